Context: an optimization exercise on an open-source flow, tuned for small area, a short achievable clock period and few clock cycles. The choices shown serve that exercise and are no tape-out recipe. The RTL was checked by simulation tests, not by an equivalence proof against the original design. The runs stand in the order in which they began. Some may have run side by side, so a run need not build on the results above it, and the first need not be the original design. Some runs may be left out. An edit can pass the tests and still lose a function that they never use. No activity file was given, so power comes from the tool's default toggle rates.

--- flow/constraint.sdc ---
create_clock -name core_clock -period 9.0 [get_ports {clk}]
set_input_delay 1.8000 -clock core_clock [delete_from_list [all_inputs] [get_ports {clk}]]
set_output_delay 1.8000 -clock core_clock [all_outputs]
set_load 0.01 [all_outputs]
--- flow/config.mk ---
export PLATFORM = sky130hd
export DESIGN_NAME = camera_smooth_approach
export DESIGN_NICKNAME = camera_smooth_approach
export VERILOG_FILES = /design/flow/design.v
export SDC_FILE = /design/flow/constraint.sdc
export NUM_CORES = 4
export LEC_CHECK = 0
export CAP_MARGIN = 20
export CORE_MARGIN = 2
export CORE_UTILIZATION = 40
export SLEW_MARGIN = 20
--- flow/design.v ---
package csa_pkg;
	localparam logic [1:0] OP_TICK   = 2'd0;
	localparam logic [1:0] OP_TARGET = 2'd1;
	localparam logic [1:0] OP_EFFECT = 2'd2;
	localparam logic [2:0] REG_MIN_X = 3'd0;
	localparam logic [2:0] REG_MAX_X = 3'd1;
	localparam logic [2:0] REG_MIN_Y = 3'd2;
	localparam logic [2:0] REG_MAX_Y = 3'd3;
	localparam logic [2:0] REG_MIN_Z = 3'd4;
	localparam logic [2:0] REG_MAX_Z = 3'd5;
	localparam int US_BITS  = 20;
	localparam int DEN_BITS = 22;
	localparam logic [31:0] BOUND_LO_RST = 32'h8000_0000;
	localparam logic [31:0] BOUND_HI_RST = 32'h7FFF_FFFF;
	typedef struct packed {
		logic       load;
		logic       div_start;
		logic       div_sel;
		logic       m_load;
		logic       rate_set;
		logic       rate_div;
		logic       mul_en;
		logic [3:0] step;
		logic       clamp;
		logic       snap;
		logic       finish;
		logic       out_load;
	} cmd_t;
	typedef struct packed {
		logic op_tick;
		logic us_zero;
		logic m_zero;
		logic div_done;
	} sts_t;
endpackage
module csa_div #(
	parameter int NW = 20,
	parameter int DW = 22
) (
	input  logic          clk,
	input  logic          arst_n,
	input  logic          start,
	input  logic [NW-1:0] num,
	input  logic [DW-1:0] den,
	output logic          done,
	output logic [NW-1:0] quo
);
	localparam int CNTW = $clog2(NW + 1);
	logic [DW-1:0]   rem_q;
	logic [DW-1:0]   den_q;
	logic [NW-1:0]   sh_q;
	logic [CNTW-1:0] cnt_q;
	logic            busy_q;
	logic            done_q;
	logic [DW:0]     trial;
	logic            ge;
	assign trial = {rem_q, sh_q[NW-1]};
	assign ge    = trial >= {1'b0, den_q};
	assign done  = done_q;
	assign quo   = sh_q;
	always_ff @(posedge clk or negedge arst_n) begin
		if (!arst_n) begin
			busy_q <= 1'b0;
			done_q <= 1'b0;
			cnt_q  <= '0;
		end else begin
			done_q <= 1'b0;
			if (start && !busy_q) begin
				busy_q <= 1'b1;
				cnt_q  <= CNTW'(NW);
			end else if (busy_q) begin
				cnt_q <= cnt_q - 1'b1;
				if (cnt_q == CNTW'(1)) begin
					busy_q <= 1'b0;
					done_q <= 1'b1;
				end
			end
		end
	end
	always_ff @(posedge clk) begin
		if (start && !busy_q) begin
			rem_q <= '0;
			den_q <= den;
			sh_q  <= num;
		end else if (busy_q) begin
			rem_q <= ge ? DW'(trial - {1'b0, den_q}) : DW'(trial);
			sh_q  <= {sh_q[NW-2:0], ge};
		end
	end
endmodule
import csa_pkg::*;
module csa_dp #(
	parameter int FRAC_BITS  = 16,
	parameter int COORD_BITS = 32
) (
	input  logic                         clk,
	input  logic                         arst_n,
	input  csa_pkg::cmd_t                cmd,
	output csa_pkg::sts_t                sts,
	input  logic                         cfg_we,
	input  logic [2:0]                   cfg_idx,
	input  logic [31:0]                  cfg_data,
	input  logic [1:0]                   op,
	input  logic [19:0]                  elapsed_us,
	input  logic signed [COORD_BITS-1:0] pos_x,
	input  logic signed [COORD_BITS-1:0] pos_y,
	input  logic signed [COORD_BITS-1:0] pos_z,
	input  logic signed [COORD_BITS-1:0] end_x,
	input  logic signed [COORD_BITS-1:0] end_y,
	input  logic signed [COORD_BITS-1:0] end_z,
	output logic signed [COORD_BITS-1:0] cam_x_out,
	output logic signed [COORD_BITS-1:0] cam_y_out,
	output logic signed [COORD_BITS-1:0] cam_z_out,
	output logic                         bounced,
	output logic                         arrived,
	output logic [2:0]                   phase_out
);
	localparam int F  = FRAC_BITS;
	localparam int CW = COORD_BITS;
	localparam int NW = (F + 3 > US_BITS) ? F + 3 : US_BITS;
	localparam int MW = (CW - F > F) ? CW - F : F;
	localparam logic [F:0]    ONE_Q    = (F+1)'(1) << F;
	localparam logic [F:0]    RATE_Z   = (F+1)'((5 * (2 ** F)) / 21);
	localparam logic [NW-1:0] NUM_MEGA = NW'(1000000);
	localparam logic [NW-1:0] NUM_FAST = NW'(5 * (2 ** F));
	localparam logic [CW-1:0] SNAP_MAX = CW'((2 ** F - 1) / 200);
	logic [31:0] min_q [3];
	logic [31:0] max_q [3];
	logic signed [CW-1:0] cam_q [3];
	logic signed [CW-1:0] tgt_q [3];
	logic signed [CW-1:0] st_q  [3];
	logic signed [CW-1:0] en_q  [3];
	logic [2:0]           phase_q;
	logic                 was_q;
	logic                 bnc_q;
	logic [US_BITS-1:0]   us_q;
	logic [US_BITS-1:0]   m_q;
	logic [F:0]           r_q;
	logic [CW-1:0]        gap_q;
	logic                 up_q;
	logic [MW+F:0]        ph_q;
	logic [MW+F:0]        pl_q;
	logic signed [CW-1:0] lo [3];
	logic signed [CW-1:0] hi [3];
	logic signed [CW-1:0] nt [3];
	logic signed [CW-1:0] c_sel;
	logic signed [CW-1:0] t_sel;
	logic [1:0]           ax;
	logic [MW-1:0]        mop;
	logic [MW+F:0]        prod;
	logic [MW+F:0]        sum;
	logic [CW-1:0]        sc;
	logic                 slow;
	logic                 match;
	logic [2:0]           phase_nx;
	logic                 div_done;
	logic [NW-1:0]        quo;
	logic [NW-1:0]        div_num;
	logic [DEN_BITS-1:0]  div_den;
	logic [DEN_BITS-1:0]  m2;
	logic [DEN_BITS-1:0]  m3;
	assign ax    = cmd.step[3:2];
	assign c_sel = cam_q[ax];
	assign t_sel = tgt_q[ax];
	assign mop   = cmd.step[1:0] == 2'd1 ? MW'(gap_q[CW-1:F]) : MW'(gap_q[F-1:0]);
	assign prod  = (MW+F+1)'(mop * r_q);
	assign sum   = ph_q + (pl_q >> F);
	assign sc    = CW'(sum);
	assign slow  = phase_q >= 3'd2;
	assign match = cam_q[0] == tgt_q[0] && cam_q[1] == tgt_q[1] && cam_q[2] == tgt_q[2];
	assign m2      = {1'b0, m_q, 1'b0};
	assign m3      = m2 + {2'b0, m_q};
	assign div_num = cmd.div_sel ? (slow ? NW'(ONE_Q) : NUM_FAST) : NUM_MEGA;
	assign div_den = cmd.div_sel ? (slow ? m3 : m2) : {2'b0, us_q};
	assign sts.op_tick  = op == OP_TICK;
	assign sts.us_zero  = us_q == '0;
	assign sts.m_zero   = m_q == '0;
	assign sts.div_done = div_done;
	csa_div #(.NW(NW), .DW(DEN_BITS)) u_div (
		.clk    (clk),
		.arst_n (arst_n),
		.start  (cmd.div_start),
		.num    (div_num),
		.den    (div_den),
		.done   (div_done),
		.quo    (quo)
	);
	always_comb begin
		for (int a = 0; a < 3; a++) begin
			lo[a] = CW'($signed(min_q[a]));
			hi[a] = CW'($signed(max_q[a]));
			case (phase_q)
				3'd1:    nt[a] = st_q[a];
				3'd3:    nt[a] = en_q[a];
				default: nt[a] = tgt_q[a];
			endcase
		end
		case (phase_q)
			3'd0:    phase_nx = 3'd0;
			3'd1:    phase_nx = 3'd2;
			3'd2:    phase_nx = was_q ? 3'd3 : 3'd2;
			3'd3:    phase_nx = 3'd4;
			3'd4:    phase_nx = was_q ? 3'd0 : 3'd4;
			default: phase_nx = 3'd0;
		endcase
	end
	always_ff @(posedge clk or negedge arst_n) begin
		if (!arst_n) begin
			for (int a = 0; a < 3; a++) begin
				min_q[a] <= BOUND_LO_RST;
				max_q[a] <= BOUND_HI_RST;
				cam_q[a] <= '0;
				tgt_q[a] <= '0;
			end
			phase_q <= '0;
		end else begin
			if (cfg_we) begin
				case (cfg_idx)
					REG_MIN_X: min_q[0] <= cfg_data;
					REG_MAX_X: max_q[0] <= cfg_data;
					REG_MIN_Y: min_q[1] <= cfg_data;
					REG_MAX_Y: max_q[1] <= cfg_data;
					REG_MIN_Z: min_q[2] <= cfg_data;
					REG_MAX_Z: max_q[2] <= cfg_data;
					default: ;
				endcase
			end
			if (cmd.load) begin
				case (op)
					OP_TARGET: begin
						tgt_q[0] <= pos_x;
						tgt_q[1] <= pos_y;
						tgt_q[2] <= pos_z;
						phase_q  <= 3'd0;
					end
					OP_EFFECT: phase_q <= 3'd1;
					default: ;
				endcase
			end
			if (cmd.mul_en && cmd.step[1:0] == 2'd3)
				cam_q[ax] <= up_q ? c_sel + $signed(sc) : c_sel - $signed(sc);
			if (cmd.clamp) begin
				phase_q <= phase_nx;
				for (int a = 0; a < 3; a++) begin
					if (cam_q[a] < lo[a]) begin
						cam_q[a] <= lo[a];
						tgt_q[a] <= lo[a];
					end else if (cam_q[a] > hi[a]) begin
						cam_q[a] <= hi[a];
						tgt_q[a] <= hi[a];
					end else begin
						tgt_q[a] <= nt[a];
					end
				end
			end
			if (cmd.snap) begin
				for (int a = 0; a < 3; a++) begin
					if ((tgt_q[a] > cam_q[a] ? CW'(tgt_q[a] - cam_q[a])
					     : CW'(cam_q[a] - tgt_q[a])) <= SNAP_MAX)
						cam_q[a] <= tgt_q[a];
				end
			end
			if (cmd.finish && match)
				phase_q <= 3'd0;
		end
	end
	always_ff @(posedge clk) begin
		if (cmd.load) begin
			us_q  <= elapsed_us;
			was_q <= match;
			bnc_q <= 1'b0;
			if (op == OP_EFFECT) begin
				st_q[0] <= pos_x;
				st_q[1] <= pos_y;
				st_q[2] <= pos_z;
				en_q[0] <= end_x;
				en_q[1] <= end_y;
				en_q[2] <= end_z;
			end
		end
		if (cmd.m_load)
			m_q <= quo[US_BITS-1:0];
		if (cmd.rate_set)
			r_q <= (sts.us_zero && slow) ? RATE_Z : ONE_Q;
		if (cmd.rate_div)
			r_q <= quo > NW'(ONE_Q) ? ONE_Q : quo[F:0];
		if (cmd.mul_en) begin
			case (cmd.step[1:0])
				2'd0: begin
					up_q  <= t_sel > c_sel;
					gap_q <= t_sel > c_sel ? CW'(t_sel - c_sel) : CW'(c_sel - t_sel);
				end
				2'd1:    ph_q <= prod;
				2'd2:    pl_q <= prod;
				default: ;
			endcase
		end
		if (cmd.clamp) begin
			for (int a = 0; a < 3; a++)
				if (cam_q[a] < lo[a] || cam_q[a] > hi[a])
					bnc_q <= 1'b1;
		end
		if (cmd.out_load) begin
			cam_x_out <= cam_q[0];
			cam_y_out <= cam_q[1];
			cam_z_out <= cam_q[2];
			bounced   <= bnc_q;
			arrived   <= match;
			phase_out <= phase_q;
		end
	end
endmodule
import csa_pkg::*;
module csa_ctrl (
	input  logic          clk,
	input  logic          arst_n,
	input  logic          in_valid,
	output logic          in_ready,
	output logic          out_valid,
	input  logic          out_ready,
	input  csa_pkg::sts_t sts,
	output csa_pkg::cmd_t cmd
);
	typedef enum logic [9:0] {
		S_IDLE  = 10'b00_0000_0001,
		S_RATE  = 10'b00_0000_0010,
		S_DIV1  = 10'b00_0000_0100,
		S_MCHK  = 10'b00_0000_1000,
		S_DIV2  = 10'b00_0001_0000,
		S_MUL   = 10'b00_0010_0000,
		S_CLAMP = 10'b00_0100_0000,
		S_SNAP  = 10'b00_1000_0000,
		S_FIN   = 10'b01_0000_0000,
		S_DONE  = 10'b10_0000_0000
	} state_t;
	state_t     state_q, state_nx;
	logic [3:0] step_q;
	logic       ov_q;
	logic       out_free;
	assign in_ready  = state_q == S_IDLE;
	assign out_valid = ov_q;
	assign out_free  = !ov_q || out_ready;
	always_comb begin
		cmd      = '0;
		cmd.step = step_q;
		state_nx = state_q;
		case (state_q)
			S_IDLE: begin
				if (in_valid) begin
					cmd.load = 1'b1;
					state_nx = sts.op_tick ? S_RATE : S_DONE;
				end
			end
			S_RATE: begin
				if (sts.us_zero) begin
					cmd.rate_set = 1'b1;
					state_nx     = S_MUL;
				end else begin
					cmd.div_start = 1'b1;
					state_nx      = S_DIV1;
				end
			end
			S_DIV1: begin
				if (sts.div_done) begin
					cmd.m_load = 1'b1;
					state_nx   = S_MCHK;
				end
			end
			S_MCHK: begin
				if (sts.m_zero) begin
					cmd.rate_set = 1'b1;
					state_nx     = S_MUL;
				end else begin
					cmd.div_start = 1'b1;
					cmd.div_sel   = 1'b1;
					state_nx      = S_DIV2;
				end
			end
			S_DIV2: begin
				if (sts.div_done) begin
					cmd.rate_div = 1'b1;
					state_nx     = S_MUL;
				end
			end
			S_MUL: begin
				cmd.mul_en = 1'b1;
				if (step_q == 4'd11)
					state_nx = S_CLAMP;
			end
			S_CLAMP: begin
				cmd.clamp = 1'b1;
				state_nx  = S_SNAP;
			end
			S_SNAP: begin
				cmd.snap = 1'b1;
				state_nx = S_FIN;
			end
			S_FIN: begin
				cmd.finish = 1'b1;
				state_nx   = S_DONE;
			end
			S_DONE: begin
				if (out_free) begin
					cmd.out_load = 1'b1;
					state_nx     = S_IDLE;
				end
			end
			default: state_nx = S_IDLE;
		endcase
	end
	always_ff @(posedge clk or negedge arst_n) begin
		if (!arst_n) begin
			state_q <= S_IDLE;
			step_q  <= '0;
			ov_q    <= 1'b0;
		end else begin
			state_q <= state_nx;
			step_q  <= (state_q == S_MUL) ? step_q + 1'b1 : '0;
			if (cmd.out_load)
				ov_q <= 1'b1;
			else if (out_ready)
				ov_q <= 1'b0;
		end
	end
endmodule
import csa_pkg::*;
module camera_smooth_approach #(
	parameter int FRAC_BITS  = 16,
	parameter int COORD_BITS = 32
) (
	input  logic                         clk,
	input  logic                         arst_n,
	input  logic                         cfg_we,
	input  logic [2:0]                   cfg_idx,
	input  logic [31:0]                  cfg_data,
	input  logic                         in_valid,
	output logic                         in_ready,
	input  logic [1:0]                   op,
	input  logic [19:0]                  elapsed_us,
	input  logic signed [COORD_BITS-1:0] pos_x,
	input  logic signed [COORD_BITS-1:0] pos_y,
	input  logic signed [COORD_BITS-1:0] pos_z,
	input  logic signed [COORD_BITS-1:0] end_x,
	input  logic signed [COORD_BITS-1:0] end_y,
	input  logic signed [COORD_BITS-1:0] end_z,
	output logic                         out_valid,
	input  logic                         out_ready,
	output logic signed [COORD_BITS-1:0] cam_x_out,
	output logic signed [COORD_BITS-1:0] cam_y_out,
	output logic signed [COORD_BITS-1:0] cam_z_out,
	output logic                         bounced,
	output logic                         arrived,
	output logic [2:0]                   phase_out
);
	csa_pkg::cmd_t cmd;
	csa_pkg::sts_t sts;
	csa_ctrl u_ctrl (
		.clk       (clk),
		.arst_n    (arst_n),
		.in_valid  (in_valid),
		.in_ready  (in_ready),
		.out_valid (out_valid),
		.out_ready (out_ready),
		.sts       (sts),
		.cmd       (cmd)
	);
	csa_dp #(.FRAC_BITS(FRAC_BITS), .COORD_BITS(COORD_BITS)) u_dp (
		.clk        (clk),
		.arst_n     (arst_n),
		.cmd        (cmd),
		.sts        (sts),
		.cfg_we     (cfg_we),
		.cfg_idx    (cfg_idx),
		.cfg_data   (cfg_data),
		.op         (op),
		.elapsed_us (elapsed_us),
		.pos_x      (pos_x),
		.pos_y      (pos_y),
		.pos_z      (pos_z),
		.end_x      (end_x),
		.end_y      (end_y),
		.end_z      (end_z),
		.cam_x_out  (cam_x_out),
		.cam_y_out  (cam_y_out),
		.cam_z_out  (cam_z_out),
		.bounced    (bounced),
		.arrived    (arrived),
		.phase_out  (phase_out)
	);
endmodule
--- flow/run.sh ---
#!/bin/bash
# synth_recipe.tcl (not shown) runs the flow's synth.tcl, then flattens the netlist and writes it again
# the make line also repeats each setting of config.mk as NAME=value (left out here)
make -C /OpenROAD-flow-scripts/flow DESIGN_CONFIG=/design/flow/config.mk WORK_HOME=/design/flow/orfs CLKGATE_MAP_FILE= SYNTH_SCRIPT=/design/flow/synth_recipe.tcl finish
==> results of run 1 <==
[area by class of cell]
class / count / area (sq um)
tap: 2355 / 2947
sequential: 907 / 25080
clock inverter: 68 / 679.4
fill: 17190 / 97020
antenna: 7 / 17.52
timing repair buffer: 460 / 4399
clock buffer: 132 / 2851
inverter: 835 / 3136
multi-input combinational: 5605 / 42100
[worst min-delay path by stage]
stage	startpoint	end	slack, ns	cells after the start
after global placement	u_dp.bnc_q	u_dp.bounced	0.42	0
final	u_dp.bnc_q	u_dp.bounced	0.43	0
after detailed placement	u_dp.bnc_q	u_dp.bounced	0.42	0
after global routing	u_dp.bnc_q	u_dp.bounced	0.45	0
after CTS	u_dp.bnc_q	u_dp.bounced	0.43	0
after floorplan	u_dp.bnc_q	u_dp.bounced	0.41	0
[cell families (layout without fill, tap and decap cells)]
family	Yosys count	in the layout	share of synthesized area (%)
AOI/OAI and AO/OA	2117	2117	18.82
and+or+nand+nor	1988	1988	13.33
buffers and inverters	1212	1495	6.571
DFF	907	907	35.01
adders and majority gates	877	877	17.62
muxes	374	374	5.589
xor gates and xnor gates	249	249	3.045
other	0	7	0
[critical path: stages, from the launching register on]
cell and delay [ns]:
dfrtp_1 0.41, inv_1 0.09, ha_1 0.57, mux2_2 0.53, nand2_1 0.14, fa_1 0.58
inv_1 0.06, fa_1 0.53, inv_1 0.06, fa_1 0.49, inv_1 0.05, fa_1 0.52
inv_1 0.05, fa_1 0.48, inv_1 0.06, fa_1 0.37, ha_1 0.36, a21o_1 0.20
or3_1 0.32, a211oi_1 0.36, nor3_1 0.18, o21ai_0 0.42, a31o_2 0.26, o21ai_0 0.18
a21o_1 0.22, a21oi_1 0.17, xnor2_1 0.10
[flip-flops by register name (all words and copies together) (netlist names), 96 cells and up]
register    count
u_dp.cam_q     96
u_dp.en_q      96
u_dp.max_q     96
u_dp.st_q      96
u_dp.min_q     96
u_dp.tgt_q     96
[stage by stage]
stage | total power, mW | cell area, sq um | hold slack [ns] | std cells
3_3_place_gp | 14.67 | 77630 | 0.4155 | 10160
2_1_floorplan | 11.78 | 71630 | 0.4081 | 7724
4_1_cts | 19.24 | 81170 | 0.4327 | 10360
6_report | 19.43 | 81210 | 0.4313 | 10370
5_1_grt | 20.39 | 81200 | 0.4505 | 10360
3_5_place_dp | 14.74 | 77640 | 0.4176 | 10160
[per-layer routing]
metal	part of all wire (%)	up-vias
met4	6.6	26
met2	43	2921
met5	0.060	-
li1	-	27790
met3	8.6	638
met1	42	30800
[report_power, final]
part | internal (mW) | total [mW] | switching [mW] | leakage [nW]
logic | 3.15 | 8.69 | 5.54 | 23.2
registers | 5.25 | 6.27 | 1.02 | 9.73
clock network | 2.50 | 4.47 | 1.98 | 1.69
total | 10.9 | 19.4 | 8.53 | 34.6
[cells in the final DEF, fill, tap and decap left out, types with 207 or more instances in the layout]
| cell | instances |
|---|---|
| dfrtp_1 | 312 |
| mux2i_1 | 207 |
| inv_1 | 834 |
| nand2_1 | 652 |
| a21o_1 | 210 |
| fa_1 | 220 |
| edfxtp_1 | 475 |
| ha_1 | 654 |
| clkdlybuf4s50_1 | 355 |
| nor2_1 | 506 |
| a21oi_1 | 575 |
| o21ai_0 | 487 |
==> impl_metrics.yaml, run 1 <==
logic_synthesis:
  yosysTopAreaCell: "edfxtp_1"
  synth_edf_count: 475
  synthesis.nets: 8855
  synth_top_area_share_pct: 19.91
  synth_seq_cells: 907
  yosys.cell_count.top_type: "inv_1"
  synthesis.area_sq_mm: 0.07163
  synth.avg_cell_area_sq_um: 9.274
  synth.area.top_cells: "edfxtp_1, ha_1, dfrtp_1"
  synth_common_cells: "inv_1, ha_1, nand2_1, a21oi_1, nor2_1"
  synthFlopType: "edfxtp_1"
  async_flop_share_pct: 45.09
  synth_cell_types: 113
  yosysSeqAreaShare_pct: 35.01
  synth-warning-count: 12
  syn-instance-count: 7724
setup_path:
  reg2reg_from: "u_ctrl.step_q[1]"
  reg2reg_to: "u_dp.ph_q[30]"
  cp-end-kind: "register"
  required_ns: 9.49
  arrival_ns: 8.52
  cp-endpoint: "u_dp.ph_q[30]"
  cp-start-kind: "register"
  startpoint: "u_ctrl.step_q[1]"
  crit_path_max_fanout: 17
  critPathKind: "reg -> reg"
  rr_worst_depth: 26
  regToRegSetupSlack_ns: 0.96
detailed_routing:
  ant_nets: 0
  first_iter_violations: 6916
  route.detailed.drc: 0
  wl_per_cell_microns: 27.81
  viasPerCell: 5.996
  drt-pass1-iter-count: 6
  vias: 62170
  wirelength_mm: 288.4
job:
  cap_viol_max_count: 0
sta:
  max_slew.worst_pin.slew_ns: 1.319
  fin_crit_sh_pct: 89.28
  rsz0062_at_grt: "false"
  fin_tns_setup_ns: 0
  fin_ws_ns: 0.9649
  final-hold-violation-count: 0
  setup_viol: 0
  skew_ns: 0.06640
  report.final.slew_viol_count: 0
  post-route-min-period_ns: 8.035
  maxSlewHeadroom_pct: 12.06
  fmax_mhz: 124.5
cts:
  cts_hold_buf: 0
  clk_pin_slew_worst_paths_ns: 0.06
  postCtsSetupBuffers: 0
  cts.sinks: 907
  ctsResizeCount: 0
  cts_buffers: 106
  clk_latency_ns: 0.81
  cts.htree.levels: 3
  clock-root-buffer: "clkbuf_16"
  clockBufferDepth: 3
  cts_tree: "done"
grt:
  antenna_found_initial: 23
  grt_util_met1_pct: 41.48
  grt_pass1_wl_mm: 414.7
  top_usage_layer: "met2"
  grt_util_met2_pct: 46.72
  grt_overflow: 0
  met3_usage_pct: 6.393
  grt_pass1_vias: 59640
  track_usage_pct: 31.03
  grt_max_degree: 163
layout:
  syn_to_final_growth_pct: 13.37
  post-route-util_pct: 45.57
  drive_above_1_share_pct: 7.756
  final_nets: 9046
outcome:
  run_status: "no timing/DRC/antenna violations"
floorplanning:
  initial_core_util_pct: 40.19
  rows: 155
  fp.dieH_microns: 427.2
  die_area_sq_mm: 0.1825
  io-pin-count: 357
  coreArea_sq_mm: 0.1782
  die_w_microns: 427.2
placed_design:
  gp_congestion: 1.045
  portBuffers: 356
  dp_hpwl_mm: 221.0
  dp_slack_ns: 0.9820
min_path:
  hp-class: "reg -> reg"
power:
  power_density_mw_per_mm2: 239.3
  total_leakage_power_nw: 34.61
  ir_drop_mv: 0.1928
Testbench counts, summed over its fixed seeds: cycles 86,674.
==> run 2, diff against run 1 <==
==> flow/design.v (replaced) <==
package csa_pkg;
	localparam logic [1:0] OP_TICK   = 2'd0;
	localparam logic [1:0] OP_TARGET = 2'd1;
	localparam logic [1:0] OP_EFFECT = 2'd2;
	localparam logic [2:0] REG_MIN_X = 3'd0;
	localparam logic [2:0] REG_MAX_X = 3'd1;
	localparam logic [2:0] REG_MIN_Y = 3'd2;
	localparam logic [2:0] REG_MAX_Y = 3'd3;
	localparam logic [2:0] REG_MIN_Z = 3'd4;
	localparam logic [2:0] REG_MAX_Z = 3'd5;
	localparam int US_BITS  = 20;
	localparam int DEN_BITS = 22;
	localparam logic [31:0] BOUND_LO_RST = 32'h8000_0000;
	localparam logic [31:0] BOUND_HI_RST = 32'h7FFF_FFFF;
	typedef struct packed {
		logic       load;
		logic       div_start;
		logic       div_sel;
		logic       m_load;
		logic       rate_set;
		logic       rate_div;
		logic       mul_en;
		logic [3:0] step;
		logic       clamp;
		logic       snap;
		logic       finish;
		logic       out_load;
	} cmd_t;
	typedef struct packed {
		logic op_tick;
		logic us_zero;
		logic m_zero;
		logic div_done;
	} sts_t;
endpackage
import csa_pkg::*;
module camera_smooth_approach #(
	parameter int FRAC_BITS  = 16,
	parameter int COORD_BITS = 32
) (
	input  logic                         clk,
	input  logic                         arst_n,
	input  logic                         cfg_we,
	input  logic [2:0]                   cfg_idx,
	input  logic [31:0]                  cfg_data,
	input  logic                         in_valid,
	output logic                         in_ready,
	input  logic [1:0]                   op,
	input  logic [19:0]                  elapsed_us,
	input  logic signed [COORD_BITS-1:0] pos_x,
	input  logic signed [COORD_BITS-1:0] pos_y,
	input  logic signed [COORD_BITS-1:0] pos_z,
	input  logic signed [COORD_BITS-1:0] end_x,
	input  logic signed [COORD_BITS-1:0] end_y,
	input  logic signed [COORD_BITS-1:0] end_z,
	output logic                         out_valid,
	input  logic                         out_ready,
	output logic signed [COORD_BITS-1:0] cam_x_out,
	output logic signed [COORD_BITS-1:0] cam_y_out,
	output logic signed [COORD_BITS-1:0] cam_z_out,
	output logic                         bounced,
	output logic                         arrived,
	output logic [2:0]                   phase_out
);
	localparam logic [2:0] S_IDLE = 3'd0;
	localparam logic [2:0] S_D1   = 3'd1;
	localparam logic [2:0] S_D2   = 3'd2;
	localparam logic [2:0] S_F1   = 3'd3;
	localparam logic [2:0] S_F2   = 3'd4;
	localparam logic [20:0] N_MEGA = 21'd1000000;
	localparam logic [20:0] N_FAST = 21'd163840;
	localparam logic [20:0] N_SLOW = 21'd21845;
	localparam logic [20:0] N_ZERO = 21'd15603;
	logic [2:0][31:0] cam_q, tgt_q, ws_q, we_q, lo_q, hi_q;
	logic [2:0]       ph_q;
	logic [2:0] st_q;
	logic       pend_q;      
	logic       ov_q;
	logic       res_bnc_q, res_arr_q;
	logic [2:0] res_ph_q;
	logic       pf_q;        
	logic       full_q;      
	logic       hfirst_q;
	logic       there_q;
	logic [19:0] dv_rem_q, dv_d_q, dv_q_q;
	logic [2:0]  dv_cnt_q;
	logic [1:0]  dv_n_q;
	logic        uz_q, big1_q, big3_q;
	logic [2:0]  c2f_q, c2s_q;
	logic [19:0] r2f_q, r2s_q;
	logic [2:0][47:0] hs_q, hc_q;
	logic [2:0][31:0] hg_q;
	logic [2:0]       hup_q;
	logic [2:0]       hb_q;
	assign in_ready  = !pend_q && (st_q == S_IDLE || st_q == S_F2);
	assign out_valid = ov_q;
	assign cam_x_out = cam_q[0];
	assign cam_y_out = cam_q[1];
	assign cam_z_out = cam_q[2];
	assign bounced   = res_bnc_q;
	assign arrived   = res_arr_q;
	assign phase_out = res_ph_q;
	wire acc      = in_valid && in_ready;
	wire is_tick  = op == 2'd0;
	wire acc_tick = acc && is_tick;
	wire acc_oth  = acc && !is_tick;
	function automatic logic [20:0] nconst(input logic [1:0] n);
		case (n)
			2'd0:    nconst = N_MEGA;
			2'd1:    nconst = N_FAST;
			2'd2:    nconst = N_SLOW;
			default: nconst = N_ZERO;
		endcase
	endfunction
	logic [2:0]  nb;
	logic [2:0]  qb;
	logic [19:0] rem_n;
	logic [19:0] q_n;
	always_comb begin
		logic [20:0] nk;
		logic [20:0] trial;
		logic [19:0] r;
		nk = nconst(dv_n_q);
		case (dv_cnt_q)
			3'd1:    nb = nk[2:0];
			3'd2:    nb = nk[5:3];
			3'd3:    nb = nk[8:6];
			3'd4:    nb = nk[11:9];
			3'd5:    nb = nk[14:12];
			3'd6:    nb = nk[17:15];
			3'd7:    nb = nk[20:18];
			default: nb = 3'd0;
		endcase
		r = dv_rem_q;
		for (int k = 0; k < 3; k++) begin
			trial = {r, nb[2-k]};
			if (trial >= {1'b0, dv_d_q}) begin
				r       = 20'(trial - {1'b0, dv_d_q});
				qb[2-k] = 1'b1;
			end else begin
				r       = trial[19:0];
				qb[2-k] = 1'b0;
			end
		end
		rem_n = r;
		q_n   = {dv_q_q[16:0], qb};
	end
	function automatic logic [2:0] cyc1(input logic [4:0] b);
		if (b >= 5'd17)      cyc1 = 3'd1;
		else if (b >= 5'd14) cyc1 = 3'd2;
		else if (b >= 5'd11) cyc1 = 3'd3;
		else if (b >= 5'd8)  cyc1 = 3'd4;
		else if (b >= 5'd5)  cyc1 = 3'd5;
		else if (b >= 5'd2)  cyc1 = 3'd6;
		else                 cyc1 = 3'd7;
	endfunction
	function automatic logic [2:0] cyc2f(input logic [4:0] b);
		if (b >= 5'd16)      cyc2f = 3'd6;
		else if (b >= 5'd13) cyc2f = 3'd5;
		else if (b >= 5'd10) cyc2f = 3'd4;
		else if (b >= 5'd7)  cyc2f = 3'd3;
		else if (b >= 5'd4)  cyc2f = 3'd2;
		else                 cyc2f = 3'd1;
	endfunction
	function automatic logic [2:0] cyc2s(input logic [4:0] b);
		if (b >= 5'd16)      cyc2s = 3'd5;
		else if (b >= 5'd13) cyc2s = 3'd4;
		else if (b >= 5'd10) cyc2s = 3'd3;
		else if (b >= 5'd7)  cyc2s = 3'd2;
		else                 cyc2s = 3'd1;
	endfunction
	function automatic logic [19:0] rem0(input logic [1:0] n, input logic [2:0] c);
		logic [20:0] nk;
		nk = nconst(n);
		case (c)
			3'd1:    rem0 = 20'(nk >> 3);
			3'd2:    rem0 = 20'(nk >> 6);
			3'd3:    rem0 = 20'(nk >> 9);
			3'd4:    rem0 = 20'(nk >> 12);
			3'd5:    rem0 = 20'(nk >> 15);
			3'd6:    rem0 = 20'(nk >> 18);
			default: rem0 = 20'd0;
		endcase
	endfunction
	logic [4:0]  pb1;
	logic [2:0]  pc1;
	logic [19:0] prem1;
	logic        puz, pbig1, pbig3;
	always_comb begin
		pb1 = 5'd0;
		for (int i = 0; i < 20; i++)
			if (elapsed_us[i]) pb1 = 5'(i);
		puz   = elapsed_us == 20'd0;
		pbig1 = elapsed_us > 20'd1000000;
		pbig3 = elapsed_us >= 20'd333334;
		pc1   = cyc1(pb1);
		prem1 = rem0(2'd0, pc1);
		if (puz || pbig1) pc1 = 3'd0;
	end
	logic        slow_sel;
	logic [19:0] m_in;
	logic        s_full;
	logic [1:0]  s_n;
	logic [2:0]  s_c;
	logic [19:0] s_rem, s_d;
	always_comb begin
		s_full = big1_q || (!slow_sel && (uz_q || big3_q));
		if (slow_sel && uz_q) begin
			s_n   = 2'd3;
			s_c   = 3'd5;
			s_d   = 20'd1;
			s_rem = 20'd0;
		end else if (slow_sel) begin
			s_n   = 2'd2;
			s_c   = c2s_q;
			s_d   = m_in;
			s_rem = r2s_q;
		end else begin
			s_n   = 2'd1;
			s_c   = c2f_q;
			s_d   = m_in;
			s_rem = r2f_q;
		end
	end
	function automatic logic [95:0] hstep(input logic [47:0] s, input logic [47:0] c,
			input logic [31:0] g, input logic [2:0] b);
		logic [47:0] a0, a1, a2, x, y, s1, c1, s2, c2, s3, c3;
		a0 = b[2] ? {14'd0, g, 2'd0} : 48'd0;
		a1 = b[1] ? {15'd0, g, 1'd0} : 48'd0;
		a2 = b[0] ? {16'd0, g}       : 48'd0;
		x  = s << 3;
		y  = c << 3;
		s1 = x ^ y ^ a0;
		c1 = ((x & y) | (x & a0) | (y & a0)) << 1;
		s2 = s1 ^ c1 ^ a1;
		c2 = ((s1 & c1) | (s1 & a1) | (c1 & a1)) << 1;
		s3 = s2 ^ c2 ^ a2;
		c3 = ((s2 & c2) | (s2 & a2) | (c2 & a2)) << 1;
		hstep = {s3, c3};
	endfunction
	logic [2:0][47:0] hs_n, hc_n;
	logic [2:0][31:0] cam_mv;
	always_comb begin
		logic [47:0] s, c, r0, r1, r2, t0, t1, sum;
		for (int a = 0; a < 3; a++) begin
			{s, c} = hstep(hs_q[a], hc_q[a], hg_q[a], hb_q);
			hs_n[a] = s;
			hc_n[a] = c;
			if (hup_q[a]) begin
				r0 = {cam_q[a], 16'h0000};
				r1 = s;
				r2 = c;
			end else begin
				r0 = {32'(cam_q[a] + 32'd1), 16'h0001};
				r1 = ~s;
				r2 = ~c;
			end
			t0  = r0 ^ r1 ^ r2;
			t1  = ((r0 & r1) | (r0 & r2) | (r1 & r2)) << 1;
			sum = t0 + t1;
			cam_mv[a] = full_q ? tgt_q[a] : sum[47:16];
		end
	end
	logic [2:0][31:0] cam_f, tgt_f;
	logic [2:0]       p_c;
	logic             match_c, bnc_c;
	always_comb begin
		logic [31:0] nt;
		logic        cl, ch, sn;
		logic [32:0] dif;
		logic [2:0]  p4;
		match_c = 1'b1;
		bnc_c   = 1'b0;
		for (int a = 0; a < 3; a++) begin
			case (ph_q)
				3'd1:    nt = ws_q[a];
				3'd3:    nt = we_q[a];
				default: nt = tgt_q[a];
			endcase
			cl  = $signed(cam_q[a]) < $signed(lo_q[a]);
			ch  = $signed(cam_q[a]) > $signed(hi_q[a]);
			dif = {nt[31], nt} - {cam_q[a][31], cam_q[a]};
			sn  = ($signed(dif) <= 33'sd327) && ($signed(dif) >= -33'sd327);
			if (cl) begin
				cam_f[a] = lo_q[a];
				tgt_f[a] = lo_q[a];
			end else if (ch) begin
				cam_f[a] = hi_q[a];
				tgt_f[a] = hi_q[a];
			end else begin
				cam_f[a] = sn ? nt : cam_q[a];
				tgt_f[a] = nt;
			end
			match_c = match_c & (cl | ch | sn);
			bnc_c   = bnc_c | cl | ch;
		end
		case (ph_q)
			3'd1:    p4 = 3'd2;
			3'd2:    p4 = there_q ? 3'd3 : 3'd2;
			3'd3:    p4 = 3'd4;
			3'd4:    p4 = there_q ? 3'd0 : 3'd4;
			default: p4 = 3'd0;
		endcase
		p_c = match_c ? 3'd0 : p4;
	end
	assign slow_sel = (st_q == S_F2) ? (p_c >= 3'd2) : (ph_q >= 3'd2);
	wire cam_eq_tgt = cam_q == tgt_q;
	wire f1_go      = !(ov_q && !out_ready);
	wire d1_done = dv_cnt_q <= 3'd1;
	assign m_in  = (dv_cnt_q == 3'd1) ? q_n : dv_q_q;
	always_ff @(posedge clk or negedge arst_n) begin
		if (!arst_n) begin
			st_q     <= S_IDLE;
			pend_q   <= 1'b0;
			ov_q     <= 1'b0;
			pf_q     <= 1'b0;
		end else begin
			if (st_q == S_F2) begin
				ov_q <= 1'b1;
			end else if (pend_q && (!ov_q || out_ready)) begin
				ov_q   <= 1'b1;
				pend_q <= 1'b0;
			end else if (out_ready) begin
				ov_q <= 1'b0;
			end
			if (acc_oth)
				pend_q <= 1'b1;
			case (st_q)
				S_D1: if (d1_done) st_q <= s_full ? S_F1 : S_D2;
				S_D2: if (dv_cnt_q == 3'd1) st_q <= S_F1;
				S_F1: if (f1_go) st_q <= S_F2;
				default: begin  
					st_q <= S_IDLE;
					if (acc_tick) begin
						if (pf_q && d1_done)
							st_q <= s_full ? S_F1 : S_D2;
						else
							st_q <= S_D1;
					end
				end
			endcase
			if (st_q == S_D1 || (st_q == S_D2 && dv_cnt_q != 3'd1))
				pf_q <= 1'b0;
			else if (acc)
				pf_q <= 1'b0;
			else
				pf_q <= in_valid && is_tick;
		end
	end
	wire dv_busy   = st_q == S_D1 || (st_q == S_D2 && dv_cnt_q != 3'd1);
	wire go_setup  = (st_q == S_D1 && d1_done) ||
	                 ((st_q == S_IDLE || st_q == S_F2) && acc_tick && pf_q && d1_done);
	wire go_init   = !dv_busy && !go_setup && in_valid && is_tick && !pf_q;
	wire go_iter   = (dv_busy || (pf_q && in_valid)) && dv_cnt_q != 3'd0;
	always_ff @(posedge clk) begin
		if (go_setup) begin
			dv_n_q   <= s_n;
			dv_cnt_q <= s_c;
			dv_rem_q <= s_rem;
			dv_d_q   <= s_d;
			dv_q_q   <= 20'd0;
			full_q   <= s_full;
			hfirst_q <= 1'b1;
		end else if (go_init) begin
			dv_n_q   <= 2'd0;
			dv_cnt_q <= pc1;
			dv_rem_q <= prem1;
			dv_d_q   <= elapsed_us;
			dv_q_q   <= 20'd0;
			uz_q     <= puz;
			big1_q   <= pbig1;
			big3_q   <= pbig3;
			c2f_q    <= cyc2f(pb1);
			c2s_q    <= cyc2s(pb1);
			r2f_q    <= rem0(2'd1, cyc2f(pb1));
			r2s_q    <= rem0(2'd2, cyc2s(pb1));
		end else if (go_iter) begin
			dv_cnt_q <= dv_cnt_q - 3'd1;
			dv_rem_q <= rem_n;
			dv_q_q   <= q_n;
		end
		if (st_q == S_D2) begin
			hb_q     <= qb;
			hfirst_q <= 1'b0;
			for (int a = 0; a < 3; a++) begin
				if (hfirst_q) begin
					hs_q[a]  <= 48'd0;
					hc_q[a]  <= 48'd0;
					hup_q[a] <= $signed(tgt_q[a]) > $signed(cam_q[a]);
					hg_q[a]  <= $signed(tgt_q[a]) > $signed(cam_q[a]) ?
					            32'(tgt_q[a] - cam_q[a]) : 32'(cam_q[a] - tgt_q[a]);
				end else begin
					hs_q[a] <= hs_n[a];
					hc_q[a] <= hc_n[a];
				end
			end
		end
		if (st_q == S_F1)
			there_q <= cam_eq_tgt;
		if (st_q == S_F2) begin
			res_bnc_q <= bnc_c;
			res_arr_q <= match_c;
			res_ph_q  <= p_c;
		end else if (pend_q && (!ov_q || out_ready)) begin
			res_bnc_q <= 1'b0;
			res_arr_q <= cam_eq_tgt;
			res_ph_q  <= ph_q;
		end
		if (acc_oth && op == 2'd2) begin
			ws_q <= {pos_z, pos_y, pos_x};
			we_q <= {end_z, end_y, end_x};
		end
	end
	always_ff @(posedge clk or negedge arst_n) begin
		if (!arst_n) begin
			for (int a = 0; a < 3; a++) begin
				cam_q[a] <= 32'd0;
				tgt_q[a] <= 32'd0;
				lo_q[a]  <= 32'h8000_0000;
				hi_q[a]  <= 32'h7FFF_FFFF;
			end
			ph_q <= 3'd0;
		end else begin
			if (cfg_we) begin
				case (cfg_idx)
					3'd0: lo_q[0] <= cfg_data;
					3'd1: hi_q[0] <= cfg_data;
					3'd2: lo_q[1] <= cfg_data;
					3'd3: hi_q[1] <= cfg_data;
					3'd4: lo_q[2] <= cfg_data;
					3'd5: hi_q[2] <= cfg_data;
					default: ;
				endcase
			end
			if (st_q == S_F1 && f1_go)
				cam_q <= cam_mv;
			if (st_q == S_F2) begin
				cam_q <= cam_f;
				tgt_q <= tgt_f;
				ph_q  <= p_c;
			end
			if (acc_oth) begin
				if (op == 2'd1) begin
					tgt_q <= {pos_z, pos_y, pos_x};
					ph_q  <= 3'd0;
				end else if (op == 2'd2) begin
					ph_q  <= 3'd1;
				end
			end
		end
	end
endmodule
==> impl_metrics.yaml, run 2 <==
logic_synthesis:
  synth-warning-count: 1
  synth.area.top_cells: "edfxtp_1, ha_1, dfrtp_1"
  yosysSeqAreaShare_pct: 32.40
  synth_common_cells: "nand2_1, inv_1, ha_1, o21ai_0, a21oi_1"
  synthFlopType: "edfxtp_1"
  synthesis.area_sq_mm: 0.09024
  synth.avg_cell_area_sq_um: 9.084
  yosysTopAreaCell: "edfxtp_1"
  synth_seq_cells: 1042
  synthesis.nets: 11420
  syn-instance-count: 9934
  synth_edf_count: 628
  yosys.cell_count.top_type: "nand2_1"
  async_flop_share_pct: 37.72
  synth_top_area_share_pct: 20.90
  synth_cell_types: 93
placed_design:
  dp_hpwl_mm: 268.0
  dp_cells: 12960
  gp_congestion: 0.9808
  portBuffers: 356
cts:
  cts.htree.levels: 4
  cts.sinks: 1042
  clk_pin_slew_worst_paths_ns: 0.06
  clk_latency_ns: 0.81
  cts_tree: "done"
  cts_buffers: 135
  clock-root-buffer: "clkbuf_16"
  clockBufferDepth: 3
  cts_hold_buf: 0
setup_path:
  cp-end-kind: "register"
  required_ns: 9.53
  cp-start-kind: "register"
  slowest_delay_ns: 0.47
  arrival_ns: 9.13
  startpoint: "dv_cnt_q[0]"
  slowest_stage: "a2111o_1"
  crit_path_max_fanout: 23
  reg2reg_from: "dv_cnt_q[0]"
  critPathKind: "reg -> reg"
sta:
  post-route-min-period_ns: 8.595
  report.final.slew_viol_count: 0
  maxSlewHeadroom_pct: 13.04
  max_slew.worst_pin.slew_ns: 1.304
  fin_tns_setup_ns: 0
  skew_ns: 0.04242
  final-hold-violation-count: 0
  setup_viol: 0
  fmax_mhz: 116.3
  fin_crit_sh_pct: 95.50
detailed_routing:
  vias: 76540
  drt-pass1-iter-count: 7
  wl_per_cell_microns: 25.48
  ant_nets: 0
  route.detailed.drc: 0
  viasPerCell: 5.784
  first_iter_violations: 7824
  wirelength_mm: 337.2
layout:
  multi_input_area_sq_mm: 0.05615
  syn_to_final_growth_pct: 12.91
  post-route-util_pct: 45.39
  n_fill_cell: 21620
  fin_cells: 13230
  regMostFlops: "hs_q"
  final_common_cell: "nand2_1"
  drive_above_1_share_pct: 6.882
  final_nets: 11600
  top_regs: "hs_q x135, hc_q x129"
  final_cell_mix: "nand2_1, inv_1, ha_1, o21ai_0, a21oi_1"
  largest_register_ff_count: 135
  register_area_sq_mm: 0.02924
grt:
  antenna_found_initial: 30
  grt_pass1_vias: 74950
  grt_pass1_wl_mm: 497.4
  grt_max_degree: 157
  grt_overflow: 0
  track_usage_pct: 28.79
floorplanning:
  die_area_sq_mm: 0.2294
  initial_core_util_pct: 40.20
  rows: 174
  die_w_microns: 479.0
  fp.dieH_microns: 479.0
  io-pin-count: 357
  coreArea_sq_mm: 0.2245
min_path:
  holdCritStartpoint: "dv_q_q[18]"
  hp-class: "reg -> reg"
outcome:
  run_status: "no timing/DRC/antenna violations"
job:
  cap_viol_max_count: 0
run 2: through the flow:
step	area [sq um]	setup slack, ns	hold slack (ns)
after global routing	101900	-0.002909	0.5413
after floorplan	90260	0.5562	0.4635
after detailed placement	97190	0.01190	0.4963
final	101900	0.4048	0.5068
after CTS	101600	0.06427	0.5143
after global placement	97180	0.1323	0.4796
run 2: kinds of logic (layout without fill, tap and decap cells):
logic type | after synthesis | in the layout | synth area share [%]
compound gates | 2497 | 2497 | 16.84
xor+xnor | 644 | 644 | 6.251
fa+ha+maj | 1229 | 1229 | 20.09
buf+inv | 1360 | 1656 | 5.695
flops | 1042 | 1042 | 32.40
mux | 385 | 385 | 4.502
other cells | 0 | 10 | 0
simple gates | 2777 | 2777 | 14.23
run 2: cell type report:
| class | instances | share of cell area (%) |
|---|---|---|
| tap | 2992 | 3.674 |
| sequential | 1042 | 28.70 |
| timing repair buffer | 500 | 4.786 |
| antenna | 10 | 0.02456 |
| clock buffer | 192 | 3.746 |
| inverter | 908 | 3.345 |
| multi-input combinational | 7532 | 55.11 |
| clock inverter | 56 | 0.6140 |
run 2: what timing repair did:
| item | CTS | global route |
|---|---|---|
| gates resized for setup | 2 | 25 |
| gates cloned | 0 | 1 |
| pin swaps | 0 | 9 |
| endpoints found under the setup margin | 1 | 22 |
| setup buffers | 0 | 10 |
run 2: critical path, delay by kind of cell (launching register included):
| family | cells | cell delay, ns |
|---|---|---|
| AO/OA/AOI/OAI | 21 | 4.63 |
| adder cells (fa/ha/maj) | 4 | 1.02 |
| buffers and inverters | 5 | 0.86 |
| multiplexers | 3 | 0.75 |
| AND/OR/NAND/NOR | 6 | 0.62 |
| flip-flops | 1 | 0.42 |
run 2: final timing paths:
path / slack, ns / cells after the start / to
max in group asynchronous: 5.76 / 3 / tgt_q[34]
worst min register to register: 0.51 / 2 / dv_q_q[18]
worst min-delay path: 0.51 / 2 / dv_q_q[18]
worst max register to register: 0.40 / 39 / dv_rem_q[0]
min in group asynchronous: 1.04 / 1 / tgt_q[15]
worst max-delay path: 0.40 / 39 / dv_rem_q[0]
run 2: per-layer routing:
metal	vias up	wire length [microns]	GRT usage, %
met3	441	29750	5.740
li1	35090	-	-
met1	37760	150600	41.41
met4	6	13850	10.70
met2	3240	143000	42.53
met5	-	38	0
Testbench counts for the RTL of run 2, summed over its fixed seeds: cycles 10,496.
Power of run 2 is left out: the tool's default activity adds up to more than one toggle a clock period on the data nets, which glitch-free logic cannot reach.
==> run 3, diff against run 2 <==
==> flow/design.v (replaced) <==
package csa_pkg;
	localparam logic [1:0] OP_TICK   = 2'd0;
	localparam logic [1:0] OP_TARGET = 2'd1;
	localparam logic [1:0] OP_EFFECT = 2'd2;
	localparam logic [2:0] REG_MIN_X = 3'd0;
	localparam logic [2:0] REG_MAX_X = 3'd1;
	localparam logic [2:0] REG_MIN_Y = 3'd2;
	localparam logic [2:0] REG_MAX_Y = 3'd3;
	localparam logic [2:0] REG_MIN_Z = 3'd4;
	localparam logic [2:0] REG_MAX_Z = 3'd5;
	localparam int US_BITS  = 20;
	localparam int DEN_BITS = 22;
	localparam logic [31:0] BOUND_LO_RST = 32'h8000_0000;
	localparam logic [31:0] BOUND_HI_RST = 32'h7FFF_FFFF;
	typedef struct packed {
		logic       load;
		logic       div_start;
		logic       div_sel;
		logic       m_load;
		logic       rate_set;
		logic       rate_div;
		logic       mul_en;
		logic [3:0] step;
		logic       clamp;
		logic       snap;
		logic       finish;
		logic       out_load;
	} cmd_t;
	typedef struct packed {
		logic op_tick;
		logic us_zero;
		logic m_zero;
		logic div_done;
	} sts_t;
endpackage
module csa_add #(
	parameter int W = 8
) (
	input  logic [W-1:0] a,
	input  logic [W-1:0] b,
	input  logic         cin,
	output logic [W-1:0] sum,
	output logic         cout
);
	localparam int L = $clog2(W + 1);
	logic [L:0][W:0] g, p;
	assign g[0] = {a & b, cin};
	assign p[0] = {a ^ b, 1'b0};
	for (genvar l = 0; l < L; l++) begin : g_lvl
		for (genvar i = 0; i <= W; i++) begin : g_bit
			if (i >= (1 << l)) begin : g_op
				assign g[l+1][i] = g[l][i] | (p[l][i] & g[l][i - (1 << l)]);
				assign p[l+1][i] = p[l][i] & p[l][i - (1 << l)];
			end else begin : g_pass
				assign g[l+1][i] = g[l][i];
				assign p[l+1][i] = p[l][i];
			end
		end
	end
	assign sum  = p[0][W:1] ^ g[L][W-1:0];
	assign cout = g[L][W];
endmodule
module csa_div4 (
	input  logic [19:0] rem,
	input  logic [19:0] d,
	input  logic [21:0] d3,
	input  logic [3:0]  nb,
	output logic [3:0]  q,
	output logic [19:0] rem_n
);
	logic [2:0][19:0] r;
	assign r[0] = rem;
	for (genvar k = 0; k < 2; k++) begin : g_step
		logic [21:0] trial, e1, e2, e3;
		logic        ge1, ge2, ge3;
		assign trial = {r[k], nb[3-2*k], nb[2-2*k]};
		csa_add #(.W(22)) u_s1 (.a(trial), .b(~{2'b0, d}), .cin(1'b1), .sum(e1), .cout(ge1));
		csa_add #(.W(22)) u_s2 (.a(trial), .b(~{1'b0, d, 1'b0}), .cin(1'b1), .sum(e2), .cout(ge2));
		csa_add #(.W(22)) u_s3 (.a(trial), .b(~d3), .cin(1'b1), .sum(e3), .cout(ge3));
		assign q[3-2*k -: 2] = ge3 ? 2'd3 : ge2 ? 2'd2 : ge1 ? 2'd1 : 2'd0;
		assign r[k+1] = ge3 ? e3[19:0] : ge2 ? e2[19:0] : ge1 ? e1[19:0] : trial[19:0];
	end
	assign rem_n = r[2];
endmodule
import csa_pkg::*;
module camera_smooth_approach #(
	parameter int FRAC_BITS  = 16,
	parameter int COORD_BITS = 32
) (
	input  logic                         clk,
	input  logic                         arst_n,
	input  logic                         cfg_we,
	input  logic [2:0]                   cfg_idx,
	input  logic [31:0]                  cfg_data,
	input  logic                         in_valid,
	output logic                         in_ready,
	input  logic [1:0]                   op,
	input  logic [19:0]                  elapsed_us,
	input  logic signed [COORD_BITS-1:0] pos_x,
	input  logic signed [COORD_BITS-1:0] pos_y,
	input  logic signed [COORD_BITS-1:0] pos_z,
	input  logic signed [COORD_BITS-1:0] end_x,
	input  logic signed [COORD_BITS-1:0] end_y,
	input  logic signed [COORD_BITS-1:0] end_z,
	output logic                         out_valid,
	input  logic                         out_ready,
	output logic signed [COORD_BITS-1:0] cam_x_out,
	output logic signed [COORD_BITS-1:0] cam_y_out,
	output logic signed [COORD_BITS-1:0] cam_z_out,
	output logic                         bounced,
	output logic                         arrived,
	output logic [2:0]                   phase_out
);
	localparam logic [20:0] N_MEGA = 21'd1000000;
	localparam logic [20:0] N_FAST = 21'd163840;
	localparam logic [20:0] N_SLOW = 21'd21845;
	localparam logic [20:0] N_ZERO = 21'd15603;
	localparam logic [1:0] F_IDLE = 2'd0;
	localparam logic [1:0] F_ONE  = 2'd1;
	localparam logic [1:0] F_TWO  = 2'd2;
	logic [2:0][31:0] cam_q, tgt_q, ws_q, we_q, lo_q, hi_q;
	logic [2:0]       ph_q;
	logic       ov_q, pend_q, oth_q, oth1_q;
	logic       res_bnc_q, res_arr_q;
	logic [2:0] res_ph_q;
	logic        a_v;
	logic [2:0]  a_cnt;
	logic [19:0] a_rem, a_d, a_q;
	logic        a_uz, a_big1, a_big3;
	logic [2:0]  a_c2f, a_c2s;
	logic [3:0]  a_nb;
	logic [21:0] a_d3;
	logic        a_acc;
	logic        b_v, b_full, b_spec;
	logic [2:0]  b_cnt;
	logic [1:0]  b_n;
	logic [19:0] b_rem, b_d;
	logic        b_uz, b_big1, b_big3;
	logic [2:0]  b_c2f;
	logic [3:0]  b_nb;
	logic [21:0] b_d3;
	logic [2:0][47:0] hs_q, hc_q;
	logic [2:0][32:0] hg_q;
	logic [3:0]  hp0, hp1;
	logic [1:0]  hn;
	logic        h_first;
	logic [1:0]  f_st;
	logic        f_full, f_lv;
	logic [3:0]  f_last;
	logic        there_q;
	assign out_valid = ov_q;
	assign cam_x_out = cam_q[0];
	assign cam_y_out = cam_q[1];
	assign cam_z_out = cam_q[2];
	assign bounced   = res_bnc_q;
	assign arrived   = res_arr_q;
	assign phase_out = res_ph_q;
	function automatic logic [20:0] nconst(input logic [1:0] n);
		case (n)
			2'd0:    nconst = N_MEGA;
			2'd1:    nconst = N_FAST;
			2'd2:    nconst = N_SLOW;
			default: nconst = N_ZERO;
		endcase
	endfunction
	function automatic logic [3:0] nbits(input logic [1:0] n, input logic [2:0] c);
		logic [23:0] nk;
		nk = {3'd0, nconst(n)};
		case (c)
			3'd1:    nbits = nk[3:0];
			3'd2:    nbits = nk[7:4];
			3'd3:    nbits = nk[11:8];
			3'd4:    nbits = nk[15:12];
			3'd5:    nbits = nk[19:16];
			3'd6:    nbits = nk[23:20];
			default: nbits = 4'd0;
		endcase
	endfunction
	function automatic logic [19:0] rem0(input logic [1:0] n, input logic [2:0] c);
		logic [20:0] nk;
		nk = nconst(n);
		case (c)
			3'd1:    rem0 = 20'(nk >> 4);
			3'd2:    rem0 = 20'(nk >> 8);
			3'd3:    rem0 = 20'(nk >> 12);
			3'd4:    rem0 = 20'(nk >> 16);
			3'd5:    rem0 = 20'(nk >> 20);
			default: rem0 = 20'd0;
		endcase
	endfunction
	function automatic logic [2:0] cyc1(input logic [4:0] b);
		if (b >= 5'd16)      cyc1 = 3'd1;
		else if (b >= 5'd12) cyc1 = 3'd2;
		else if (b >= 5'd8)  cyc1 = 3'd3;
		else if (b >= 5'd4)  cyc1 = 3'd4;
		else                 cyc1 = 3'd5;
	endfunction
	function automatic logic [5:0] cyc2(input logic [4:0] b, input logic [1:0] f);
		case ({b, f})
			7'd0: cyc2 = {3'd2, 3'd2};
			7'd4: cyc2 = {3'd2, 3'd2};
			7'd6: cyc2 = {3'd2, 3'd2};
			7'd8: cyc2 = {3'd2, 3'd2};
			7'd9: cyc2 = {3'd2, 3'd2};
			7'd10: cyc2 = {3'd2, 3'd2};
			7'd11: cyc2 = {3'd2, 3'd2};
			7'd12: cyc2 = {3'd2, 3'd2};
			7'd13: cyc2 = {3'd2, 3'd2};
			7'd14: cyc2 = {3'd2, 3'd2};
			7'd15: cyc2 = {3'd2, 3'd2};
			7'd16: cyc2 = {3'd2, 3'd2};
			7'd17: cyc2 = {3'd2, 3'd2};
			7'd18: cyc2 = {3'd2, 3'd2};
			7'd19: cyc2 = {3'd2, 3'd2};
			7'd20: cyc2 = {3'd2, 3'd2};
			7'd21: cyc2 = {3'd2, 3'd2};
			7'd22: cyc2 = {3'd2, 3'd2};
			7'd23: cyc2 = {3'd2, 3'd2};
			7'd24: cyc2 = {3'd2, 3'd2};
			7'd25: cyc2 = {3'd2, 3'd2};
			7'd26: cyc2 = {3'd2, 3'd2};
			7'd27: cyc2 = {3'd2, 3'd2};
			7'd28: cyc2 = {3'd2, 3'd2};
			7'd29: cyc2 = {3'd2, 3'd2};
			7'd30: cyc2 = {3'd2, 3'd2};
			7'd31: cyc2 = {3'd2, 3'd2};
			7'd32: cyc2 = {3'd2, 3'd2};
			7'd33: cyc2 = {3'd2, 3'd2};
			7'd34: cyc2 = {3'd2, 3'd2};
			7'd35: cyc2 = {3'd2, 3'd2};
			7'd36: cyc2 = {3'd2, 3'd2};
			7'd37: cyc2 = {3'd2, 3'd2};
			7'd38: cyc2 = {3'd2, 3'd2};
			7'd39: cyc2 = {3'd2, 3'd2};
			7'd40: cyc2 = {3'd2, 3'd2};
			7'd41: cyc2 = {3'd2, 3'd2};
			7'd42: cyc2 = {3'd3, 3'd2};
			7'd43: cyc2 = {3'd3, 3'd2};
			7'd44: cyc2 = {3'd3, 3'd2};
			7'd45: cyc2 = {3'd3, 3'd2};
			7'd46: cyc2 = {3'd3, 3'd2};
			7'd47: cyc2 = {3'd3, 3'd2};
			7'd48: cyc2 = {3'd3, 3'd2};
			7'd49: cyc2 = {3'd3, 3'd2};
			7'd50: cyc2 = {3'd3, 3'd2};
			7'd51: cyc2 = {3'd3, 3'd2};
			7'd52: cyc2 = {3'd3, 3'd2};
			7'd53: cyc2 = {3'd3, 3'd3};
			7'd54: cyc2 = {3'd3, 3'd3};
			7'd55: cyc2 = {3'd3, 3'd3};
			7'd56: cyc2 = {3'd3, 3'd3};
			7'd57: cyc2 = {3'd4, 3'd3};
			7'd58: cyc2 = {3'd4, 3'd3};
			7'd59: cyc2 = {3'd4, 3'd3};
			7'd60: cyc2 = {3'd4, 3'd3};
			7'd61: cyc2 = {3'd4, 3'd3};
			7'd62: cyc2 = {3'd4, 3'd3};
			7'd63: cyc2 = {3'd4, 3'd3};
			7'd64: cyc2 = {3'd4, 3'd3};
			7'd65: cyc2 = {3'd4, 3'd3};
			7'd66: cyc2 = {3'd4, 3'd3};
			7'd67: cyc2 = {3'd4, 3'd3};
			7'd68: cyc2 = {3'd4, 3'd3};
			7'd69: cyc2 = {3'd4, 3'd4};
			7'd70: cyc2 = {3'd4, 3'd4};
			7'd71: cyc2 = {3'd4, 3'd4};
			7'd72: cyc2 = {3'd4, 3'd4};
			7'd73: cyc2 = {3'd5, 3'd4};
			7'd74: cyc2 = {3'd5, 3'd4};
			7'd75: cyc2 = {3'd5, 3'd4};
			7'd76: cyc2 = {3'd5, 3'd4};
			7'd77: cyc2 = {3'd5, 3'd4};
			7'd78: cyc2 = {3'd5, 3'd4};
			7'd79: cyc2 = {3'd5, 3'd4};
			default: cyc2 = {3'd6, 3'd5};
		endcase
	endfunction
	function automatic logic [2:0] pn4(input logic [2:0] p, input logic there);
		case (p)
			3'd1:    pn4 = 3'd2;
			3'd2:    pn4 = there ? 3'd3 : 3'd2;
			3'd3:    pn4 = 3'd4;
			3'd4:    pn4 = there ? 3'd0 : 3'd4;
			default: pn4 = 3'd0;
		endcase
	endfunction
	function automatic logic [95:0] csa3(input logic [47:0] x, input logic [47:0] y,
			input logic [47:0] z);
		csa3 = {x ^ y ^ z, ((x & y) | (x & z) | (y & z)) << 1};
	endfunction
	function automatic logic [95:0] hred(input logic [47:0] s, input logic [47:0] c,
			input logic [32:0] g, input logic two, input logic [3:0] qa, input logic [3:0] qb);
		logic [9:0][47:0] r;
		logic [47:0] ge;
		logic [47:0] a0, a1, a2, a3, a4, a5, a6, b0, b1, b2, b3, b4, b5;
		ge = {{15{g[32]}}, g};
		r[0] = two ? (s << 8) : (s << 4);
		r[1] = two ? (c << 8) : (c << 4);
		for (int i = 0; i < 4; i++) begin
			r[2+i] = qa[i] ? (two ? (ge << (4 + i)) : (ge << i)) : 48'd0;
			r[6+i] = (two && qb[i]) ? (ge << i) : 48'd0;
		end
		{a0, a1} = csa3(r[0], r[1], r[2]);
		{a2, a3} = csa3(r[3], r[4], r[5]);
		{a4, a5} = csa3(r[6], r[7], r[8]);
		a6 = r[9];
		{b0, b1} = csa3(a0, a1, a2);
		{b2, b3} = csa3(a3, a4, a5);
		b4 = a6;
		{a0, a1} = csa3(b0, b1, b2);
		{a2, a3} = csa3(a0, a1, b3);
		hred = csa3(a2, a3, b4);
	endfunction
	logic [3:0]  a_qb;
	logic [19:0] a_rem_n;
	csa_div4 u_da (.rem(a_rem), .d(a_d), .d3(a_d3), .nb(a_nb), .q(a_qb), .rem_n(a_rem_n));
	wire [19:0] a_q_n = {a_q[15:0], a_qb};
	logic [21:0] p_us3, a_m3;
	csa_add #(.W(22)) u_us3 (.a({2'b0, elapsed_us}), .b({1'b0, elapsed_us, 1'b0}), .cin(1'b0),
		.sum(p_us3), .cout());
	csa_add #(.W(22)) u_m3 (.a({2'b0, a_q}), .b({1'b0, a_q, 1'b0}), .cin(1'b0), .sum(a_m3), .cout());
	logic [4:0]  pb1;
	logic [2:0]  pc1;
	logic [1:0]  pf2;
	always_comb begin
		pb1 = 5'd0;
		for (int i = 0; i < 20; i++)
			if (elapsed_us[i]) pb1 = 5'(i);
		pc1 = cyc1(pb1);
		pf2 = 2'(({elapsed_us, 2'b00}) >> pb1);
	end
	wire p_uz   = elapsed_us == 20'd0;
	wire p_big1 = elapsed_us > 20'd1000000;
	wire p_big3 = elapsed_us >= 20'd333334;
	logic [3:0]  b_qb;
	logic [19:0] b_rem_n;
	csa_div4 u_db (.rem(b_rem), .d(b_d), .d3(b_d3), .nb(b_nb), .q(b_qb), .rem_n(b_rem_n));
	logic [2:0][31:0] f2_nt;
	logic [2:0][32:0] f2_dif;
	logic [2:0]       mt_c;
	logic [2:0]       f2_ge_lo, f2_ge_hi;
	for (genvar a = 0; a < 3; a++) begin : g_f2
		csa_add #(.W(32)) u_lo (.a({~cam_q[a][31], cam_q[a][30:0]}), .b(~{~lo_q[a][31], lo_q[a][30:0]}),
			.cin(1'b1), .sum(), .cout(f2_ge_lo[a]));
		csa_add #(.W(32)) u_hi (.a({~hi_q[a][31], hi_q[a][30:0]}), .b(~{~cam_q[a][31], cam_q[a][30:0]}),
			.cin(1'b1), .sum(), .cout(f2_ge_hi[a]));
		csa_add #(.W(33)) u_df (.a({f2_nt[a][31], f2_nt[a]}), .b(~{cam_q[a][31], cam_q[a]}),
			.cin(1'b1), .sum(f2_dif[a]), .cout());
	end
	logic [2:0][31:0] cam_f, tgt_f;
	logic [2:0]       p_c;
	logic             match_c, bnc_c;
	always_comb begin
		logic [31:0] nt;
		logic        cl, ch, sn;
		logic [32:0] dif;
		match_c = 1'b1;
		bnc_c   = 1'b0;
		for (int a = 0; a < 3; a++) begin
			case (ph_q)
				3'd1:    nt = ws_q[a];
				3'd3:    nt = we_q[a];
				default: nt = tgt_q[a];
			endcase
			f2_nt[a] = nt;
			cl  = !f2_ge_lo[a];
			ch  = !f2_ge_hi[a];
			dif = f2_dif[a];
			sn  = (dif[32:9] == 24'd0 && dif[8:0] <= 9'd327) ||
			      (dif[32:9] == 24'hFFFFFF && dif[8:0] >= 9'd185);
			if (cl) begin
				cam_f[a] = lo_q[a];
				tgt_f[a] = lo_q[a];
			end else if (ch) begin
				cam_f[a] = hi_q[a];
				tgt_f[a] = hi_q[a];
			end else begin
				cam_f[a] = sn ? nt : cam_q[a];
				tgt_f[a] = nt;
			end
			mt_c[a] = cl | ch | sn;
			match_c = match_c & (cl | ch | sn);
			bnc_c   = bnc_c | cl | ch;
		end
		p_c = match_c ? 3'd0 : pn4(ph_q, there_q);
	end
	wire cam_eq_tgt = cam_q == tgt_q;
	wire f_idle = f_st == F_IDLE;
	wire f_one  = f_st == F_ONE;
	wire f_two  = f_st == F_TWO;
	wire f1_go  = f_one && !(ov_q && !out_ready);
	wire h_cons    = b_v && !b_full && hn != 2'd0 && f_idle;
	wire b_iter    = b_v && b_cnt != 3'd0 && !(hn == 2'd2 && !h_cons);
	wire b_done    = b_v && (b_full || b_cnt == 3'd0 || (b_cnt == 3'd1 && b_iter));
	wire b_to_f    = b_done && !pend_q && (f_idle || (f_two && b_full));
	wire b_take    = !b_v || (b_to_f && f_idle);
	wire hand      = a_v && a_acc && a_cnt == 3'd0 && b_take;
	wire rdy_tick  = a_v && !a_acc;
	wire rdy_oth   = oth_q && !pend_q && !(a_v && a_acc) && !b_v && (f_idle || (f_two && !oth1_q));
	assign in_ready = rdy_tick || rdy_oth;
	wire is_tick  = op == 2'd0;
	wire acc_tick = in_valid && rdy_tick;
	wire acc_oth  = in_valid && rdy_oth;
	wire b_fix = f_two && b_v && b_spec && match_c;
	logic        s_slow, s_full, s_spec;
	logic [1:0]  s_n;
	logic [2:0]  s_c;
	logic [19:0] s_rem, s_d, s_m;
	logic [21:0] s_d3;
	logic        s_uz, s_big1, s_big3;
	logic [2:0]  s_c2f, s_c2s;
	always_comb begin
		logic prev;
		if (b_fix) begin
			s_uz   = b_uz;
			s_big1 = b_big1;
			s_big3 = b_big3;
			s_c2f  = b_c2f;
			s_c2s  = 3'd0;
			s_m    = b_d;
			s_d3   = b_d3;
			s_slow = 1'b0;
			prev   = 1'b0;
		end else begin
			s_uz   = a_uz;
			s_big1 = a_big1;
			s_big3 = a_big3;
			s_c2f  = a_c2f;
			s_c2s  = a_c2s;
			s_m    = a_q;
			s_d3   = a_m3;
			prev   = b_v || f_one;
			if (f_two)
				s_slow = p_c >= 3'd2;
			else if (prev)
				s_slow = pn4(ph_q, cam_eq_tgt) >= 3'd2;
			else
				s_slow = ph_q >= 3'd2;
		end
		s_full = s_big1 || (!s_slow && (s_uz || s_big3));
		s_spec = prev && s_slow && !s_full;
		if (s_slow && s_uz) begin
			s_n   = 2'd3;
			s_c   = 3'd4;
			s_d   = 20'd1;
			s_d3  = 22'd3;
			s_rem = 20'd0;
		end else if (s_slow) begin
			s_n   = 2'd2;
			s_c   = s_c2s;
			s_d   = s_m;
			s_rem = rem0(2'd2, s_c2s);
		end else begin
			s_n   = 2'd1;
			s_c   = s_c2f;
			s_d   = s_m;
			s_rem = rem0(2'd1, s_c2f);
		end
		if (s_full) s_c = 3'd0;
	end
	wire b_setup = hand || b_fix;
	logic [2:0][32:0] g_c;
	logic [2:0][47:0] f1_t0, f1_t1, f1_sum;
	for (genvar a = 0; a < 3; a++) begin : g_ax
		logic [31:0] gt;
		logic [32:0] gp;
		assign gt = a == 0 ? pos_x : a == 1 ? pos_y : pos_z;
		csa_add #(.W(33)) u_g (.a({gt[31], gt}), .b(~{cam_q[a][31], cam_q[a]}), .cin(1'b1), .sum(gp), .cout());
		assign g_c[a] = f_two ? (mt_c[a] ? 33'd0 : f2_dif[a]) : gp;
		csa_add #(.W(48)) u_mv (.a(f1_t0[a]), .b(f1_t1[a]), .cin(1'b0), .sum(f1_sum[a]), .cout());
	end
	logic [2:0][47:0] hs_n, hc_n;
	logic [2:0][31:0] cam_mv;
	always_comb begin
		logic [47:0] s, c, s0, c0, r0, t0, t1, sum;
		logic [32:0] g;
		for (int a = 0; a < 3; a++) begin
			if (f_one) begin
				s0 = hs_q[a];
				c0 = hc_q[a];
				g  = hg_q[a];
			end else begin
				s0 = h_first ? 48'd0 : hs_q[a];
				c0 = h_first ? 48'd0 : hc_q[a];
				g  = hg_q[a];
			end
			{s, c} = hred(s0, c0, g, !f_one && hn == 2'd2, f_one ? f_last : hp0, hp1);
			hs_n[a] = s;
			hc_n[a] = c;
			if (f_one && !f_lv)
				{s, c} = {hs_q[a], hc_q[a]};
			r0  = {cam_q[a], hg_q[a][32] ? 16'hFFFF : 16'h0000};
			t0  = r0 ^ s ^ c;
			t1  = ((r0 & s) | (r0 & c) | (s & c)) << 1;
			f1_t0[a] = t0;
			f1_t1[a] = t1;
			sum = f1_sum[a];
			cam_mv[a] = f_full ? tgt_q[a] : sum[47:16];
		end
	end
	always_ff @(posedge clk or negedge arst_n) begin
		if (!arst_n) begin
			ov_q   <= 1'b0;
			pend_q <= 1'b0;
			oth_q  <= 1'b0;
			oth1_q <= 1'b0;
			a_v    <= 1'b0;
			a_acc  <= 1'b0;
			b_v    <= 1'b0;
			hn     <= 2'd0;
			f_st   <= F_IDLE;
		end else begin
			if (f_two) begin
				ov_q <= 1'b1;
			end else if (pend_q && (!ov_q || out_ready)) begin
				ov_q   <= 1'b1;
				pend_q <= 1'b0;
			end else if (out_ready) begin
				ov_q <= 1'b0;
			end
			if (acc_oth)
				pend_q <= 1'b1;
			oth_q  <= in_valid && !is_tick && !acc_oth;
			oth1_q <= in_valid && op == 2'd1 && !acc_oth;
			if (!a_v || hand) begin
				a_v   <= in_valid && is_tick;
				a_acc <= 1'b0;
			end else if (acc_tick) begin
				a_acc <= 1'b1;
			end else if (!a_acc && !in_valid) begin
				a_v <= 1'b0;
			end
			if (b_setup)
				b_v <= 1'b1;
			else if (b_to_f)
				b_v <= 1'b0;
			if (b_setup || b_to_f)
				hn <= 2'd0;
			else
				hn <= (h_cons ? 2'd0 : hn) + (b_iter ? 2'd1 : 2'd0);
			case (f_st)
				F_ONE:   if (f1_go) f_st <= F_TWO;
				default: f_st <= b_to_f ? F_ONE : F_IDLE;
			endcase
		end
	end
	always_ff @(posedge clk) begin
		if (!a_v || hand) begin
			a_cnt  <= (p_uz || p_big1) ? 3'd0 : pc1;
			a_nb   <= nbits(2'd0, pc1);
			a_rem  <= rem0(2'd0, pc1);
			a_d    <= elapsed_us;
			a_d3   <= p_us3;
			a_q    <= 20'd0;
			a_uz   <= p_uz;
			a_big1 <= p_big1;
			a_big3 <= p_big3;
			{a_c2f, a_c2s} <= cyc2(pb1, pf2);
		end else if (a_cnt != 3'd0) begin
			a_cnt <= a_cnt - 3'd1;
			a_nb  <= nbits(2'd0, a_cnt - 3'd1);
			a_rem <= a_rem_n;
			a_q   <= a_q_n;
		end
		if (b_setup) begin
			b_n    <= s_n;
			b_cnt  <= s_c;
			b_nb   <= nbits(s_n, s_c);
			b_rem  <= s_rem;
			b_d    <= s_d;
			b_d3   <= s_d3;
			b_full <= s_full;
			b_spec <= s_spec;
			b_uz   <= s_uz;
			b_big1 <= s_big1;
			b_big3 <= s_big3;
			b_c2f  <= s_c2f;
		end else begin
			if (b_iter) begin
				b_cnt <= b_cnt - 3'd1;
				b_nb  <= nbits(b_n, b_cnt - 3'd1);
				b_rem <= b_rem_n;
			end
			if (f_two)
				b_spec <= 1'b0;
		end
		if (b_setup || b_to_f)
			h_first <= 1'b1;
		else if (h_cons)
			h_first <= 1'b0;
		if (h_cons) begin
			hs_q <= hs_n;
			hc_q <= hc_n;
		end
		if (h_cons || hn == 2'd0)
			hp0 <= b_qb;
		else if (hn == 2'd1)
			hp1 <= b_qb;
		if (b_to_f) begin
			f_full <= b_full;
			f_lv   <= b_iter;
			f_last <= b_qb;
		end
		if (f_one)
			there_q <= cam_eq_tgt;
		if (f_two) begin
			res_bnc_q <= bnc_c;
			res_arr_q <= match_c;
			res_ph_q  <= p_c;
		end else if (pend_q && (!ov_q || out_ready)) begin
			res_bnc_q <= 1'b0;
			res_arr_q <= cam_eq_tgt;
			res_ph_q  <= ph_q;
		end
		if (acc_oth && op == 2'd2) begin
			ws_q <= {pos_z, pos_y, pos_x};
			we_q <= {end_z, end_y, end_x};
		end
	end
	always_ff @(posedge clk or negedge arst_n) begin
		if (!arst_n) begin
			for (int a = 0; a < 3; a++) begin
				cam_q[a] <= 32'd0;
				tgt_q[a] <= 32'd0;
				lo_q[a]  <= 32'h8000_0000;
				hi_q[a]  <= 32'h7FFF_FFFF;
			end
			ph_q <= 3'd0;
			hg_q <= '0;
		end else begin
			if (f_two || (acc_oth && op == 2'd1))
				hg_q <= g_c;
			if (cfg_we) begin
				case (cfg_idx)
					3'd0: lo_q[0] <= cfg_data;
					3'd1: hi_q[0] <= cfg_data;
					3'd2: lo_q[1] <= cfg_data;
					3'd3: hi_q[1] <= cfg_data;
					3'd4: lo_q[2] <= cfg_data;
					3'd5: hi_q[2] <= cfg_data;
					default: ;
				endcase
			end
			if (f1_go)
				cam_q <= cam_mv;
			if (f_two) begin
				cam_q <= cam_f;
				tgt_q <= tgt_f;
				ph_q  <= p_c;
			end
			if (acc_oth) begin
				if (op == 2'd1) begin
					tgt_q <= {pos_z, pos_y, pos_x};
					ph_q  <= 3'd0;
				end else if (op == 2'd2) begin
					ph_q <= 3'd1;
				end
			end
		end
	end
endmodule
--- a/flow/config.mk
+++ b/flow/config.mk
@@ -8,4 +8,5 @@
 export CAP_MARGIN = 20
 export CORE_MARGIN = 2
 export CORE_UTILIZATION = 40
+export SETUP_SLACK_MARGIN = 0.4
 export SLEW_MARGIN = 20
==> impl_metrics.yaml, run 3 <==
logic_synthesis:
  synth.avg_cell_area_sq_um: 8.765
  synth_cell_types: 107
  synthesis.area_sq_mm: 0.1222
  synth_edf_count: 645
  syn-instance-count: 13940
  synth.area.top_cells: "fa_1, edfxtp_1, ha_1"
  async_flop_share_pct: 42.73
  synth_common_cells: "nand2_1, inv_1, fa_1, ha_1, a21oi_1"
  yosysTopAreaCell: "fa_1"
  synth_top_area_share_pct: 18.08
  synth-warning-count: 1
  synth_seq_cells: 1163
  synthesis.nets: 16210
  synthFlopType: "edfxtp_1"
  yosysSeqAreaShare_pct: 26.48
  yosys.cell_count.top_type: "nand2_1"
setup_path:
  crit_path_max_fanout: 5
  cp-start-kind: "register"
  critPathKind: "reg -> reg"
  required_ns: 9.73
  arrival_ns: 9.77
  critPathMostFrequentCell: "fa_1"
  slowest_stage: "fa_1"
  cp-end-kind: "register"
  slowest_delay_ns: 0.55
floorplanning:
  die_w_microns: 556.6
  coreArea_sq_mm: 0.3033
  rows: 202
  io-pin-count: 357
  fp.dieH_microns: 556.6
  die_area_sq_mm: 0.3098
  initial_core_util_pct: 40.28
sta:
  report.final.slew_viol_count: 0
  rsz0062_at_grt: "true"
  fin_ws_ns: -0.03805
  fin_crit_sh_pct: 100.4
  setup_viol: 1
  skew_ns: 0.07134
  fmax_mhz: 110.6
  holdWs_ns: 0.4984
  post-route-min-period_ns: 9.038
  final-hold-violation-count: 0
  maxSlewHeadroom_pct: 13.86
  max_slew.worst_pin.slew_ns: 1.280
cts:
  clock-root-buffer: "clkbuf_16"
  cts.htree.levels: 4
  cts_tree: "done"
  cts_hold_buf: 0
  cts.sinks: 1163
  clk_pin_slew_worst_paths_ns: 0.06
  clk_latency_ns: 0.88
  clockBufferDepth: 4
  cts_buffers: 153
layout:
  top_regs: "hs_q x144, hc_q x135, hg_q x99"
  drive_above_1_share_pct: 9.255
  final_cell_mix: "nand2_1, inv_1, fa_1, ha_1, a21oi_1"
  final_common_cell: "nand2_1"
  regMostFlops: "hs_q"
  fin_cells: 18530
  largest_register_ff_count: 144
  syn_to_final_growth_pct: 14.43
  final_nets: 16700
  n_fill_cell: 29600
grt:
  grt_pass1_vias: 103300
  antenna_found_initial: 51
  grt_pass1_wl_mm: 705.6
  track_usage_pct: 30.66
  grt_overflow: 0
  grt_max_degree: 163
detailed_routing:
  first_iter_violations: 11720
  viasPerCell: 5.739
  route.detailed.drc: 0
  vias: 106400
  wl_per_cell_microns: 25.88
  drt-pass1-iter-count: 6
  ant_nets: 0
  wirelength_mm: 479.6
placed_design:
  portBuffers: 356
  gp_congestion: 1.003
  dp_hpwl_mm: 381.4
  dp_cells: 18180
outcome:
  so.violations: "setup timing"
  run_status: "complete, but fails checks"
job:
  cap_viol_max_count: 0
min_path:
  hp-class: "reg -> reg"
==> run 3: cell count changes after synthesis, moves of 63 or more <==
| cell | previous run | this run |
|---|---|---|
| nand2_1 | 1045 | 2739 |
| fa_1 | 366 | 1103 |
| and3_1 | 53 | 464 |
| inv_1 | 905 | 1298 |
| clkbuf_1 | 384 | 578 |
| a21oi_1 | 730 | 852 |
| o21a_1 | 65 | 183 |
| dfrtp_1 | 297 | 401 |
| nor2_1 | 695 | 789 |
| xor2_1 | 272 | 182 |
| a21o_1 | 262 | 174 |
| and2_1 | 155 | 86 |
| nor3_1 | 134 | 197 |
==> run 3: cell families after synthesis <==
family / after synthesis / synth area share [%]
and+or+nand+nor: 5038 / 18.35
xor gates and xnor gates: 498 / 3.571
buffers and inverters: 1938 / 5.989
AOI/OAI and AO/OA: 2875 / 14.64
DFF: 1163 / 26.48
muxes: 410 / 3.559
adders and majority gates: 2015 / 27.42
==> run 3: repair_timing <==
item | CTS | global route
gates resized for setup | 104 | 91
endpoints found under the setup margin | 49 | 87
hold endpoints to repair | 0 | 0
setup buffers | 27 | 31
pin swaps | 43 | 53
gates cloned | 10 | 2
==> run 3: metal layers <==
metal,track usage [%],up-vias,share of wire (%)
met5,0,-,0.018
met4,12.03,14,4.7
met3,6.573,750,9.6
met2,45.60,4652,42
met1,43.29,52350,43
li1,-,48580,-
==> run 3: cell type report <==
cell class | count | area (sq um) | area share (%)
multi-input cells | 10840 | 83410 | 59.68
flip-flops and latches | 1163 | 32350 | 23.15
repair buffers | 972 | 9120 | 6.525
well taps | 3978 | 4977 | 3.561
inverters | 1304 | 4912 | 3.514
clock buffers | 194 | 4239 | 3.033
clock inverters | 74 | 735.7 | 0.5264
diodes | 10 | 25.02 | 0.01790
==> run 3: critical path, delay by kind of cell, from the launching register on <==
kind	cells	cell delay, ns
mux	1	0.19
buf+inv	13	1.53
compound gates	14	2.71
simple gates	6	0.87
fa+ha+maj	7	3.15
flops	1	0.35
xor+xnor	1	0.13
==> run 3: per-stage QoR <==
step                      setup slack [ns]  util, %  instance area (sq um)  TNS (ns)
after floorplan                     0.3624        -                 122200         0
after global placement             -0.8757    43.91                 133200    -12.34
after detailed placement           -0.8808    43.91                 133200    -11.18
after CTS                           0.1655    45.86                 139100         0
after global routing               -0.3478    46.08                 139800    -1.586
final                             -0.03805    46.09                 139800  -0.03805
==> run 3: worst paths after layout <==
kind	from	endpoint	slack (ns)	cells past startpoint
min reg2reg	b_full	f_full	0.50	0
max in group asynchronous	arst_n	hi_q[45]	6.18	3
min in group asynchronous	arst_n	hg_q[8]	0.96	1
max	f_st[1]	cam_q[62]	-0.04	42
min	b_full	f_full	0.50	0
max reg2reg	f_st[1]	cam_q[62]	-0.04	42
Testbench counts for the RTL of run 3, summed over its fixed seeds: cycles 5,360.
Power of run 3 is left out for the same reason.
==> run 4, diff against run 3 <==
--- a/flow/design.v
+++ b/flow/design.v
@@ -339,12 +339,15 @@
 	logic [2:0][32:0] f2_dif;
 	logic [2:0]       mt_c;
 	logic [2:0]       f2_ge_lo, f2_ge_hi;
+	logic [2:0][31:0] cam_c_q, cv;
+	logic [2:0]       cam_ci;
 	for (genvar a = 0; a < 3; a++) begin : g_f2
-		csa_add #(.W(32)) u_lo (.a({~cam_q[a][31], cam_q[a][30:0]}), .b(~{~lo_q[a][31], lo_q[a][30:0]}),
+		csa_add #(.W(32)) u_cv (.a(cam_q[a]), .b(cam_c_q[a]), .cin(cam_ci[a]), .sum(cv[a]), .cout());
+		csa_add #(.W(32)) u_lo (.a({~cv[a][31], cv[a][30:0]}), .b(~{~lo_q[a][31], lo_q[a][30:0]}),
 			.cin(1'b1), .sum(), .cout(f2_ge_lo[a]));
-		csa_add #(.W(32)) u_hi (.a({~hi_q[a][31], hi_q[a][30:0]}), .b(~{~cam_q[a][31], cam_q[a][30:0]}),
+		csa_add #(.W(32)) u_hi (.a({~hi_q[a][31], hi_q[a][30:0]}), .b(~{~cv[a][31], cv[a][30:0]}),
 			.cin(1'b1), .sum(), .cout(f2_ge_hi[a]));
-		csa_add #(.W(33)) u_df (.a({f2_nt[a][31], f2_nt[a]}), .b(~{cam_q[a][31], cam_q[a]}),
+		csa_add #(.W(33)) u_df (.a({f2_nt[a][31], f2_nt[a]}), .b(~{cv[a][31], cv[a]}),
 			.cin(1'b1), .sum(f2_dif[a]), .cout());
 	end
 	logic [2:0][31:0] cam_f, tgt_f;
@@ -375,7 +378,7 @@
 				cam_f[a] = hi_q[a];
 				tgt_f[a] = hi_q[a];
 			end else begin
-				cam_f[a] = sn ? nt : cam_q[a];
+				cam_f[a] = sn ? nt : cv[a];
 				tgt_f[a] = nt;
 			end
 			mt_c[a] = cl | ch | sn;
@@ -460,17 +463,19 @@
 	end
 	wire b_setup = hand || b_fix;
 	logic [2:0][32:0] g_c;
-	logic [2:0][47:0] f1_t0, f1_t1, f1_sum;
+	logic [2:0][47:0] f1_t0, f1_t1;
+	logic [2:0]       f1_c16;
 	for (genvar a = 0; a < 3; a++) begin : g_ax
 		logic [31:0] gt;
 		logic [32:0] gp;
 		assign gt = a == 0 ? pos_x : a == 1 ? pos_y : pos_z;
 		csa_add #(.W(33)) u_g (.a({gt[31], gt}), .b(~{cam_q[a][31], cam_q[a]}), .cin(1'b1), .sum(gp), .cout());
 		assign g_c[a] = f_two ? (mt_c[a] ? 33'd0 : f2_dif[a]) : gp;
-		csa_add #(.W(48)) u_mv (.a(f1_t0[a]), .b(f1_t1[a]), .cin(1'b0), .sum(f1_sum[a]), .cout());
+		csa_add #(.W(16)) u_mv (.a(f1_t0[a][15:0]), .b(f1_t1[a][15:0]), .cin(1'b0), .sum(), .cout(f1_c16[a]));
 	end
 	logic [2:0][47:0] hs_n, hc_n;
-	logic [2:0][31:0] cam_mv;
+	logic [2:0][31:0] cam_mv, cam_mc;
+	logic [2:0]       cam_mi;
 	always_comb begin
 		logic [47:0] s, c, s0, c0, r0, t0, t1, sum;
 		logic [32:0] g;
@@ -494,8 +499,9 @@
 			t1  = ((r0 & s) | (r0 & c) | (s & c)) << 1;
 			f1_t0[a] = t0;
 			f1_t1[a] = t1;
-			sum = f1_sum[a];
-			cam_mv[a] = f_full ? tgt_q[a] : sum[47:16];
+			cam_mv[a] = f_full ? tgt_q[a] : t0[47:16];
+			cam_mc[a] = f_full ? 32'd0 : t1[47:16];
+			cam_mi[a] = !f_full && f1_c16[a];
 		end
 	end
 	always_ff @(posedge clk or negedge arst_n) begin
@@ -603,6 +609,10 @@
 		end
 		if (f_one)
 			there_q <= cam_eq_tgt;
+		if (f1_go) begin
+			cam_c_q <= cam_mc;
+			cam_ci  <= cam_mi;
+		end
 		if (f_two) begin
 			res_bnc_q <= bnc_c;
 			res_arr_q <= match_c;
--- a/flow/config.mk
+++ b/flow/config.mk
@@ -8,5 +8,5 @@
 export CAP_MARGIN = 20
 export CORE_MARGIN = 2
 export CORE_UTILIZATION = 40
-export SETUP_SLACK_MARGIN = 0.4
+export SETUP_SLACK_MARGIN = 1.5
 export SLEW_MARGIN = 20
==> impl_metrics.yaml, run 4 <==
sta:
  skew_ns: 0.07296
  fin_ws_ns: 1.239
  holdWs_ns: 0.5143
  setup_viol: 0
  post-route-min-period_ns: 7.761
  final-hold-violation-count: 0
  report.final.slew_viol_count: 0
  fin_crit_sh_pct: 86.24
  rsz0062_at_grt: "true"
  max_slew.worst_pin.slew_ns: 1.240
  maxSlewHeadroom_pct: 17.08
  fmax_mhz: 128.8
layout:
  syn_to_final_growth_pct: 17.61
  n_fill_cell: 29770
  fin_cells: 18700
  final_common_cell: "nand2_1"
  final_cell_mix: "nand2_1, inv_1, fa_1, nor2_1, a21oi_1"
  largest_register_ff_count: 144
  regMostFlops: "hs_q"
  top_regs: "hs_q x144, hc_q x135, hg_q x99"
  drive_above_1_share_pct: 12.97
  final_nets: 16630
cts:
  cts_buffers: 165
  cts.sinks: 1262
  cts.htree.levels: 4
  cts_hold_buf: 0
  clk_latency_ns: 0.90
  cts_tree: "done"
  clock-root-buffer: "clkbuf_16"
  clk_pin_slew_worst_paths_ns: 0.07
  clockBufferDepth: 4
setup_path:
  critPathMostFrequentCell: "o21a_1"
  cp-end-kind: "register"
  critPathKind: "reg -> reg"
  cp-start-kind: "register"
  slowest_delay_ns: 0.41
  slowest_stage: "edfxtp_1"
  arrival_ns: 8.35
  crit_path_max_fanout: 3
  required_ns: 9.59
logic_synthesis:
  yosysTopAreaCell: "edfxtp_1"
  synthFlopType: "edfxtp_1"
  synth-warning-count: 1
  yosysSeqAreaShare_pct: 28.02
  synth_compound_area_share_pct: 16.04
  syn-instance-count: 13910
  synth_edf_count: 744
  synthesis.nets: 16170
  synth_cell_types: 106
  synth_xor_area_share_pct: 3.356
  synthAdderAreaFrac_pct: 26.51
  synth.avg_cell_area_sq_um: 9.060
  async_flop_share_pct: 39.38
  synth.area.mux_share_pct: 4.214
  synth_comb_area_leader: "adder cells"
  synthesis.area_sq_mm: 0.1261
  synth_seq_cells: 1262
  synth.area.top_cells: "edfxtp_1, fa_1, ha_1"
  yosys.cell_count.top_type: "nand2_1"
  synth_common_cells: "nand2_1, inv_1, fa_1, nor2_1, a21oi_1"
  post_synth_and_or_nand_nor_area_fraction_pct: 15.54
  synth_top_area_share_pct: 17.72
placed_design:
  dp_hpwl_mm: 375.6
  dp_slack_ns: 0.02145
  dp_cells: 18010
  gp_congestion: 0.9938
  portBuffers: 356
grt:
  grt_pass1_vias: 104000
  grt_max_degree: 164
  antenna_found_initial: 40
  track_usage_pct: 30.02
  grt_pass1_wl_mm: 710.7
  grt_overflow: 0
detailed_routing:
  vias: 109400
  ant_nets: 0
  wirelength_mm: 493.8
  route.detailed.drc: 0
  wl_per_cell_microns: 26.41
  drt-pass1-iter-count: 9
  first_iter_violations: 12750
  viasPerCell: 5.850
floorplanning:
  fp.dieH_microns: 565.4
  initial_core_util_pct: 40.12
  io-pin-count: 357
  die_area_sq_mm: 0.3197
  coreArea_sq_mm: 0.3142
  die_w_microns: 565.4
  rows: 206
job:
  cap_viol_max_count: 0
min_path:
  hp-class: "reg -> reg"
outcome:
  run_status: "no timing/DRC/antenna violations"
## run 4: changes by cell type after synthesis, sizes merged, moves of 62 or more
cell / change
a21oi: +92
a22oi: +101
and3: -62
edfxtp: +99
inv: +166
mux2: +76
nand2: -936
nor2: +268
## run 4: per-stage QoR
step	TNS, ns	area [sq um]	util (%)
finish	0	148300	47.19
floorplan	0	126300	-
global placement	-0.09263	134900	42.94
detailed placement	0	134900	42.94
CTS	0	144200	45.90
global route	0	148200	47.17
## run 4: routing by layer
layer | GRT usage [%] | wire, microns | vias up
met3 | 6.203 | 49940 | 842
li1 | - | - | 49120
met1 | 42.43 | 207600 | 54110
met4 | 14.76 | 28260 | 34
met5 | 0 | 501 | -
met2 | 43.50 | 207500 | 5252
## run 4: what timing repair did
item / 4_1_cts / 5_1_grt
gates resized for setup: 452 / 591
pin swaps: 214 / 297
gates cloned: 13 / 24
setup buffers: 196 / 126
setup endpoints to repair: 343 / 395
## run 4: cell families (layout without fill, tap and decap cells)
logic type / Yosys count / after routing
mux: 499 / 499
simple gates: 4322 / 4325
fa+ha+maj: 2008 / 2008
other cells: 0 / 23
flops: 1262 / 1262
buf+inv: 2118 / 2713
xor+xnor: 483 / 483
compound gates: 3222 / 3222
## run 4: path summary, 6_finish.rpt
path	end	startpoint	slack (ns)	cells past startpoint
setup reg to reg	a_rem[19]	a_d3[0]	1.24	43
min in group asynchronous	tgt_q[2]	arst_n	0.86	1
hold / removal	a_q[6]	a_q[2]	0.51	2
hold reg to reg	a_q[6]	a_q[2]	0.51	2
setup / recovery	a_rem[19]	a_d3[0]	1.24	43
max in group asynchronous	tgt_q[83]	arst_n	6.11	3
## run 4: worst max-delay path: cells and delay by family, from the launching register on
| family | cells | cell delay (ns) |
|---|---|---|
| XOR/XNOR | 1 | 0.05 |
| AO/OA/AOI/OAI | 27 | 5.33 |
| flip-flops | 1 | 0.41 |
| AND/OR/NAND/NOR | 3 | 0.24 |
| adder cells (fa/ha/maj) | 2 | 0.40 |
| buffers and inverters | 10 | 0.98 |
## run 4: area by class of cell
class | count | area, sq um | share of cell area, %
tap | 4160 | 5205 | 3.511
multi-input combinational | 10540 | 86910 | 58.62
antenna | 23 | 57.56 | 0.03882
timing repair buffer | 943 | 9512 | 6.415
clock inverter | 82 | 977.2 | 0.6591
clock buffer | 221 | 4723 | 3.186
inverter | 1467 | 5543 | 3.738
sequential | 1262 | 35330 | 23.83
Testbench counts for the RTL of run 4, summed over its fixed seeds: cycles 5,360.
Power of run 4 is left out for the same reason.
==> run 5, diff against run 4 <==
--- a/flow/design.v
+++ b/flow/design.v
@@ -120,7 +120,11 @@
 	localparam logic [1:0] F_TWO  = 2'd2;
 	logic [2:0][31:0] cam_q, tgt_q, ws_q, we_q, lo_q, hi_q;
 	logic [2:0]       ph_q;
-	logic       ov_q, pend_q, oth_q, oth1_q;
+	logic       ov_q, pend_q, oth_q;
+	logic             nt_v;
+	logic [1:0]       nt_op;
+	logic [2:0][31:0] nt_p, nt_e;
+	logic             b_old, f_old;    
 	logic       res_bnc_q, res_arr_q;
 	logic [2:0] res_ph_q;
 	logic        a_v;
@@ -392,18 +396,19 @@
 	wire f_one  = f_st == F_ONE;
 	wire f_two  = f_st == F_TWO;
 	wire f1_go  = f_one && !(ov_q && !out_ready);
-	wire h_cons    = b_v && !b_full && hn != 2'd0 && f_idle;
+	wire h_cons    = b_v && !b_full && hn != 2'd0 && f_idle && !(nt_v && !b_old);
 	wire b_iter    = b_v && b_cnt != 3'd0 && !(hn == 2'd2 && !h_cons);
 	wire b_done    = b_v && (b_full || b_cnt == 3'd0 || (b_cnt == 3'd1 && b_iter));
-	wire b_to_f    = b_done && !pend_q && (f_idle || (f_two && b_full));
+	wire b_to_f    = b_done && !pend_q && !(nt_v && !b_old) && (f_idle || (f_two && b_full));
 	wire b_take    = !b_v || (b_to_f && f_idle);
 	wire hand      = a_v && a_acc && a_cnt == 3'd0 && b_take;
 	wire rdy_tick  = a_v && !a_acc;
-	wire rdy_oth   = oth_q && !pend_q && !(a_v && a_acc) && !b_v && (f_idle || (f_two && !oth1_q));
+	wire rdy_oth   = oth_q && !pend_q && !nt_v && !(a_v && a_acc);
 	assign in_ready = rdy_tick || rdy_oth;
 	wire is_tick  = op == 2'd0;
 	wire acc_tick = in_valid && rdy_tick;
 	wire acc_oth  = in_valid && rdy_oth;
+	wire apply    = nt_v && !(b_v && b_old) && (f_idle || (f_two && nt_op != 2'd1));
 	wire b_fix = f_two && b_v && b_spec && match_c;
 	logic        s_slow, s_full, s_spec;
 	logic [1:0]  s_n;
@@ -433,7 +438,10 @@
 			s_m    = a_q;
 			s_d3   = a_m3;
 			prev   = b_v || f_one;
-			if (f_two)
+			if (nt_v && nt_op != 2'd3) begin
+				s_slow = 1'b0;
+				prev   = 1'b0;
+			end else if (f_two)
 				s_slow = p_c >= 3'd2;
 			else if (prev)
 				s_slow = pn4(ph_q, cam_eq_tgt) >= 3'd2;
@@ -468,7 +476,7 @@
 	for (genvar a = 0; a < 3; a++) begin : g_ax
 		logic [31:0] gt;
 		logic [32:0] gp;
-		assign gt = a == 0 ? pos_x : a == 1 ? pos_y : pos_z;
+		assign gt = nt_p[a];
 		csa_add #(.W(33)) u_g (.a({gt[31], gt}), .b(~{cam_q[a][31], cam_q[a]}), .cin(1'b1), .sum(gp), .cout());
 		assign g_c[a] = f_two ? (mt_c[a] ? 33'd0 : f2_dif[a]) : gp;
 		csa_add #(.W(16)) u_mv (.a(f1_t0[a][15:0]), .b(f1_t1[a][15:0]), .cin(1'b0), .sum(), .cout(f1_c16[a]));
@@ -509,7 +517,9 @@
 			ov_q   <= 1'b0;
 			pend_q <= 1'b0;
 			oth_q  <= 1'b0;
-			oth1_q <= 1'b0;
+			nt_v   <= 1'b0;
+			b_old  <= 1'b0;
+			f_old  <= 1'b0;
 			a_v    <= 1'b0;
 			a_acc  <= 1'b0;
 			b_v    <= 1'b0;
@@ -524,10 +534,25 @@
 			end else if (out_ready) begin
 				ov_q <= 1'b0;
 			end
-			if (acc_oth)
+			if (apply)
 				pend_q <= 1'b1;
+			if (acc_oth)
+				nt_v <= 1'b1;
+			else if (apply)
+				nt_v <= 1'b0;
+			if (b_to_f)
+				f_old <= acc_oth || b_old;
+			else if (f_two)
+				f_old <= 1'b0;
+			else if (acc_oth)
+				f_old <= !f_idle;
+			if (b_setup && !b_fix)
+				b_old <= 1'b0;
+			else if (acc_oth)
+				b_old <= b_v && !b_to_f;
+			else if (b_to_f)
+				b_old <= 1'b0;
 			oth_q  <= in_valid && !is_tick && !acc_oth;
-			oth1_q <= in_valid && op == 2'd1 && !acc_oth;
 			if (!a_v || hand) begin
 				a_v   <= in_valid && is_tick;
 				a_acc <= 1'b0;
@@ -622,9 +647,14 @@
 			res_arr_q <= cam_eq_tgt;
 			res_ph_q  <= ph_q;
 		end
-		if (acc_oth && op == 2'd2) begin
-			ws_q <= {pos_z, pos_y, pos_x};
-			we_q <= {end_z, end_y, end_x};
+		if (acc_oth) begin
+			nt_op <= op;
+			nt_p  <= {pos_z, pos_y, pos_x};
+			nt_e  <= {end_z, end_y, end_x};
+		end
+		if (apply && nt_op == 2'd2) begin
+			ws_q <= nt_p;
+			we_q <= nt_e;
 		end
 	end
 	always_ff @(posedge clk or negedge arst_n) begin
@@ -638,7 +668,7 @@
 			ph_q <= 3'd0;
 			hg_q <= '0;
 		end else begin
-			if (f_two || (acc_oth && op == 2'd1))
+			if (f_two || (apply && nt_op == 2'd1))
 				hg_q <= g_c;
 			if (cfg_we) begin
 				case (cfg_idx)
@@ -658,11 +688,11 @@
 				tgt_q <= tgt_f;
 				ph_q  <= p_c;
 			end
-			if (acc_oth) begin
-				if (op == 2'd1) begin
-					tgt_q <= {pos_z, pos_y, pos_x};
+			if (apply) begin
+				if (nt_op == 2'd1) begin
+					tgt_q <= nt_p;
 					ph_q  <= 3'd0;
-				end else if (op == 2'd2) begin
+				end else if (nt_op == 2'd2) begin
 					ph_q <= 3'd1;
 				end
 			end
==> impl_metrics.yaml, run 5 <==
detailed_routing:
  topRoutingLayerUsed: "met5"
  route.detailed.drc: 0
  wl_met2_mm: 223.3
  wl_per_cell_microns: 26.91
  drt-met1-wl_mm: 214.1
  vias: 111200
  routed-wl-met3_mm: 43.66
  ant_nets: 0
  viasPerCell: 5.839
  drt-pass1-iter-count: 8
  first_iter_violations: 12000
  wirelength_mm: 512.4
logic_synthesis:
  synth_seq_cells: 1457
  synth.avg_cell_area_sq_um: 9.386
  async_flop_share_pct: 34.18
  yosys.cell_count.top_type: "nand2_1"
  synthesis.area_sq_mm: 0.1317
  synthFlopType: "edfxtp_1"
  synth_compound_area_share_pct: 15.91
  yosysSeqAreaShare_pct: 31.27
  synthesis.nets: 16290
  synth-warning-count: 1
  syn-instance-count: 14030
  synth_top_area_share_pct: 21.39
  synth.area.mux_share_pct: 3.473
  post_synth_and_or_nand_nor_area_fraction_pct: 14.87
  synth_comb_area_leader: "adder cells"
  synthAdderAreaFrac_pct: 25.36
  yosysTopAreaCell: "edfxtp_1"
  synth_cell_types: 124
  synth_xor_area_share_pct: 3.076
  synth_common_cells: "nand2_1, inv_1, fa_1, o21ai_0, nor2_1"
  synth.area.top_cells: "edfxtp_1, fa_1, ha_1"
  synth_edf_count: 938
cts:
  clk_pin_slew_worst_paths_ns: 0.06
  clk_latency_ns: 0.91
  clock-root-buffer: "clkbuf_16"
  cts_hold_buf: 0
  cts.htree.levels: 4
  cts.sinks: 1457
  cts_tree: "done"
  clockBufferDepth: 4
  cts_buffers: 181
layout:
  regMostFlops: "hs_q"
  top_regs: "hs_q x144, hc_q x135, hg_q x99"
  largest_register_ff_count: 144
  syn_to_final_growth_pct: 16.03
  final_nets: 16780
  fin_cells: 19040
  final_common_cell: "nand2_1"
  drive_above_1_share_pct: 11.71
  n_fill_cell: 31170
  final_cell_mix: "nand2_1, inv_1, fa_1, edfxtp_1, nor2_1"
sta:
  post-route-min-period_ns: 8.018
  report.final.slew_viol_count: 0
  rsz0062_at_grt: "true"
  final-hold-violation-count: 0
  skew_ns: 0.07182
  max_slew.worst_pin.slew_ns: 1.219
  fin_tns_setup_ns: 0
  setup_viol: 0
  fin_crit_sh_pct: 89.09
  maxSlewHeadroom_pct: 18.01
  fmax_mhz: 124.7
grt:
  grt_max_degree: 170
  grt_pass1_vias: 107800
  grt_overflow: 0
  antenna_found_initial: 41
  grt_pass1_wl_mm: 741.4
  track_usage_pct: 30.05
setup_path:
  critPathKind: "reg -> reg"
  cp-end-kind: "register"
  regToRegSetupSlack_ns: 0.98
  slowest_delay_ns: 0.58
  cp-start-kind: "register"
  crit_path_max_fanout: 6
  required_ns: 9.58
  slowest_stage: "or4_4"
  arrival_ns: 8.60
placed_design:
  dp_cells: 18390
  dp_hpwl_mm: 393.6
  portBuffers: 356
  gp_congestion: 1.001
job:
  cap_viol_max_count: 0
outcome:
  run_status: "no timing/DRC/antenna violations"
floorplanning:
  die_area_sq_mm: 0.3338
  die_w_microns: 577.7
  rows: 210
  coreArea_sq_mm: 0.3274
  fp.dieH_microns: 577.7
  initial_core_util_pct: 40.22
  io-pin-count: 357
min_path:
  hp-class: "reg -> reg"
## run 5: changes by cell type in the layout (fill, tap and decap cells not counted), sizes merged, moves of 44 or more
cell	change
edfxtp	+194
o21ai	+147
a21oi	-122
nor2	-106
or3	+66
a221oi	+60
a22o	+54
a211oi	-52
a222oi	-51
xnor2	-44
## run 5: worst max-delay path, delay by kind of cell, from the launching register on
family | cells | cell delay, ns
AOI/OAI and AO/OA | 18 | 3.20
xor gates and xnor gates | 1 | 0.09
adders and majority gates | 2 | 0.68
DFF | 1 | 0.41
buffers and inverters | 4 | 0.56
muxes | 3 | 0.63
and+or+nand+nor | 8 | 2.10
## run 5: repair_timing
action,4_1_cts,5_1_grt
pin swaps,170,282
setup endpoints to repair,317,351
gates cloned,14,10
gates resized for setup,397,319
setup buffers,156,115
## run 5: cell families (layout without fill, tap and decap cells)
logic type | after synthesis | in the layout
compound gates | 3296 | 3298
xor+xnor | 460 | 460
fa+ha+maj | 2006 | 2006
buf+inv | 2109 | 2749
flops | 1457 | 1457
mux | 429 | 429
other cells | 0 | 17
simple gates | 4272 | 4278
## run 5: cell type report
cell class,count,area [sq um],area share (%)
Sequential cell,1457,41180,26.95
Antenna cell,17,42.54,0.02784
Inverter,1475,5569,3.645
Multi-Input combinational cell,10470,85440,55.93
Tap cell,4346,5438,3.559
Clock inverter,103,1226,0.8026
Timing Repair Buffer,939,8997,5.889
Clock buffer,232,4883,3.196
## run 5: worst paths after layout
check,depth (start not counted),startpoint,to
max in group asynchronous,3,arst_n,hg_q[83]
max reg2reg,36,cam_q[37],b_nb[2]
min reg2reg,0,nt_e[88],we_q[88]
min,0,nt_e[88],we_q[88]
min in group asynchronous,1,arst_n,hg_q[27]
max,36,cam_q[37],b_nb[2]
## run 5: metal layers
metal	up-vias	GRT usage, %
li1	49800	-
met4	10	15.31
met3	971	5.198
met1	55390	41.17
met2	4994	45.66
met5	-	0
## run 5: per-stage QoR
stage / cell area (sq um) / setup slack, ns / hold slack (ns) / utilization [%]
2_1_floorplan: 131900 / 1.506 / 0.4003 / -
3_3_place_gp: 141100 / 0.1487 / 0.4010 / 43.11
3_5_place_dp: 141100 / 0.07909 / 0.4045 / 43.11
4_1_cts: 150300 / 1.041 / 0.4159 / 45.91
5_1_grt: 152700 / 0.7216 / 0.4231 / 46.65
6_report: 152800 / 0.9819 / 0.4147 / 46.67
Testbench counts for the RTL of run 5, summed over its fixed seeds: cycles 5,019.
Power of run 5 is left out for the same reason.
==> run 6, diff against run 5 <==
--- a/flow/config.mk
+++ b/flow/config.mk
@@ -7,6 +7,6 @@
 export LEC_CHECK = 0
 export CAP_MARGIN = 20
 export CORE_MARGIN = 2
-export CORE_UTILIZATION = 40
+export CORE_UTILIZATION = 55
 export SETUP_SLACK_MARGIN = 1.5
 export SLEW_MARGIN = 20
==> impl_metrics.yaml, run 6 <==
outcome:
  run_status: "no timing/DRC/antenna violations"
cts:
  cts_tree: "done"
  cts_buffers: 172
  cts_hold_buf: 0
  cts.sinks: 1457
  clk_pin_slew_worst_paths_ns: 0.06
  clock-root-buffer: "clkbuf_16"
  cts.htree.levels: 4
  clk_latency_ns: 0.89
  clockBufferDepth: 3
detailed_routing:
  first_iter_violations: 15370
  wl_per_cell_microns: 29.79
  drt-met1-wl_mm: 205.6
  routed-wl-met3_mm: 72.93
  vias: 116400
  viasPerCell: 6.482
  ant_nets: 0
  drt-pass1-iter-count: 8
  wl_met2_mm: 219.6
  route.detailed.drc: 0
  wirelength_mm: 534.8
  topRoutingLayerUsed: "met5"
setup_path:
  critPathMostFrequentCell: "o21a_1"
  crit_path_max_fanout: 3
  slowest_stage: "o41a_1"
  required_ns: 9.63
  cp-start-kind: "register"
  arrival_ns: 8.70
  critPathKind: "reg -> reg"
  slowest_delay_ns: 0.45
  cp-end-kind: "register"
layout:
  largest_register_ff_count: 144
  fin_cells: 17950
  regMostFlops: "hs_q"
  syn_to_final_growth_pct: 16.45
  final_common_cell: "nand2_1"
  top_regs: "hs_q x144, hc_q x135, hg_q x99"
  n_fill_cell: 19460
  drive_above_1_share_pct: 13.37
  register_area_sq_mm: 0.04118
  final_cell_mix: "nand2_1, inv_1, fa_1, edfxtp_1, nor2_1"
  design_area_sq_mm: 0.1533
  multi_input_area_sq_mm: 0.08633
  final_nets: 16860
sta:
  post-route-min-period_ns: 8.061
  setup_viol: 0
  skew_ns: 0.06771
  fin_tns_setup_ns: 0
  fin_crit_sh_pct: 89.57
  final-hold-violation-count: 0
  report.final.slew_viol_count: 0
  rsz0062_at_grt: "true"
  maxSlewHeadroom_pct: 16.38
  fin_ws_ns: 0.9388
  max_slew.worst_pin.slew_ns: 1.254
  fmax_mhz: 124.1
floorplanning:
  die_w_microns: 493.3
  coreArea_sq_mm: 0.2381
  io-pin-count: 357
  fp.dieH_microns: 493.3
  rows: 179
  die_area_sq_mm: 0.2433
  initial_core_util_pct: 55.31
logic_synthesis:
  synth.area.top_cells: "edfxtp_1, fa_1, ha_1"
  yosys.cell_count.top_type: "nand2_1"
  synth_edf_count: 938
  synth_top_area_share_pct: 21.39
  synthFlopType: "edfxtp_1"
  synth_common_cells: "nand2_1, inv_1, fa_1, o21ai_0, nor2_1"
  synth_seq_cells: 1457
  synth.avg_cell_area_sq_um: 9.386
  async_flop_share_pct: 34.18
  synthesis.nets: 16290
  synth_cell_types: 124
  synth-warning-count: 1
  synthesis.area_sq_mm: 0.1317
  yosysTopAreaCell: "edfxtp_1"
  yosysSeqAreaShare_pct: 31.27
  syn-instance-count: 14030
placed_design:
  gp_congestion: 1.064
  dp_hpwl_mm: 410.0
  dp_slack_ns: -0.1273
  portBuffers: 356
  place_area_sq_mm: 0.1401
  dp_cells: 17270
min_path:
  hp-class: "reg -> reg"
grt:
  grt_pass1_wl_mm: 766.0
  grt_pass1_vias: 112800
  grt_max_degree: 148
  grt_overflow: 0
  track_usage_pct: 42.85
  antenna_found_initial: 39
job:
  cap_viol_max_count: 0
==> run 6: cell counts after synthesis <==
Identical to the previous run, type by type.
==> run 6: what timing repair did <==
| item | 4_1_cts | 5_1_grt |
|---|---|---|
| gates resized for setup | 352 | 679 |
| setup buffers | 158 | 143 |
| pin swaps | 148 | 309 |
| setup endpoints to repair | 373 | 403 |
| cloned | 9 | 18 |
==> run 6: cell families after synthesis <==
logic type / Yosys count / synth area share [%]
xor gates and xnor gates: 460 / 3.076
muxes: 429 / 3.473
adders and majority gates: 2006 / 25.36
AOI/OAI and AO/OA: 3296 / 15.91
buffers and inverters: 2109 / 6.046
and+or+nand+nor: 4272 / 14.87
DFF: 1457 / 31.27
==> run 6: layout make-up <==
cell class              count  area share (%)
multi-input cells       10470           56.30
flip-flops and latches   1457           26.85
repair buffers           1033           6.597
inverters                1475           3.646
clock buffers             225           3.158
well taps                3167           2.584
clock inverters           100          0.8005
diodes                     29         0.04733
repair inverters            1         0.01061
==> run 6: through the flow <==
stage | utilization, % | hold slack, ns
global route | 64.38 | 0.4173
finish | 64.41 | 0.4095
global placement | 58.84 | 0.4019
CTS | 62.63 | 0.4132
detailed placement | 58.86 | 0.4045
floorplan | - | 0.4003
==> run 6: metal layers <==
| layer | global-route usage [%] | up-vias |
|---|---|---|
| met5 | 0 | - |
| met4 | 23.49 | 16 |
| met1 | 57.81 | 57610 |
| met2 | 60.70 | 7515 |
| li1 | - | 49880 |
| met3 | 14.28 | 1359 |
==> run 6: worst max-delay path, delay by kind of cell (launching register included) <==
family,cells,cell delay [ns]
compound gates,29,5.71
fa+ha+maj,2,0.41
buf+inv,5,0.71
flops,1,0.40
mux,1,0.24
simple gates,3,0.33
==> run 6: final timing paths <==
check,cells past startpoint,startpoint,slack [ns],end
setup / recovery,40,a_d3[0],0.94,a_rem[2]
hold / removal,0,nt_e[81],0.41,we_q[81]
setup reg to reg,40,a_d3[0],0.94,a_rem[2]
hold reg to reg,0,nt_e[81],0.41,we_q[81]
max in group asynchronous,3,arst_n,5.92,f_st[0]
min in group asynchronous,1,arst_n,0.95,hg_q[26]
Power of run 6 is left out for the same reason.
==> run 7, diff against run 6 <==
--- a/flow/config.mk
+++ b/flow/config.mk
@@ -7,6 +7,6 @@
 export LEC_CHECK = 0
 export CAP_MARGIN = 20
 export CORE_MARGIN = 2
-export CORE_UTILIZATION = 55
-export SETUP_SLACK_MARGIN = 1.5
+export CORE_UTILIZATION = 50
+export SETUP_SLACK_MARGIN = 2.5
 export SLEW_MARGIN = 20
==> impl_metrics.yaml, run 7 <==
grt:
  grt_pass1_vias: 113100
  antenna_found_initial: 42
  grt_pass1_wl_mm: 778.8
  grt_overflow: 0
  met3_usage_pct: 10.91
  grt_max_degree: 146
  top_usage_layer: "met2"
  grt_util_met1_pct: 53.80
  track_usage_pct: 39.78
  grt_util_met2_pct: 57.12
setup_path:
  cp-end-kind: "register"
  arrival_ns: 8.64
  slowest_stage: "dfrtp_2"
  regToRegSetupSlack_ns: 0.96
  rr_worst_depth: 40
  crit_path_max_fanout: 4
  required_ns: 9.60
  startpoint: "cam_q[32]"
  reg2reg_to: "res_ph_q[1]"
  critPathKind: "reg -> reg"
  reg2reg_from: "cam_q[32]"
  critPathMostFrequentCell: "buf_6"
  slowest_delay_ns: 0.46
  cp-start-kind: "register"
layout:
  regMostFlops: "hs_q"
  final_nets: 17070
  largest_register_ff_count: 144
  drive_above_1_share_pct: 17.08
  post-route-util_pct: 60.96
  design_area_sq_mm: 0.1598
  final_common_cell: "nand2_1"
  n_fill_cell: 22160
  syn_to_final_growth_pct: 21.33
  final_cell_mix: "nand2_1, inv_1, fa_1, edfxtp_1, nor2_1"
  top_regs: "hs_q x144, hc_q x135, hg_q x99"
logic_synthesis:
  synth-warning-count: 1
  synth_compound_area_share_pct: 15.91
  synth_seq_cells: 1457
  synth_cell_types: 124
  yosysSeqAreaShare_pct: 31.27
  yosysTopAreaCell: "edfxtp_1"
  async_flop_share_pct: 34.18
  synth.area.mux_share_pct: 3.473
  synth_xor_area_share_pct: 3.076
  synth_comb_area_leader: "adder cells"
  synthesis.nets: 16290
  synth_edf_count: 938
  synthFlopType: "edfxtp_1"
  synth.area.top_cells: "edfxtp_1, fa_1, ha_1"
  post_synth_and_or_nand_nor_area_fraction_pct: 14.87
  synth.avg_cell_area_sq_um: 9.386
  synthAdderAreaFrac_pct: 25.36
  yosys.cell_count.top_type: "nand2_1"
  synthesis.area_sq_mm: 0.1317
  synth_common_cells: "nand2_1, inv_1, fa_1, o21ai_0, nor2_1"
  syn-instance-count: 14030
  synth_top_area_share_pct: 21.39
cts:
  clock-root-buffer: "clkbuf_16"
  cts.htree.levels: 4
  clk_pin_slew_worst_paths_ns: 0.06
  cts_tree: "done"
  clockBufferDepth: 4
  clk_latency_ns: 0.92
  cts.sinks: 1457
  cts_hold_buf: 0
  cts_buffers: 178
detailed_routing:
  vias: 115700
  wl_per_cell_microns: 29.41
  drt-pass1-iter-count: 9
  ant_nets: 0
  route.detailed.drc: 0
  first_iter_violations: 13680
  viasPerCell: 6.254
  wirelength_mm: 544.2
floorplanning:
  rows: 188
  die_w_microns: 517.2
  io-pin-count: 357
  coreArea_sq_mm: 0.2620
  fp.dieH_microns: 517.2
  die_area_sq_mm: 0.2675
  initial_core_util_pct: 50.25
min_path:
  hold_path_depth: 0
  holdCritStartpoint: "nt_e[17]"
  whs_endpoint: "we_q[17]"
  hp-class: "reg -> reg"
placed_design:
  portBuffers: 356
  gp_congestion: 1.010
  dp_hpwl_mm: 405.3
  place_area_sq_mm: 0.1407
sta:
  skew_ns: 0.09132
  rsz0062_at_grt: "true"
  maxSlewHeadroom_pct: 9.657
  final-hold-violation-count: 0
  fmax_mhz: 124.3
  fin_crit_sh_pct: 89.36
  max_slew.worst_pin.slew_ns: 1.341
  post-route-min-period_ns: 8.043
  report.final.slew_viol_count: 0
  fin_tns_setup_ns: 0
  setup_viol: 0
job:
  cap_viol_max_count: 0
outcome:
  run_status: "no timing/DRC/antenna violations"
run 7: cell counts after synthesis:
No cell type changed its count.
run 7: worst max-delay path by stage:
stage / to / slack (ns) / depth (start not counted)
2_1_floorplan: a_rem[11] / 1.63 / 37
3_3_place_gp: b_nb[2] / 0.47 / 38
3_5_place_dp: b_nb[2] / 0.39 / 33
4_1_cts: b_nb[2] / 1.06 / 37
5_1_grt: b_nb[1] / 0.70 / 41
6_report: res_ph_q[1] / 0.96 / 40
run 7: cell type report:
class	instances	area (sq um)	area share (%)
diodes	30	75.07	0.04699
multi-input cells	10470	89620	56.10
clock inverters	96	1046	0.6548
repair buffers	1226	12960	8.112
well taps	3515	4398	2.753
inverters	1475	5583	3.495
clock buffers	231	4873	3.051
flip-flops and latches	1457	41190	25.79
run 7: cell families after synthesis:
group	Yosys count
compound gates	3296
simple gates	4272
buf+inv	2109
xor+xnor	460
fa+ha+maj	2006
flops	1457
mux	429
run 7: routing by layer:
layer	share of wire [%]	up-vias
met5	0.018	-
met4	7.0	16
met3	11	1215
met2	42	6230
met1	40	57840
li1	-	50410
run 7: worst max-delay path: cells and delay by family, from the launching register on:
family                   cells  cell delay (ns)
AND/OR/NAND/NOR             11             1.86
buffers and inverters        9             1.11
multiplexers                 1             0.09
XOR/XNOR                     1             0.17
adder cells (fa/ha/maj)      2             0.73
flip-flops                   1             0.46
AO/OA/AOI/OAI               16             3.30
run 7: per-stage QoR:
step	std cells	setup slack [ns]	hold slack, ns
global placement	17550	0.4676	0.4010
finish	18500	0.9572	0.3737
floorplan	14030	1.627	0.4003
global route	18480	0.6967	0.3750
detailed placement	17560	0.3873	0.4045
CTS	18240	1.055	0.3721
run 7: timing repair:
action                                  CTS  global route
pin swaps                               357           437
setup buffers                           315           213
endpoints found under the hold margin     0             0
cloned                                   44            15
endpoints found under the setup margin  566           475
gates resized for setup                 804           862
Power of run 7 is left out for the same reason.
==> run 8, diff against run 7 <==
--- a/flow/design.v
+++ b/flow/design.v
@@ -410,64 +410,74 @@
 	wire acc_oth  = in_valid && rdy_oth;
 	wire apply    = nt_v && !(b_v && b_old) && (f_idle || (f_two && nt_op != 2'd1));
 	wire b_fix = f_two && b_v && b_spec && match_c;
+	function automatic logic [71:0] setup(input logic slow, input logic uz, input logic big1,
+			input logic big3, input logic [2:0] c2f, input logic [2:0] c2s,
+			input logic [19:0] m, input logic [21:0] m3);
+		logic        full;
+		logic [1:0]  n;
+		logic [2:0]  c;
+		logic [19:0] rem, d;
+		logic [21:0] d3;
+		full = big1 || (!slow && (uz || big3));
+		d    = m;
+		d3   = m3;
+		if (slow && uz) begin
+			n   = 2'd3;
+			c   = 3'd4;
+			d   = 20'd1;
+			d3  = 22'd3;
+			rem = 20'd0;
+		end else if (slow) begin
+			n   = 2'd2;
+			c   = c2s;
+			rem = rem0(2'd2, c2s);
+		end else begin
+			n   = 2'd1;
+			c   = c2f;
+			rem = rem0(2'd1, c2f);
+		end
+		if (full) c = 3'd0;
+		setup = {full, n, c, rem, d, d3, nbits(n, c)};
+	endfunction
 	logic        s_slow, s_full, s_spec;
 	logic [1:0]  s_n;
 	logic [2:0]  s_c;
-	logic [19:0] s_rem, s_d, s_m;
+	logic [19:0] s_rem, s_d;
 	logic [21:0] s_d3;
+	logic [3:0]  s_nb;
 	logic        s_uz, s_big1, s_big3;
-	logic [2:0]  s_c2f, s_c2s;
+	logic [2:0]  s_c2f;
 	always_comb begin
-		logic prev;
+		logic        prev;
+		logic [71:0] pk_f, pk_s, pk_x;
+		pk_f = setup(1'b0, a_uz, a_big1, a_big3, a_c2f, a_c2s, a_q, a_m3);
+		pk_s = setup(1'b1, a_uz, a_big1, a_big3, a_c2f, a_c2s, a_q, a_m3);
+		pk_x = setup(1'b0, b_uz, b_big1, b_big3, b_c2f, 3'd0, b_d, b_d3);
+		prev = b_v || f_one;
+		if (nt_v && nt_op != 2'd3) begin
+			s_slow = 1'b0;
+			prev   = 1'b0;
+		end else if (f_two)
+			s_slow = p_c >= 3'd2;
+		else if (prev)
+			s_slow = pn4(ph_q, cam_eq_tgt) >= 3'd2;
+		else
+			s_slow = ph_q >= 3'd2;
 		if (b_fix) begin
+			{s_full, s_n, s_c, s_rem, s_d, s_d3, s_nb} = pk_x;
 			s_uz   = b_uz;
 			s_big1 = b_big1;
 			s_big3 = b_big3;
 			s_c2f  = b_c2f;
-			s_c2s  = 3'd0;
-			s_m    = b_d;
-			s_d3   = b_d3;
-			s_slow = 1'b0;
-			prev   = 1'b0;
+			s_spec = 1'b0;
 		end else begin
+			{s_full, s_n, s_c, s_rem, s_d, s_d3, s_nb} = s_slow ? pk_s : pk_f;
 			s_uz   = a_uz;
 			s_big1 = a_big1;
 			s_big3 = a_big3;
 			s_c2f  = a_c2f;
-			s_c2s  = a_c2s;
-			s_m    = a_q;
-			s_d3   = a_m3;
-			prev   = b_v || f_one;
-			if (nt_v && nt_op != 2'd3) begin
-				s_slow = 1'b0;
-				prev   = 1'b0;
-			end else if (f_two)
-				s_slow = p_c >= 3'd2;
-			else if (prev)
-				s_slow = pn4(ph_q, cam_eq_tgt) >= 3'd2;
-			else
-				s_slow = ph_q >= 3'd2;
-		end
-		s_full = s_big1 || (!s_slow && (s_uz || s_big3));
-		s_spec = prev && s_slow && !s_full;
-		if (s_slow && s_uz) begin
-			s_n   = 2'd3;
-			s_c   = 3'd4;
-			s_d   = 20'd1;
-			s_d3  = 22'd3;
-			s_rem = 20'd0;
-		end else if (s_slow) begin
-			s_n   = 2'd2;
-			s_c   = s_c2s;
-			s_d   = s_m;
-			s_rem = rem0(2'd2, s_c2s);
-		end else begin
-			s_n   = 2'd1;
-			s_c   = s_c2f;
-			s_d   = s_m;
-			s_rem = rem0(2'd1, s_c2f);
+			s_spec = prev && s_slow && !s_full;
 		end
-		if (s_full) s_c = 3'd0;
 	end
 	wire b_setup = hand || b_fix;
 	logic [2:0][32:0] g_c;
@@ -596,7 +606,7 @@
 		if (b_setup) begin
 			b_n    <= s_n;
 			b_cnt  <= s_c;
-			b_nb   <= nbits(s_n, s_c);
+			b_nb   <= s_nb;
 			b_rem  <= s_rem;
 			b_d    <= s_d;
 			b_d3   <= s_d3;
--- a/flow/config.mk
+++ b/flow/config.mk
@@ -7,6 +7,6 @@
 export LEC_CHECK = 0
 export CAP_MARGIN = 20
 export CORE_MARGIN = 2
-export CORE_UTILIZATION = 50
-export SETUP_SLACK_MARGIN = 2.5
+export CORE_UTILIZATION = 40
+export SETUP_SLACK_MARGIN = 1.5
 export SLEW_MARGIN = 20
==> impl_metrics.yaml, run 8 <==
sta:
  maxSlewHeadroom_pct: 16.83
  rsz0062_at_grt: "true"
  skew_ns: 0.05428
  post-route-min-period_ns: 7.882
  setup_viol: 0
  fmax_mhz: 126.9
  fin_tns_setup_ns: 0
  final-hold-violation-count: 0
  report.final.slew_viol_count: 0
  fin_crit_sh_pct: 87.58
  max_slew.worst_pin.slew_ns: 1.243
detailed_routing:
  vias: 108100
  ant_nets: 0
  drt-pass1-iter-count: 6
  viasPerCell: 5.782
  route.detailed.drc: 0
  wl_per_cell_microns: 26.04
  wirelength_mm: 486.7
  first_iter_violations: 11290
logic_synthesis:
  syn-instance-count: 13850
  yosys.cell_count.top_type: "nand2_1"
  synth_cell_types: 120
  synth_top_area_share_pct: 21.51
  synthFlopType: "edfxtp_1"
  synth.area.top_cells: "edfxtp_1, fa_1, ha_1"
  synthesis.area_sq_mm: 0.1309
  async_flop_share_pct: 34.18
  synth.avg_cell_area_sq_um: 9.455
  synthesis.nets: 16110
  synth-warning-count: 1
  synth_edf_count: 938
  yosysTopAreaCell: "edfxtp_1"
  synth_common_cells: "nand2_1, inv_1, fa_1, edfxtp_1, o21ai_0"
  synth_seq_cells: 1457
  yosysSeqAreaShare_pct: 31.44
floorplanning:
  initial_core_util_pct: 40.09
  coreArea_sq_mm: 0.3266
  fp.dieH_microns: 576.2
  die_area_sq_mm: 0.3320
  die_w_microns: 576.2
  rows: 210
  io-pin-count: 357
cts:
  clockBufferDepth: 4
  cts.sinks: 1457
  cts.htree.levels: 4
  cts_buffers: 175
  cts_hold_buf: 0
  clock-root-buffer: "clkbuf_16"
  cts_tree: "done"
  clk_latency_ns: 0.91
  clk_pin_slew_worst_paths_ns: 0.06
grt:
  grt_pass1_wl_mm: 711.8
  track_usage_pct: 28.72
  grt_pass1_vias: 105000
  grt_max_degree: 146
  antenna_found_initial: 51
  grt_overflow: 0
outcome:
  run_status: "no timing/DRC/antenna violations"
setup_path:
  required_ns: 9.60
  cp-end-kind: "register"
  cp-start-kind: "register"
  arrival_ns: 8.48
  critPathMostFrequentCell: "o21a_1"
  reg2reg_from: "a_nb[0]"
  startpoint: "a_nb[0]"
  slowest_delay_ns: 0.50
  crit_path_max_fanout: 6
  slowest_stage: "or4_4"
  critPathKind: "reg -> reg"
layout:
  post-route-util_pct: 46.00
  drive_above_1_share_pct: 9.816
  final_common_cell: "nand2_1"
  final_cell_mix: "nand2_1, inv_1, fa_1, edfxtp_1, o21ai_0"
  final_nets: 16420
  regMostFlops: "hs_q"
  top_regs: "hs_q x144, hc_q x135, hg_q x99"
  n_fill_cell: 31080
  largest_register_ff_count: 144
  syn_to_final_growth_pct: 14.74
placed_design:
  portBuffers: 356
  dp_hpwl_mm: 370.5
  gp_congestion: 0.9695
min_path:
  holdCritStartpoint: "nt_e[7]"
  hp-class: "reg -> reg"
job:
  cap_viol_max_count: 0
==> run 8: final timing paths <==
kind | slack, ns | to | cells past startpoint
hold reg to reg | 0.41 | we_q[7] | 0
setup reg to reg | 1.12 | a_rem[9] | 34
min in group asynchronous | 0.89 | hg_q[3] | 1
max in group asynchronous | 6.50 | cam_q[64] | 2
setup / recovery | 1.12 | a_rem[9] | 34
hold / removal | 0.41 | we_q[7] | 0
==> run 8: cell families (layout without fill, tap and decap cells) <==
| kind of cell | count (synthesis) | count (layout) | share of synthesized area, % |
|---|---|---|---|
| and+or+nand+nor | 4267 | 4269 | 14.83 |
| AOI/OAI and AO/OA | 3096 | 3096 | 15.09 |
| buffers and inverters | 2025 | 2487 | 5.839 |
| adders and majority gates | 2014 | 2014 | 25.57 |
| DFF | 1457 | 1457 | 31.44 |
| xor gates and xnor gates | 540 | 540 | 3.622 |
| muxes | 450 | 450 | 3.620 |
| other | 0 | 33 | 0 |
==> run 8: worst max-delay path: cells and delay by family, from the launching register on <==
family | cells | cell delay [ns]
AOI/OAI and AO/OA | 22 | 4.43
buffers and inverters | 3 | 0.37
muxes | 1 | 0.27
adders and majority gates | 2 | 0.56
and+or+nand+nor | 6 | 1.48
DFF | 1 | 0.47
==> run 8: stage by stage <==
stage / area, sq um / setup slack (ns) / std cells / hold WS (ns)
2_1_floorplan: 131000 / 1.131 / 13850 / 0.4003
3_3_place_gp: 139800 / 0.3292 / 18140 / 0.4017
3_5_place_dp: 139800 / 0.2815 / 18140 / 0.4045
4_1_cts: 147500 / 1.125 / 18550 / 0.4151
5_1_grt: 150200 / 0.8445 / 18670 / 0.4168
6_report: 150200 / 1.118 / 18690 / 0.4128
==> run 8: timing repair <==
| action | 4_1_cts | 5_1_grt |
|---|---|---|
| pin swaps | 66 | 130 |
| gates cloned | 5 | 16 |
| hold endpoints to repair | 0 | 0 |
| setup buffers | 74 | 95 |
| resized for setup | 205 | 350 |
| endpoints found under the setup margin | 317 | 358 |
==> run 8: layout make-up <==
type                       instances  area, sq um  area share, %
tap                             4346         5438          3.619
clock buffer                     221         4757          3.166
antenna                           33        82.58        0.05496
timing repair buffer             761         7476          4.976
multi-input combinational      10370        84690          56.37
clock inverter                   103         1318         0.8769
inverter                        1402         5296          3.525
sequential                      1457        41190          27.41
==> run 8: per-layer routing <==
metal | up-vias | global-route usage [%] | wire (microns)
met5 | - | 0 | 226
met4 | 28 | 13.71 | 27260
met3 | 840 | 5.973 | 46280
met2 | 4966 | 43.52 | 212400
met1 | 53590 | 39.18 | 200500
li1 | 48640 | - | -
Testbench counts for the RTL of run 8, summed over its fixed seeds: cycles 5,019.
Power of run 8 is left out for the same reason.
==> run 9, diff against run 8 <==
--- a/flow/config.mk
+++ b/flow/config.mk
@@ -8,5 +8,5 @@
 export CAP_MARGIN = 20
 export CORE_MARGIN = 2
 export CORE_UTILIZATION = 40
-export SETUP_SLACK_MARGIN = 1.5
+export SETUP_SLACK_MARGIN = 1.0
 export SLEW_MARGIN = 20
==> impl_metrics.yaml, run 9 <==
layout:
  top_regs: "hs_q x144, hc_q x135, hg_q x99"
  final_cell_mix: "nand2_1, inv_1, fa_1, edfxtp_1, ha_1"
  regMostFlops: "hs_q"
  final_common_cell: "nand2_1"
  final_nets: 16320
  largest_register_ff_count: 144
  n_fill_cell: 31260
  syn_to_final_growth_pct: 12.58
  drive_above_1_share_pct: 7.700
  register_area_sq_mm: 0.04118
  multi_input_area_sq_mm: 0.08341
outcome:
  run_status: "no timing/DRC/antenna violations"
logic_synthesis:
  synth_top_area_share_pct: 21.51
  synth_edf_count: 938
  synth.area.top_cells: "edfxtp_1, fa_1, ha_1"
  synth.avg_cell_area_sq_um: 9.455
  syn-instance-count: 13850
  yosysSeqAreaShare_pct: 31.44
  synth_common_cells: "nand2_1, inv_1, fa_1, edfxtp_1, o21ai_0"
  synth_seq_cells: 1457
  synthesis.nets: 16110
  synth_cell_types: 120
  async_flop_share_pct: 34.18
  synthFlopType: "edfxtp_1"
  synth-warning-count: 1
  yosys.cell_count.top_type: "nand2_1"
  yosysTopAreaCell: "edfxtp_1"
  synthesis.area_sq_mm: 0.1309
grt:
  grt_pass1_wl_mm: 710.4
  grt_pass1_vias: 104100
  grt_max_degree: 153
  track_usage_pct: 28.68
  grt_overflow: 0
  antenna_found_initial: 46
cts:
  clk_latency_ns: 0.92
  clockBufferDepth: 4
  cts.sinks: 1457
  cts.htree.levels: 4
  cts_tree: "done"
  clock-root-buffer: "clkbuf_16"
  clk_pin_slew_worst_paths_ns: 0.06
  cts_buffers: 177
setup_path:
  slowest_delay_ns: 0.44
  critPathKind: "reg -> reg"
  arrival_ns: 8.48
  cp-end-kind: "register"
  cp-start-kind: "register"
  crit_path_max_fanout: 26
  slowest_stage: "or4_4"
  cp_num_buf_inv: 5
  required_ns: 9.62
  path_delay_family: "compound AO/OA/AOI/OAI gates"
  critPathMostFrequentCell: "o21a_1"
sta:
  skew_ns: 0.07024
  max_slew.worst_pin.slew_ns: 1.370
  fin_tns_setup_ns: 0
  maxSlewHeadroom_pct: 8.638
  report.final.slew_viol_count: 0
  fin_crit_sh_pct: 87.34
  fin_ws_ns: 1.140
  setup_viol: 0
  final-hold-violation-count: 0
  fmax_mhz: 127.2
  rsz0062_at_grt: "true"
  post-route-min-period_ns: 7.860
detailed_routing:
  drt-pass1-iter-count: 9
  wirelength_mm: 482.4
  wl_per_cell_microns: 25.95
  vias: 107800
  route.detailed.drc: 0
  first_iter_violations: 11830
  viasPerCell: 5.796
  ant_nets: 0
floorplanning:
  initial_core_util_pct: 40.09
  coreArea_sq_mm: 0.3266
  rows: 210
  die_area_sq_mm: 0.3320
  fp.dieH_microns: 576.2
  die_w_microns: 576.2
  io-pin-count: 357
placed_design:
  dp_slack_ns: 0.2596
  portBuffers: 356
  dp_hpwl_mm: 373.1
  gp_congestion: 0.9624
job:
  cap_viol_max_count: 0
min_path:
  hp-class: "reg -> reg"
-- run 9: cell count changes in the layout (fill, tap and decap cells not counted), moves of 17 or more --
cell / before / now
nor2_1: 812 / 836
ha_4: 23 / 6
ha_2: 21 / 3
xnor2_2: 20 / 3
a21oi_1: 703 / 722
buf_4: 314 / 250
a21oi_2: 37 / 20
xnor2_1: 293 / 311
ha_1: 853 / 888
buf_12: 36 / 17
-- run 9: area by class of cell --
type	count	area share, %
Multi-Input combinational cell	10370	56.58
Sequential cell	1457	27.93
Timing Repair Buffer	654	4.177
Tap cell	4346	3.689
Inverter	1402	3.591
Clock buffer	235	3.355
Clock inverter	91	0.6119
Antenna cell	39	0.06620
-- run 9: per-stage QoR --
stage | util, % | area (sq um) | cells | hold WS [ns]
CTS | 44.79 | 146300 | 18520 | 0.3863
floorplan | - | 131000 | 13850 | 0.4003
finish | 45.14 | 147400 | 18590 | 0.3924
global placement | 42.85 | 140000 | 18170 | 0.4023
detailed placement | 42.85 | 140000 | 18170 | 0.4045
global route | 45.11 | 147300 | 18560 | 0.4065
-- run 9: path summary, 6_finish.rpt --
kind / cells past startpoint / slack (ns) / to / from
setup / recovery: 33 / 1.14 / a_rem[6] / a_d3[0]
hold / removal: 0 / 0.39 / we_q[51] / nt_e[51]
setup reg to reg: 33 / 1.14 / a_rem[6] / a_d3[0]
hold reg to reg: 0 / 0.39 / we_q[51] / nt_e[51]
max in group asynchronous: 3 / 6.14 / lo_q[39] / arst_n
min in group asynchronous: 1 / 0.84 / lo_q[2] / arst_n
-- run 9: kinds of logic (layout without fill, tap and decap cells) --
logic type,after synthesis,count (layout),share of synthesized area (%)
adders and majority gates,2014,2014,25.57
and+or+nand+nor,4267,4268,14.83
xor gates and xnor gates,540,540,3.622
DFF,1457,1457,31.44
AOI/OAI and AO/OA,3096,3097,15.09
muxes,450,450,3.620
other,0,39,0
buffers and inverters,2025,2382,5.839
-- run 9: timing repair --
| item | 4_1_cts | 5_1_grt |
|---|---|---|
| gates cloned | 1 | 4 |
| setup buffers | 24 | 32 |
| gates resized for setup | 70 | 190 |
| setup endpoints to repair | 189 | 336 |
| pin swaps | 26 | 56 |
| hold buffers | 0 | 0 |
-- run 9: metal layers --
layer  up-vias  part of all wire (%)  GRT usage (%)
li1      48510                     -              -
met5         -                 0.029              0
met4        20                   5.6          14.40
met1     53420                    42          39.38
met2      4939                    44          43.11
met3       873                   9.0          5.595
-- run 9: worst register-to-register path: cells and delay by family (launching register included) --
| kind | cells | cell delay, ns |
|---|---|---|
| AO/OA/AOI/OAI | 20 | 4.11 |
| AND/OR/NAND/NOR | 5 | 1.62 |
| buffers and inverters | 5 | 0.83 |
| adder cells (fa/ha/maj) | 2 | 0.52 |
| flip-flops | 1 | 0.41 |
| multiplexers | 1 | 0.14 |
Power of run 9 is left out for the same reason.

what the ideal ports hide:
In the flow no input, the clock included, has a driving cell. The finished layouts below were timed again as built, in two steps. Step 1 (the two cells are an assumption about what drives the block):
set clk [get_ports {clk}]
set_driving_cell -lib_cell sky130_fd_sc_hd__clkbuf_16 $clk
set_driving_cell -lib_cell sky130_fd_sc_hd__buf_2 [delete_from_list [all_inputs] $clk]
Step 2 also shifts input and output timing later by t, the mid clock arrival at the registers, as if the neighbouring blocks saw the same clock. a / b / c = ideal / step 1 / step 2; a / b = the first two.
run | t, ns | setup WS [ns] | worst register clock-pin slew, ns
run 1 | 0.858 | 0.965 / 0.965 / 0.965 | 0.07 / 0.07
run 2 | 0.877 | 0.405 / 0.405 / 0.405 | 0.06 / 0.06
run 3 | 0.943 | -0.038 / -0.038 / -0.038 | 0.07 / 0.07
run 4 | 0.964 | 1.239 / 1.239 / 1.103 | 0.07 / 0.07
run 5 | 0.985 | 0.982 / 0.982 / 0.982 | 0.09 / 0.09
run 6 | 0.969 | 0.939 / 0.939 / 0.939 | 0.07 / 0.07
run 7 | 0.981 | 0.957 / 0.957 / 0.957 | 0.07 / 0.07
run 8 | 0.990 | 1.118 / 1.118 / 1.118 | 0.07 / 0.07
run 9 | 0.996 | 1.140 / 1.140 / 1.140 | 0.07 / 0.07
The setup slack of run 4, which loses most, moves by 0.000 ns with the drivers and by -0.136 ns with both steps.
